Source: an optimization exercise on an open RTL-to-GDS flow (aim: small area and few clock cycles). Production flows keep margins and buffers that such runs may drop. The RTL was checked by simulation tests, not by an equivalence proof against the original design. Runs are listed by start time; runs that overlapped did not see each other's results, and the first one shown may already differ from the original design. Some runs may be left out. An edit can pass the tests and still lose a function that they never use. No activity file was given, so power comes from the tool's default toggle rates.

### design/flow/design.v
package core_pkg;
    typedef logic [31:0] word_t;
    typedef logic [4:0]  reg_addr_t;
    typedef enum logic [3:0] {
        ALU_ADD,
        ALU_SUB,
        ALU_AND,
        ALU_OR,
        ALU_XOR,
        ALU_SLT,
        ALU_SLTU,
        ALU_SLL,
        ALU_SRL,
        ALU_SRA
    } alu_op_t;
    typedef enum logic [1:0] {
        FWD_RF  = 2'd0,
        FWD_MEM = 2'd1,
        FWD_WB  = 2'd2
    } fwd_sel_t;
    localparam logic [6:0] OPC_OP     = 7'b0110011;
    localparam logic [6:0] OPC_OP_IMM = 7'b0010011;
    localparam logic [6:0] OPC_LUI    = 7'b0110111;
    localparam logic [6:0] OPC_LOAD   = 7'b0000011;
    localparam logic [6:0] OPC_STORE  = 7'b0100011;
    localparam logic [6:0] OPC_SYSTEM = 7'b1110011;
    localparam logic [2:0] F3_ADD_SUB = 3'b000;
    localparam logic [2:0] F3_SLL     = 3'b001;
    localparam logic [2:0] F3_SLT     = 3'b010;
    localparam logic [2:0] F3_SLTU    = 3'b011;
    localparam logic [2:0] F3_XOR     = 3'b100;
    localparam logic [2:0] F3_SRL_SRA = 3'b101;
    localparam logic [2:0] F3_OR      = 3'b110;
    localparam logic [2:0] F3_AND     = 3'b111;
    localparam logic [2:0] F3_WORD    = 3'b010;
    localparam word_t INST_EBREAK = 32'h0010_0073;
    localparam word_t NOP_INST    = 32'h0000_0013;
endpackage
`timescale 1ns/1ps
module inst_decoder (
    input  core_pkg::word_t     i_inst,
    output core_pkg::reg_addr_t o_rs1,
    output core_pkg::reg_addr_t o_rs2,
    output core_pkg::reg_addr_t o_rd,
    output logic      o_uses_rs1,
    output logic      o_uses_rs2,
    output logic      o_reg_write,
    output logic      o_imm_src,
    output logic      o_is_lui,
    output logic      o_mem_read,
    output logic      o_mem_write,
    output logic      o_halt,
    output core_pkg::word_t     o_imm,
    output core_pkg::alu_op_t   o_alu_op
);
    logic [6:0] opcode;
    logic [2:0] funct3;
    logic       funct7_b5;
    logic       write_rd;
    logic       read_rs1;
    logic       read_rs2;
    core_pkg::word_t      imm_i;
    core_pkg::word_t      imm_s;
    core_pkg::word_t      imm_u;
    function automatic core_pkg::alu_op_t alu_sel(input logic [2:0] f3, input logic alt);
        case (f3)
            core_pkg::F3_ADD_SUB: alu_sel = alt ? core_pkg::ALU_SUB : core_pkg::ALU_ADD;
            core_pkg::F3_SLL:     alu_sel = core_pkg::ALU_SLL;
            core_pkg::F3_SLT:     alu_sel = core_pkg::ALU_SLT;
            core_pkg::F3_SLTU:    alu_sel = core_pkg::ALU_SLTU;
            core_pkg::F3_XOR:     alu_sel = core_pkg::ALU_XOR;
            core_pkg::F3_SRL_SRA: alu_sel = alt ? core_pkg::ALU_SRA : core_pkg::ALU_SRL;
            core_pkg::F3_OR:      alu_sel = core_pkg::ALU_OR;
            default:    alu_sel = core_pkg::ALU_AND;
        endcase
    endfunction
    assign opcode    = i_inst[6:0];
    assign funct3    = i_inst[14:12];
    assign funct7_b5 = i_inst[30];
    assign o_rs1     = i_inst[19:15];
    assign o_rs2     = i_inst[24:20];
    assign o_rd      = i_inst[11:7];
    assign imm_i = {{20{i_inst[31]}}, i_inst[31:20]};
    assign imm_s = {{20{i_inst[31]}}, i_inst[31:25], i_inst[11:7]};
    assign imm_u = {i_inst[31:12], 12'd0};
    always_comb begin
        write_rd    = 1'b0;
        read_rs1    = 1'b0;
        read_rs2    = 1'b0;
        o_imm_src   = 1'b0;
        o_is_lui    = 1'b0;
        o_mem_read  = 1'b0;
        o_mem_write = 1'b0;
        o_halt      = 1'b0;
        o_imm       = imm_i;
        o_alu_op    = core_pkg::ALU_ADD;
        case (opcode)
            core_pkg::OPC_OP: begin
                write_rd = 1'b1;
                read_rs1 = 1'b1;
                read_rs2 = 1'b1;
                o_alu_op = alu_sel(funct3, funct7_b5);
            end
            core_pkg::OPC_OP_IMM: begin
                write_rd  = 1'b1;
                read_rs1  = 1'b1;
                o_imm_src = 1'b1;
                o_alu_op  = alu_sel(funct3, (funct3 == core_pkg::F3_SRL_SRA) && funct7_b5);
            end
            core_pkg::OPC_LUI: begin
                write_rd  = 1'b1;
                o_imm_src = 1'b1;
                o_is_lui  = 1'b1;
                o_imm     = imm_u;
            end
            core_pkg::OPC_LOAD: begin
                if (funct3 == core_pkg::F3_WORD) begin
                    write_rd   = 1'b1;
                    read_rs1   = 1'b1;
                    o_imm_src  = 1'b1;
                    o_mem_read = 1'b1;
                end
            end
            core_pkg::OPC_STORE: begin
                if (funct3 == core_pkg::F3_WORD) begin
                    read_rs1    = 1'b1;
                    read_rs2    = 1'b1;
                    o_imm_src   = 1'b1;
                    o_mem_write = 1'b1;
                    o_imm       = imm_s;
                end
            end
            core_pkg::OPC_SYSTEM: o_halt = (i_inst == core_pkg::INST_EBREAK);
            default: ;
        endcase
    end
    assign o_reg_write = write_rd && (o_rd != '0);
    assign o_uses_rs1  = read_rs1 && (o_rs1 != '0);
    assign o_uses_rs2  = read_rs2 && (o_rs2 != '0);
endmodule
`timescale 1ns/1ps
module reg_file (
    input  logic      i_clk,
    input  logic      i_rst,
    input  core_pkg::reg_addr_t i_rs1_raddr,
    input  core_pkg::reg_addr_t i_rs2_raddr,
    input  core_pkg::reg_addr_t i_rd_waddr,
    input  logic      i_rd_wen,
    input  core_pkg::word_t     i_rd_wdata,
    output core_pkg::word_t     o_rs1_rdata,
    output core_pkg::word_t     o_rs2_rdata
);
    core_pkg::word_t regs [1:31];
    function automatic core_pkg::word_t read_port(input core_pkg::reg_addr_t raddr);
        if (raddr == '0)
            read_port = '0;
        else if (i_rd_wen && (i_rd_waddr == raddr))
            read_port = i_rd_wdata;
        else
            read_port = regs[raddr];
    endfunction
    always_ff @(posedge i_clk) begin
        if (i_rst) begin
            for (int i = 1; i < 32; i++)
                regs[i] <= '0;
        end else if (i_rd_wen && (i_rd_waddr != '0)) begin
            regs[i_rd_waddr] <= i_rd_wdata;
        end
    end
    always_comb begin
        o_rs1_rdata = read_port(i_rs1_raddr);
        o_rs2_rdata = read_port(i_rs2_raddr);
    end
endmodule
`timescale 1ns/1ps
module alu (
    input  core_pkg::word_t   i_op1,
    input  core_pkg::word_t   i_op2,
    input  core_pkg::alu_op_t i_op,
    output core_pkg::word_t   o_result
);
    logic [4:0] shamt;
    logic       lt_signed;
    logic       lt_unsigned;
    assign shamt       = i_op2[4:0];
    assign lt_signed   = $signed(i_op1) < $signed(i_op2);
    assign lt_unsigned = i_op1 < i_op2;
    always_comb begin
        case (i_op)
            core_pkg::ALU_ADD:  o_result = i_op1 + i_op2;
            core_pkg::ALU_SUB:  o_result = i_op1 - i_op2;
            core_pkg::ALU_AND:  o_result = i_op1 & i_op2;
            core_pkg::ALU_OR:   o_result = i_op1 | i_op2;
            core_pkg::ALU_XOR:  o_result = i_op1 ^ i_op2;
            core_pkg::ALU_SLT:  o_result = {31'd0, lt_signed};
            core_pkg::ALU_SLTU: o_result = {31'd0, lt_unsigned};
            core_pkg::ALU_SLL:  o_result = i_op1 << shamt;
            core_pkg::ALU_SRL:  o_result = i_op1 >> shamt;
            core_pkg::ALU_SRA:  o_result = core_pkg::word_t'($signed(i_op1) >>> shamt);
            default:  o_result = '0;
        endcase
    end
endmodule
`timescale 1ns/1ps
module hazard_unit (
    input  core_pkg::reg_addr_t i_id_rs1,
    input  core_pkg::reg_addr_t i_id_rs2,
    input  logic      i_id_uses_rs1,
    input  logic      i_id_uses_rs2,
    input  core_pkg::reg_addr_t i_ex_rd,
    input  core_pkg::reg_addr_t i_ex_rs1,
    input  core_pkg::reg_addr_t i_ex_rs2,
    input  logic      i_ex_mem_read,
    input  logic      i_ex_valid,
    input  core_pkg::reg_addr_t i_mem_rd,
    input  core_pkg::reg_addr_t i_wb_rd,
    input  logic      i_mem_reg_write,
    input  logic      i_wb_reg_write,
    output logic      o_stall,
    output core_pkg::fwd_sel_t  o_fwd_a,
    output core_pkg::fwd_sel_t  o_fwd_b
);
    logic rs1_hit;
    logic rs2_hit;
    assign rs1_hit = i_id_uses_rs1 && (i_id_rs1 == i_ex_rd);
    assign rs2_hit = i_id_uses_rs2 && (i_id_rs2 == i_ex_rd);
    assign o_stall = i_ex_valid && i_ex_mem_read && (rs1_hit || rs2_hit);
    always_comb begin
        o_fwd_a = core_pkg::FWD_RF;
        if (i_mem_reg_write && (i_mem_rd == i_ex_rs1))
            o_fwd_a = core_pkg::FWD_MEM;
        else if (i_wb_reg_write && (i_wb_rd == i_ex_rs1))
            o_fwd_a = core_pkg::FWD_WB;
    end
    always_comb begin
        o_fwd_b = core_pkg::FWD_RF;
        if (i_mem_reg_write && (i_mem_rd == i_ex_rs2))
            o_fwd_b = core_pkg::FWD_MEM;
        else if (i_wb_reg_write && (i_wb_rd == i_ex_rs2))
            o_fwd_b = core_pkg::FWD_WB;
    end
endmodule
`timescale 1ns/1ps
module core_top #(
    parameter core_pkg::word_t RESET_ADDR = 32'h0000_0000
) (
    input  logic       i_clk,
    input  logic       i_rst,
    output core_pkg::word_t      o_imem_raddr,
    input  core_pkg::word_t      i_imem_rdata,
    output core_pkg::word_t      o_dmem_addr,
    output logic       o_dmem_ren,
    output logic       o_dmem_wen,
    output core_pkg::word_t      o_dmem_wdata,
    output logic [3:0] o_dmem_mask,
    input  core_pkg::word_t      i_dmem_rdata,
    output logic       o_retire_valid,
    output logic       o_retire_halt,
    output core_pkg::word_t      o_retire_inst,
    output core_pkg::word_t      o_retire_pc,
    output core_pkg::reg_addr_t  o_retire_rd_waddr,
    output core_pkg::word_t      o_retire_rd_wdata
);
    core_pkg::word_t     pc_q;
    logic      fetch_valid, halted_q, fetch_stop, fetch_adv;
    core_pkg::word_t     id_pc, id_inst, id_imm, id_rs1_data, id_rs2_data;
    core_pkg::reg_addr_t id_rs1, id_rs2, id_rd;
    logic      id_valid, id_issue, id_uses_rs1, id_uses_rs2, id_reg_write, id_imm_src;
    logic      id_is_lui, id_mem_read, id_mem_write, id_halt, stall;
    core_pkg::alu_op_t   id_alu_op;
    core_pkg::word_t     ex_pc, ex_inst, ex_imm, ex_rs1_data, ex_rs2_data;
    core_pkg::word_t     ex_op_a, ex_op_b, ex_alu_in1, ex_alu_in2, ex_alu_result;
    core_pkg::reg_addr_t ex_rs1, ex_rs2, ex_rd;
    logic      ex_valid, ex_reg_write, ex_imm_src, ex_is_lui, ex_mem_read;
    logic      ex_mem_write, ex_halt;
    core_pkg::alu_op_t   ex_alu_op;
    core_pkg::fwd_sel_t  fwd_a, fwd_b;
    core_pkg::word_t     mem_pc, mem_inst, mem_alu_result, mem_store_data;
    core_pkg::reg_addr_t mem_rd;
    logic      mem_valid, mem_reg_write, mem_mem_read, mem_mem_write, mem_halt;
    core_pkg::word_t     wb_pc, wb_inst, wb_alu_result, wb_rd_wdata;
    core_pkg::reg_addr_t wb_rd;
    logic      wb_valid, wb_reg_write, wb_mem_read, wb_halt;
    function automatic core_pkg::word_t fwd_mux(
        input core_pkg::fwd_sel_t sel,
        input core_pkg::word_t    rf_data,
        input core_pkg::word_t    mem_data,
        input core_pkg::word_t    wb_data
    );
        case (sel)
            core_pkg::FWD_MEM: fwd_mux = mem_data;
            core_pkg::FWD_WB:  fwd_mux = wb_data;
            default: fwd_mux = rf_data;
        endcase
    endfunction
    assign fetch_stop   = halted_q || (id_valid && id_halt);
    assign fetch_adv    = fetch_valid && !stall && !fetch_stop;
    assign o_imem_raddr = fetch_adv ? pc_q + 32'd4 : pc_q;
    inst_decoder u_decoder (
        .i_inst(id_inst), .o_rs1(id_rs1), .o_rs2(id_rs2), .o_rd(id_rd),
        .o_uses_rs1(id_uses_rs1), .o_uses_rs2(id_uses_rs2),
        .o_reg_write(id_reg_write), .o_imm_src(id_imm_src), .o_is_lui(id_is_lui),
        .o_mem_read(id_mem_read), .o_mem_write(id_mem_write), .o_halt(id_halt),
        .o_imm(id_imm), .o_alu_op(id_alu_op)
    );
    reg_file u_reg_file (
        .i_clk(i_clk), .i_rst(i_rst),
        .i_rs1_raddr(id_rs1), .i_rs2_raddr(id_rs2),
        .i_rd_waddr(wb_rd), .i_rd_wen(wb_reg_write), .i_rd_wdata(wb_rd_wdata),
        .o_rs1_rdata(id_rs1_data), .o_rs2_rdata(id_rs2_data)
    );
    hazard_unit u_hazard (
        .i_id_rs1(id_rs1), .i_id_rs2(id_rs2),
        .i_id_uses_rs1(id_uses_rs1), .i_id_uses_rs2(id_uses_rs2),
        .i_ex_rd(ex_rd), .i_ex_rs1(ex_rs1), .i_ex_rs2(ex_rs2),
        .i_ex_mem_read(ex_mem_read), .i_ex_valid(ex_valid),
        .i_mem_rd(mem_rd), .i_wb_rd(wb_rd),
        .i_mem_reg_write(mem_reg_write), .i_wb_reg_write(wb_reg_write),
        .o_stall(stall), .o_fwd_a(fwd_a), .o_fwd_b(fwd_b)
    );
    assign id_issue = id_valid && !stall;
    assign ex_op_a    = fwd_mux(fwd_a, ex_rs1_data, mem_alu_result, wb_rd_wdata);
    assign ex_op_b    = fwd_mux(fwd_b, ex_rs2_data, mem_alu_result, wb_rd_wdata);
    assign ex_alu_in1 = ex_is_lui ? '0 : ex_op_a;
    assign ex_alu_in2 = ex_imm_src ? ex_imm : ex_op_b;
    alu u_alu (
        .i_op1(ex_alu_in1), .i_op2(ex_alu_in2), .i_op(ex_alu_op),
        .o_result(ex_alu_result)
    );
    assign o_dmem_addr  = {mem_alu_result[31:2], 2'b00};
    assign o_dmem_ren   = mem_mem_read;
    assign o_dmem_wen   = mem_mem_write;
    assign o_dmem_wdata = mem_store_data;
    assign o_dmem_mask  = 4'b1111;
    assign wb_rd_wdata = wb_mem_read ? i_dmem_rdata : wb_alu_result;
    assign o_retire_valid    = wb_valid;
    assign o_retire_halt     = wb_halt;
    assign o_retire_inst     = wb_inst;
    assign o_retire_pc       = wb_pc;
    assign o_retire_rd_waddr = wb_reg_write ? wb_rd : '0;
    assign o_retire_rd_wdata = wb_rd_wdata;
    always_ff @(posedge i_clk) begin
        if (i_rst) begin
            pc_q <= RESET_ADDR;
            {fetch_valid, halted_q, id_valid} <= '0;
            {ex_valid, ex_reg_write, ex_mem_read, ex_mem_write, ex_halt} <= '0;
            {mem_valid, mem_reg_write, mem_mem_read, mem_mem_write, mem_halt} <= '0;
            {wb_valid, wb_reg_write, wb_mem_read, wb_halt} <= '0;
        end else begin
            fetch_valid <= !fetch_stop;
            halted_q    <= fetch_stop;
            if (fetch_adv)
                pc_q <= pc_q + 32'd4;
            if (!stall)
                id_valid <= fetch_valid && !fetch_stop;
            ex_valid      <= id_issue;
            ex_reg_write  <= id_issue && id_reg_write;
            ex_mem_read   <= id_issue && id_mem_read;
            ex_mem_write  <= id_issue && id_mem_write;
            ex_halt       <= id_issue && id_halt;
            mem_valid     <= ex_valid;
            mem_reg_write <= ex_reg_write;
            mem_mem_read  <= ex_mem_read;
            mem_mem_write <= ex_mem_write;
            mem_halt      <= ex_halt;
            wb_valid      <= mem_valid;
            wb_reg_write  <= mem_reg_write;
            wb_mem_read   <= mem_mem_read;
            wb_halt       <= mem_halt;
        end
    end
    always_ff @(posedge i_clk) begin
        if (!stall) begin
            id_pc   <= pc_q;
            id_inst <= (fetch_valid && !fetch_stop) ? i_imem_rdata : core_pkg::NOP_INST;
        end
        ex_pc          <= id_pc;
        ex_inst        <= id_issue ? id_inst : core_pkg::NOP_INST;
        ex_imm         <= id_imm;
        ex_rs1_data    <= id_rs1_data;
        ex_rs2_data    <= id_rs2_data;
        ex_rs1         <= id_rs1;
        ex_rs2         <= id_rs2;
        ex_rd          <= id_rd;
        ex_imm_src     <= id_imm_src;
        ex_is_lui      <= id_is_lui;
        ex_alu_op      <= id_alu_op;
        mem_pc         <= ex_pc;
        mem_inst       <= ex_inst;
        mem_rd         <= ex_rd;
        mem_alu_result <= ex_alu_result;
        mem_store_data <= ex_op_b;
        wb_pc          <= mem_pc;
        wb_inst        <= mem_inst;
        wb_rd          <= mem_rd;
        wb_alu_result  <= mem_alu_result;
    end
endmodule
### design/flow/run.sh
#!/bin/bash
# synth_recipe.tcl (not shown) runs the flow's synth.tcl, then flattens the netlist and writes it again
# the make line also repeats each setting of config.mk as NAME=value (left out here)
make -C /OpenROAD-flow-scripts/flow DESIGN_CONFIG=/design/flow/config.mk WORK_HOME=/design/flow/orfs CLKGATE_MAP_FILE= SYNTH_SCRIPT=/design/flow/synth_recipe.tcl finish
### design/flow/config.mk
export PLATFORM = sky130hd
export DESIGN_NAME = core_top
export DESIGN_NICKNAME = core_top
export VERILOG_FILES = /design/flow/design.v
export SDC_FILE = /design/flow/constraint.sdc
export NUM_CORES = 4
export LEC_CHECK = 0
export CAP_MARGIN = 20
export CORE_MARGIN = 2
export CORE_UTILIZATION = 40
export SLEW_MARGIN = 20
### design/flow/constraint.sdc
create_clock -name core_clock -period 8.0 [get_ports {i_clk}]
set_input_delay 1.6000 -clock core_clock [delete_from_list [all_inputs] [get_ports {i_clk}]]
set_output_delay 1.6000 -clock core_clock [all_outputs]
set_load 0.01 [all_outputs]
==> results of run 1 <==
-- metrics by stage --
stage                     setup slack [ps]  area [um^2]  utilization (%)  std cells
final                                 1330        88800             46.3       8763
after global routing                  1100        88800             46.3       8760
after CTS                             1320        88800             46.3       8756
after detailed placement              1190        83200             43.4       8443
after global placement                 928        83200             43.3       8442
after floorplan                       1800        77300                -       6007
-- cells in the final DEF, fill, tap and decap left out, types with 131 or more instances in the layout --
cell type / n
a211oi_1: 154
a21oi_1: 165
buf_4: 218
clkbuf_16: 169
clkdlybuf4s50_1: 259
dfxtp_1: 454
edfxtp_1: 1086
inv_1: 131
mux4_2: 649
nand2_1: 249
nor2_1: 1137
o21ai_0: 147
-- critical path: stages (launching register included) --
cell,delay (ps)
edfxtp_1,620
or4_1,710
nand2_1,110
a2111oi_1,150
o21a_1,290
nor4_2,620
and3_1,320
and2b_1,200
and2_1,280
and3_1,200
xor2_1,180
clkdlybuf4s50_1,560
-- power by group --
| part | internal (mW) | switching [mW] | total, mW |
|---|---|---|---|
| clock network | 4.44 | 3.46 | 7.91 |
| logic | 2.07 | 4.22 | 6.29 |
| registers | 9.12 | 0.629 | 9.75 |
| total | 15.6 | 8.31 | 23.9 |
-- per-layer routing --
| layer | track usage [%] | vias up | share of wire (%) | routed length, um |
|---|---|---|---|---|
| met5 | 0 | - | 0.022 | 67 |
| met4 | 20.5 | 10 | 7.7 | 23700 |
| met3 | 7.94 | 860 | 11 | 35300 |
| met2 | 47.5 | 3978 | 46 | 141000 |
| met1 | 38.4 | 28480 | 35 | 109000 |
| li1 | - | 22556 | - | - |
-- flip-flops by register name, summed over array words and instances, names as in the netlist, 4 cells and up, named ones only --
signal	cells
u_reg_file.regs	1024
ex_imm	32
ex_inst	32
ex_rs1_data	32
ex_rs2_data	32
id_inst	32
mem_alu_result	32
mem_inst	32
mem_store_data	32
wb_alu_result	32
wb_inst	32
ex_pc	30
id_pc	30
mem_pc	30
pc_q	30
wb_pc	30
ex_rd	5
ex_rs1	5
ex_rs2	5
mem_rd	5
wb_rd	5
ex_alu_op	4
-- cell usage after synthesis (all sizes together), types with 48 or more instances --
cell    number  area, um^2
nor2      1142        4290
a211oi     155        1160
and2        58         363
mux2i      127        1280
and3        49         307
edfxtp    1086       32600
nand2      279        1050
buf        144         772
xnor2       53         464
a21oi      180         957
o21ai      154         771
mux4       649       14600
inv        135         507
mux2        65         732
clkbuf     431        1620
dfxtp      466        9330
nor2b      119         744
nand2b      48         300
ha         100        1250
-- kinds of logic after synthesis --
group,count (synthesis),synth area share (%)
AND/OR/NAND/NOR,1867,10.5
flip-flops,1552,54.4
multiplexers,841,21.6
AO/OA/AOI/OAI,804,7.10
buffers and inverters,710,3.76
adder cells (fa/ha/maj),102,1.67
XOR/XNOR,89,1.01
other,2,0.00974
-- final timing paths --
| path | from | endpoint | slack [ps] |
|---|---|---|---|
| setup / recovery | id_inst[23]$_SDFFCE_PN0N_ | o_imem_raddr[29] | 1330 |
| hold reg to reg | mem_pc[21]$_DFF_P_ | wb_pc[21]$_DFF_P_ | 290 |
| hold / removal | mem_pc[21]$_DFF_P_ | wb_pc[21]$_DFF_P_ | 290 |
| setup reg to reg | wb_rd[2]$_DFF_P_ | mem_alu_result[31]$_DFF_P_ | 1400 |
-- cell type report --
type	instances	area, um^2
diodes	7	17.5
clock buffers	226	4640
clock inverters	87	936
fillers	16951	103000
inverters	135	507
multi-input cells	3745	33200
flip-flops and latches	1552	42000
well taps	2526	3160
repair buffers	485	4370
==> results.toml, run 1 <==
[run_status]
status = "complete, no violations"

[die]
chipWidth_um = 443
floorplan.core_area_um2 = 192000
initial_utilization_pct = 40.2
die-area_um2 = 196000
die_height_um = 443
floorplan.io_pins = 271
core.rowCount = 161

[critical_path]
critical_path_class = "flop to primary output"
crit_required_ps = 6400
critical_path.max_fanout = 8
timing.critical_path.to_type = "primary output"
depth_of_the_most_critical_reg_to_reg_path = 19
start_kind = "flop"
crit_arrival_ps = 5070

[clocking]
count_of_cells_resized_by_post_cts_repair = 0
clk_pin_slew_worst_paths_ps = 60
cts_num_sinks = 1552
clockRootBuffer = "clkbuf_16"
cts.htree.levels = 4
cts_hold_buf = 0
worstSkewPairLatency_ps = 850
cts_tree = "built"
cts_bufs_inserted = 168
cts-root-to-sink-buffers = 3
post_cts_setup_driven_buffer_insertion_count = 0

[synthesis]
yosysSeqAreaShare_pct = 54.4
yosys_warnings = 5
synth_flop_cell = "edfxtp_1"
syn_inst = 5967
mappedNetlistArea_um2 = 77100
syn_area_per_cell_um2 = 12.9
count_of_unique_library_cells_instantiated_by_yosys = 92
asyncSetResetFlopFracSynth_pct = 0
number_of_flops_mapped_to_enable_cells_by_yosys = 1086
synth.ff_latch_count = 1552

[sta]
timing.slew.headroom_pct = 13.6
fin_hold_ws_ps = 294
setup_total_negative_slack_ps = 0
fmaxAchievable_ghz = 0.150
timing.final.crit_share_pct = 83.3
report.final.slew_viol_count = 0
finalHoldViolCount = 0
timing_worst_slew_pin_value_ps = 1280
fin_skew_ps = 58.8
grt_setup_unrepaired = "no"
setup_viol = 0
min_period_ps = 6670

[job]
drv.max_cap_violation_count = 0

[drt]
post_drt_via_cell_ratio = 6.38
routedWlPerCell_um = 35.2
drtIter0Drc = 8250
route.vias.total = 55884
drt_first_pass_iters = 6
remaining_drc_errors = 0
ant_nets = 0
route.final.wire_length_um = 309000

[placed_design]
place.gp.congestion = 1.04
detailedPlacementHpwl_um = 200000
io_buffer_count = 260

[final_layout]
syn_to_final_growth_pct = 15.2
final_layout_size_suffix_gt1_share_pct = 21.8
nNetsFinal = 6255

[worst_hold_path]
min_path_cells = 0
min_path_type = "flop to flop"

[power_and_ir_drop]
cellLeakagePower_nw = 31.9
vdd_drop_max_v = 0.000225
report.power.total_mw = 23.9
power_density_nw_per_um2 = 270

[global_routing]
global_route_wire_length_before_repair_um = 425000
grt_overflow_total = 0
via_count_of_the_first_global_routing_pass = 54443
grt_max_degree = 106
antenna_found_initial = 20
globalRouteTotalUtil_pct = 30.8
Testbench counts, summed over its fixed seeds: cycles 9,850.
==> run 2, diff against run 1 <==
==> design/flow/design.v (replaced) <==
package core_pkg;
    typedef logic [31:0] word_t;
    typedef logic [4:0]  reg_addr_t;
    localparam logic [6:0] OPC_OP     = 7'b0110011;
    localparam logic [6:0] OPC_OP_IMM = 7'b0010011;
    localparam logic [6:0] OPC_LUI    = 7'b0110111;
    localparam logic [6:0] OPC_LOAD   = 7'b0000011;
    localparam logic [6:0] OPC_STORE  = 7'b0100011;
    localparam logic [2:0] F3_ADD_SUB = 3'b000;
    localparam logic [2:0] F3_SLL     = 3'b001;
    localparam logic [2:0] F3_SLT     = 3'b010;
    localparam logic [2:0] F3_SLTU    = 3'b011;
    localparam logic [2:0] F3_XOR     = 3'b100;
    localparam logic [2:0] F3_SRL_SRA = 3'b101;
    localparam logic [2:0] F3_OR      = 3'b110;
    localparam logic [2:0] F3_AND     = 3'b111;
    localparam logic [2:0] F3_WORD    = 3'b010;
    localparam word_t INST_EBREAK = 32'h0010_0073;
endpackage
`timescale 1ns/1ps
module inst_decoder (
    input  core_pkg::word_t     i_inst,
    output core_pkg::reg_addr_t o_rs1,
    output core_pkg::reg_addr_t o_rs2,
    output core_pkg::reg_addr_t o_rd,
    output logic      o_reg_write,   
    output logic      o_is_op,       
    output logic      o_is_lui,
    output logic      o_mem_read,
    output logic      o_mem_write,
    output logic      o_halt,
    output logic      o_sub,         
    output logic      o_alt,         
    output core_pkg::word_t     o_imm    
);
    logic [6:0] opcode;
    logic [2:0] funct3;
    logic       is_opi, is_alu;
    assign opcode = i_inst[6:0];
    assign funct3 = i_inst[14:12];
    assign o_rs1  = i_inst[19:15];
    assign o_rs2  = i_inst[24:20];
    assign o_rd   = i_inst[11:7];
    assign o_is_op     = opcode == core_pkg::OPC_OP;
    assign is_opi      = opcode == core_pkg::OPC_OP_IMM;
    assign o_is_lui    = opcode == core_pkg::OPC_LUI;
    assign o_mem_read  = opcode == core_pkg::OPC_LOAD  && funct3 == core_pkg::F3_WORD;
    assign o_mem_write = opcode == core_pkg::OPC_STORE && funct3 == core_pkg::F3_WORD;
    assign o_halt      = i_inst == core_pkg::INST_EBREAK;
    assign is_alu      = o_is_op || is_opi;
    assign o_reg_write = (is_alu || o_is_lui || o_mem_read) && (o_rd != '0);
    assign o_sub = is_alu && (funct3 == core_pkg::F3_SLT || funct3 == core_pkg::F3_SLTU ||
                              (o_is_op && funct3 == core_pkg::F3_ADD_SUB && i_inst[30]));
    assign o_alt = i_inst[30];
    assign o_imm = {{20{i_inst[31]}}, i_inst[31:25],
                    o_mem_write ? i_inst[11:7] : i_inst[24:20]};
endmodule
`timescale 1ns/1ps
module rf_aoi3 (
    input  logic [2:0] i_sel,
    input  logic [2:0] i_data,
    output logic       o_n
);
    assign o_n = !(|(i_sel & i_data));
endmodule
module rf_read (
    input  logic [32:0]       i_sel,
    input  logic [32:0][31:0] i_data,
    output core_pkg::word_t   o_data
);
    for (genvar b = 0; b < 32; b++) begin : g_bit
        logic [10:0] n;
        for (genvar j = 0; j < 11; j++) begin : g_grp
            rf_aoi3 u_aoi (
                .i_sel(i_sel[3 * j +: 3]),
                .i_data({i_data[3 * j + 2][b], i_data[3 * j + 1][b], i_data[3 * j][b]}),
                .o_n(n[j])
            );
        end
        assign o_data[b] = !(&n);
    end
endmodule
module reg_file (
    input  logic                i_clk,
    input  logic                i_rst,
    input  core_pkg::reg_addr_t i_rs1_raddr,
    input  core_pkg::reg_addr_t i_rs2_raddr,
    input  logic                i_rs1_hit,    
    input  logic                i_rs2_hit,
    input  core_pkg::reg_addr_t i_rd_waddr,
    input  logic                i_rd_wen,     
    input  core_pkg::word_t     i_rd_wdata,
    output core_pkg::word_t     o_rs1_rdata,
    output core_pkg::word_t     o_rs2_rdata
);
    logic [32:0][31:0] rf;
    logic [31:1]       wsel;
    logic [32:0]       sel1, sel2;
    core_pkg::word_t   wdata;
    assign wdata = i_rst ? '0 : i_rd_wdata;
    for (genvar i = 1; i < 32; i++) begin : g_reg
        logic [31:0] q;
        assign wsel[i] = i_rst || (i_rd_wen && i_rd_waddr == 5'(i));
        always_ff @(posedge i_clk) begin
            if (wsel[i])
                q <= wdata;
        end
        assign rf[i] = q;
    end
    assign rf[0]  = i_rd_wdata;
    assign rf[32] = '0;
    assign sel1[0]  = i_rs1_hit;
    assign sel2[0]  = i_rs2_hit;
    assign sel1[32] = 1'b0;
    assign sel2[32] = 1'b0;
    for (genvar i = 1; i < 32; i++) begin : g_sel
        assign sel1[i] = !i_rs1_hit && i_rs1_raddr == 5'(i);
        assign sel2[i] = !i_rs2_hit && i_rs2_raddr == 5'(i);
    end
    rf_read u_rd1 (.i_sel(sel1), .i_data(rf), .o_data(o_rs1_rdata));
    rf_read u_rd2 (.i_sel(sel2), .i_data(rf), .o_data(o_rs2_rdata));
endmodule
`timescale 1ns/1ps
module alu_adder (
    input  core_pkg::word_t i_a,
    input  core_pkg::word_t i_b,
    input  logic            i_sub,
    output core_pkg::word_t o_sum,
    output logic            o_carry,
    output core_pkg::word_t o_xor,    
    output core_pkg::word_t o_and     
);
    logic [31:0] b, p, g, gg, pp;
    assign b = i_b ^ {32{i_sub}};
    always_comb begin
        p     = i_a ^ b;
        g     = i_a & b;
        o_xor = p;
        o_and = g;
        g[0] = g[0] | (p[0] & i_sub);
        gg   = g;
        pp   = p;
        for (int k = 0; k < 5; k++)
            for (int i = 0; i < 32; i++)
                if ((i + 1) % (2 << k) == 0) begin
                    gg[i] = gg[i] | (pp[i] & gg[i - (1 << k)]);
                    pp[i] = pp[i] & pp[i - (1 << k)];
                end
        for (int k = 3; k >= 0; k--)
            for (int i = 0; i < 32; i++)
                if ((i + 1) % (2 << k) == (1 << k) && i >= (2 << k)) begin
                    gg[i] = gg[i] | (pp[i] & gg[i - (1 << k)]);
                    pp[i] = pp[i] & pp[i - (1 << k)];
                end
        o_sum[0] = p[0] ^ i_sub;
        for (int i = 1; i < 32; i++)
            o_sum[i] = p[i] ^ gg[i - 1];
        o_carry = gg[31];
    end
endmodule
module alu_shift_level #(
    parameter int S = 1
) (
    input  core_pkg::word_t i_v,
    input  logic            i_keep,
    input  logic            i_left,
    input  logic            i_right,
    input  logic            i_zero,
    input  logic            i_fill,
    output core_pkg::word_t o_nv
);
    always_comb begin
        for (int i = 0; i < 32; i++)
            o_nv[i] = !((i_keep && i_v[i]) ||
                        (i_left && ((i >= S) ? i_v[i - S] : i_zero)) ||
                        (i_right && ((i + S < 32) ? i_v[i + S] : i_fill)));
    end
endmodule
module alu_shifter (
    input  core_pkg::word_t i_a,
    input  logic [4:0]      i_shamt,
    input  logic            i_left,
    input  logic            i_arith,
    output core_pkg::word_t o_nres
);
    logic [5:0][31:0] v;
    logic             fill;
    assign fill = i_arith && i_a[31];
    assign v[0] = i_a;
    for (genvar k = 0; k < 5; k++) begin : g_lvl
        alu_shift_level #(.S(1 << k)) u_lvl (
            .i_v(v[k]), .i_keep(!i_shamt[k]),
            .i_left(i_shamt[k] && i_left), .i_right(i_shamt[k] && !i_left),
            .i_zero(k % 2 == 1), .i_fill(fill ^ (k % 2 == 1)),
            .o_nv(v[k + 1])
        );
    end
    assign o_nres = v[5];
endmodule
module alu (
    input  core_pkg::word_t i_op1,
    input  core_pkg::word_t i_op2,
    input  logic [2:0]      i_f3,
    input  logic            i_sub,    
    input  logic            i_alt,    
    input  logic            i_lui,    
    input  logic [31:12]    i_upper,  
    output core_pkg::word_t o_sum,    
    output core_pkg::word_t o_result
);
    core_pkg::word_t sh_n, xor_v, and_v;
    logic            carry, lt_signed, lt_unsigned;
    logic            s_sum, s_slt, s_sltu, s_xor, s_or, s_and, s_sh;
    alu_adder u_adder (
        .i_a(i_op1), .i_b(i_op2), .i_sub(i_sub), .o_sum(o_sum), .o_carry(carry),
        .o_xor(xor_v), .o_and(and_v)
    );
    assign lt_unsigned = !carry;
    assign lt_signed   = (i_op1[31] ^ i_op2[31]) ? i_op1[31] : o_sum[31];
    alu_shifter u_shifter (
        .i_a(i_op1), .i_shamt(i_op2[4:0]), .i_left(!i_f3[2]),
        .i_arith(i_alt && i_f3[2]), .o_nres(sh_n)
    );
    assign s_sum  = !i_lui && i_f3 == core_pkg::F3_ADD_SUB;
    assign s_slt  = !i_lui && i_f3 == core_pkg::F3_SLT;
    assign s_sltu = !i_lui && i_f3 == core_pkg::F3_SLTU;
    assign s_xor  = !i_lui && i_f3 == core_pkg::F3_XOR;
    assign s_or   = !i_lui && i_f3 == core_pkg::F3_OR;
    assign s_and  = !i_lui && i_f3 == core_pkg::F3_AND;
    assign s_sh   = !i_lui && i_f3[1:0] == 2'b01;
    always_comb begin
        o_result = ({32{s_sum}} & o_sum) |
                   ({32{s_xor || s_or}} & xor_v) |
                   ({32{s_and || s_or}} & and_v) |
                   ({32{s_sh}}  & ~sh_n) |
                   ({32{i_lui}} & {i_upper, 12'd0});
        o_result[0] = o_result[0] | (s_slt && lt_signed) | (s_sltu && lt_unsigned);
    end
endmodule
`timescale 1ns/1ps
module hazard_unit (
    input  logic i_full,
    input  logic i_halted,
    output logic o_valid
);
    assign o_valid = i_full && !i_halted;
endmodule
`timescale 1ns/1ps
module core_top #(
    parameter core_pkg::word_t RESET_ADDR = 32'h0000_0000
) (
    input  logic       i_clk,
    input  logic       i_rst,
    output core_pkg::word_t      o_imem_raddr,
    input  core_pkg::word_t      i_imem_rdata,
    output core_pkg::word_t      o_dmem_addr,
    output logic       o_dmem_ren,
    output logic       o_dmem_wen,
    output core_pkg::word_t      o_dmem_wdata,
    output logic [3:0] o_dmem_mask,
    input  core_pkg::word_t      i_dmem_rdata,
    output logic       o_retire_valid,
    output logic       o_retire_halt,
    output core_pkg::word_t      o_retire_inst,
    output core_pkg::word_t      o_retire_pc,
    output core_pkg::reg_addr_t  o_retire_rd_waddr,
    output core_pkg::word_t      o_retire_rd_wdata
);
    logic [31:2] pc_q, pc_d;
    logic        halted_q;
    core_pkg::word_t     x_inst;
    logic                x_full, x_rs1_hit, x_rs2_hit;
    core_pkg::reg_addr_t x_rs1, x_rs2, x_rd;
    core_pkg::word_t     x_imm, x_rs1_data, x_rs2_data, x_op2, x_sum, x_result;
    logic                x_reg_write, x_is_op, x_is_lui, x_mem_read, x_mem_write;
    logic                x_halt, x_sub, x_alt, x_valid;
    core_pkg::word_t     w_inst, w_result, w_rd_wdata;
    logic                w_valid, w_halt, w_wen, w_load;
    assign pc_d         = i_rst ? RESET_ADDR[31:2] : pc_q + 30'd1;
    assign o_imem_raddr = {pc_d, 2'b00};
    inst_decoder u_decoder (
        .i_inst(x_inst), .o_rs1(x_rs1), .o_rs2(x_rs2), .o_rd(x_rd),
        .o_reg_write(x_reg_write), .o_is_op(x_is_op), .o_is_lui(x_is_lui),
        .o_mem_read(x_mem_read), .o_mem_write(x_mem_write), .o_halt(x_halt),
        .o_sub(x_sub), .o_alt(x_alt), .o_imm(x_imm)
    );
    hazard_unit u_hazard (
        .i_full(x_full), .i_halted(halted_q), .o_valid(x_valid)
    );
    reg_file u_reg_file (
        .i_clk(i_clk), .i_rst(i_rst),
        .i_rs1_raddr(x_rs1), .i_rs2_raddr(x_rs2),
        .i_rs1_hit(x_rs1_hit), .i_rs2_hit(x_rs2_hit),
        .i_rd_waddr(w_inst[11:7]), .i_rd_wen(w_wen), .i_rd_wdata(w_rd_wdata),
        .o_rs1_rdata(x_rs1_data), .o_rs2_rdata(x_rs2_data)
    );
    assign x_op2 = x_is_op ? x_rs2_data : x_imm;
    alu u_alu (
        .i_op1(x_rs1_data), .i_op2(x_op2), .i_f3(x_inst[14:12]),
        .i_sub(x_sub), .i_alt(x_alt), .i_lui(x_is_lui), .i_upper(x_inst[31:12]),
        .o_sum(x_sum), .o_result(x_result)
    );
    assign o_dmem_addr  = {x_sum[31:2], 2'b00};
    assign o_dmem_ren   = x_valid && x_mem_read;
    assign o_dmem_wen   = x_valid && x_mem_write;
    assign o_dmem_wdata = x_rs2_data;
    assign o_dmem_mask  = 4'b1111;
    assign w_rd_wdata = w_load ? i_dmem_rdata : w_result;
    assign o_retire_valid    = w_valid;
    assign o_retire_halt     = w_halt;
    assign o_retire_inst     = w_inst;
    assign o_retire_pc       = {pc_q - 30'd2, 2'b00};
    assign o_retire_rd_waddr = w_wen ? w_inst[11:7] : '0;
    assign o_retire_rd_wdata = w_rd_wdata;
    always_ff @(posedge i_clk) begin
        pc_q   <= pc_d;
        x_full <= !i_rst;
        x_rs1_hit <= !i_rst && x_valid && x_reg_write && x_rd == i_imem_rdata[19:15];
        x_rs2_hit <= !i_rst && x_valid && x_reg_write && x_rd == i_imem_rdata[24:20];
        if (i_rst) begin
            halted_q <= 1'b0;
            w_valid  <= 1'b0;
            w_halt   <= 1'b0;
            w_wen    <= 1'b0;
        end else begin
            if (x_valid && x_halt)
                halted_q <= 1'b1;
            w_valid <= x_valid;
            w_halt  <= x_valid && x_halt;
            w_wen   <= x_valid && x_reg_write;
        end
    end
    always_ff @(posedge i_clk) begin
        w_load   <= x_mem_read;
        x_inst   <= i_imem_rdata;
        w_inst   <= x_inst;
        w_result <= x_result;
    end
endmodule
--- a/design/flow/config.mk
+++ b/design/flow/config.mk
@@ -10,2 +10,5 @@
 export CORE_UTILIZATION = 40
+export GPL_TIMING_DRIVEN = 0
 export SLEW_MARGIN = 20
+export SYNTH_HIERARCHICAL = 1
+export SYNTH_MINIMUM_KEEP_SIZE = 0
==> results.toml, run 2 <==
[clocking]
cts_bufs_inserted = 115
cts-root-to-sink-buffers = 3
cts_tree = "built"
cts.htree.levels = 3
clockRootBuffer = "clkbuf_16"
clk_pin_slew_worst_paths_ps = 60
worstSkewPairLatency_ps = 730
cts_hold_buf = 0
cts_num_sinks = 1126

[sta]
timing_worst_slew_pin_value_ps = 1020
min_period_ps = 8030
setup_viol = 1
worst_slack_ps = -26.1
fin_skew_ps = 64.3
report.final.slew_viol_count = 0
finalHoldViolCount = 0
timing.slew.headroom_pct = 31.9
timing.final.crit_share_pct = 100
fmaxAchievable_ghz = 0.125

[critical_path]
crit_start = "x_inst[21]$_DFF_P_"
timing.critical_path.to_type = "primary output"
crit_arrival_ps = 6430
start_kind = "flop"
crit_slowest_cell = "a222oi_1"
critical_path.max_fanout = 8
crit_required_ps = 6400
crit_path_max_incr_delay_ps = 900
critical_path_class = "flop to primary output"
worst_path_most_repeated_cell = "fa_2"
timing.rr.start = "x_inst[21]$_DFF_P_"
cp_cell_sequence = "buf_4 -> nand2b_1 -> clkbuf_16 -> nor2_4 -> a222oi_1 -> nand4_1 -> or3_4 -> mux2_4 -> mux2i_2 -> fa_2 -> nand3b_4 -> a21o_1 -> a211o_1 -> o211ai_4 -> buf_12 -> a31oi_4 -> a21bo_1 -> fa_2 -> xnor2_2 -> buf_2"

[drt]
drtIter0Drc = 10674
post_drt_via_cell_ratio = 7.20
ant_nets = 0
route.final.wire_length_um = 214000
route.vias.total = 41687
drt_first_pass_iters = 23
routedWlPerCell_um = 37.0
remaining_drc_errors = 0

[synthesis]
number_of_flops_mapped_to_enable_cells_by_yosys = 992
synthTopCellsByCount = "edfxtp_1, a222oi_1, nand4_1, dfxtp_1, nor2_1"
count_of_unique_library_cells_instantiated_by_yosys = 81
synth.ff_latch_count = 1126
yosysSeqAreaShare_pct = 64.7
yosys_warnings = 15
synth_flop_cell = "edfxtp_1"
post-synth-top-count-cell = "edfxtp_1"
syn_inst = 3309
mappedNetlistArea_um2 = 50200
asyncSetResetFlopFracSynth_pct = 0
post-synth-top-area-fraction_pct = 59.3
synth_top_area_cell = "edfxtp_1"
syn_area_per_cell_um2 = 15.2
synth.top_cells.by_area = "edfxtp_1, a222oi_1, dfxtp_1"

[final_layout]
top_library_cells_by_usage_in_the_layout_fill_and_taps_aside = "edfxtp_1, a222oi_1, clkdlybuf4s50_1"
syn_to_final_growth_pct = 27.8
final_cells = 5790
top_register = "u_reg_file.g.q"
final_common_cell = "edfxtp_1"
nFillCells = 10212
largest_register_ffs = 992
final_layout_size_suffix_gt1_share_pct = 20.4
nNetsFinal = 4161

[die]
die-area_um2 = 128000
core.rowCount = 129
die_height_um = 358
floorplan.io_pins = 271
initial_utilization_pct = 40.4
floorplan.core_area_um2 = 124000
chipWidth_um = 358

[placed_design]
place.gp.congestion = 0.988
io_buffer_count = 260
dp_worst_setup_slack_ps = -1200
detailedPlacementHpwl_um = 148000
dp.cells = 5459

[power_and_ir_drop]
power_density_nw_per_um2 = 244
report.power.total_mw = 15.6
cellLeakagePower_nw = 22.4
vdd_drop_max_v = 0.000218

[job]
drv.max_cap_violation_count = 0

[worst_hold_path]
min-delay-start = "x_inst[21]$_DFF_P_"
min_path_type = "flop to flop"

[global_routing]
grt_max_degree = 33
grt_overflow_total = 0
global_route_wire_length_before_repair_um = 290000
globalRouteTotalUtil_pct = 31.9
antenna_found_initial = 19
via_count_of_the_first_global_routing_pass = 38330

[run_status]
violations = "negative setup slack"
status = "complete, but fails checks"
-- run 2: changes by cell type in the layout (fill, tap and decap cells not counted), moves of 96 or more --
cell      before  now
a211oi_1     154    1
a21oi_1      165   69
a222oi_1       3  864
conb_1        42  153
dfxtp_1      454  126
mux4_2       649    0
nand2_1      249   42
nand4_1       19  140
nor2_1      1137   50
o21ai_0      147    5
-- run 2: report_power, final --
part	switching (mW)	internal, mW
Combinational	1.77	1.04
Sequential	0.320	7.10
Clock	2.36	3.06
Total	4.45	11.2
-- run 2: worst paths after layout --
kind / to / slack [ps] / depth (start not counted)
worst min register to register: w_inst[21]$_DFF_P_ / 400 / 0
worst max register to register: w_result[23]$_DFF_P_ / 730 / 20
worst min-delay path: w_inst[21]$_DFF_P_ / 400 / 0
worst max-delay path: o_dmem_addr[31] / -30 / 20
-- run 2: Yosys stat by module, one instance, submodules excluded, excerpt --
| module | flip-flops and latches | area (um^2) |
|---|---|---|
| reg_file | 992 | 30900 |
| alu_adder | 0 | 1780 |
| alu_shifter | 0 | 98.8 |
| hazard_unit | 0 | 13.8 |
| rf_aoi3 | 0 | 10.0 |
| core_top | 134 | 5130 |
| alu | 0 | 1120 |
| inst_decoder | 0 | 594 |
| rf_read | 0 | 761 |
-- run 2: cell families (layout without fill, tap and decap cells) --
group,Yosys count,after routing,share of synthesized area [%]
AO/OA/AOI/OAI,1070,1070,20.0
XOR/XNOR,98,98,1.71
multiplexers,76,76,1.70
buffers and inverters,242,927,2.77
other,5,164,0.0374
flip-flops,1126,1126,64.7
AND/OR/NAND/NOR,639,639,7.52
adder cells (fa/ha/maj),53,53,1.56
-- run 2: routing by layer --
layer	GRT usage [%]	vias to the layer above	part of all wire, %	wire (um)
met2	47.8	3608	43	92500
met1	41.5	20718	35	75400
met5	0	-	0.016	35
met4	19.7	6	7.4	15900
met3	8.25	638	14	30300
li1	-	16717	-	-
-- run 2: critical path, delay by kind of cell, from the launching register on --
kind	cells	cell delay [ps]
buffers and inverters	4	700
adder cells (fa/ha/maj)	2	740
AND/OR/NAND/NOR	5	1140
XOR/XNOR	1	230
AO/OA/AOI/OAI	6	2020
multiplexers	2	460
flip-flops	1	370
-- run 2: area by class of cell --
type,instances,area (um^2),area share (%)
inverters,69,259,0.404
well taps,1637,2050,3.19
flip-flops and latches,1126,32500,50.6
repair buffers,470,6010,9.37
diodes,11,27.5,0.0429
clock inverters,75,746,1.16
plain buffers,172,1190,1.85
clock buffers,141,3040,4.73
multi-input cells,2089,18400,28.6
-- run 2: stage by stage --
step | hold slack, ps | cell area (um^2) | utilization [%] | setup TNS, ps
global placement | 398 | 55400 | 44.6 | -145860
detailed placement | 400 | 58800 | 47.4 | -18550
floorplan | 361 | 50800 | - | 0
global route | 403 | 64200 | 51.7 | -145
CTS | 394 | 63300 | 51.0 | -14.2
finish | 402 | 64200 | 51.7 | -26.1
-- run 2: timing repair --
| item | CTS | global route |
|---|---|---|
| endpoints found under the hold margin | 0 | 0 |
| pin swaps | 58 | 84 |
| gates cloned | 0 | 1 |
| resized for setup | 139 | 65 |
| setup buffers | 37 | 67 |
| setup endpoints to repair | 30 | 20 |
Testbench counts for the RTL of run 2, summed over its fixed seeds: cycles 9,696.
==> run 3, diff against run 2 <==
==> design/flow/flow/run.sh (new file) <==
#!/bin/bash
# Standard layout, with plain buffers (buf_1) in place of delay cells on the
# ports. The whole make output goes to flow_make.log; each ORFS step keeps its
# own log under orfs/logs/.
set -o pipefail
bash standard.sh "BUFFER_PORTS_ARGS=-buffer_cell sky130_fd_sc_hd__buf_1" finish > flow_make.log 2>&1
==> design/flow/standard.sh (new file) <==
#!/bin/bash
# synth_recipe.tcl (not shown) runs the flow's synth.tcl, then flattens the netlist and writes it again
# the make line also repeats each setting of config.mk as NAME=value (left out here)
make -C /OpenROAD-flow-scripts/flow DESIGN_CONFIG=/design/flow/config.mk WORK_HOME=/design/flow/orfs CLKGATE_MAP_FILE= SYNTH_SCRIPT=/design/flow/synth_recipe.tcl "${@:-finish}"
--- a/design/flow/config.mk
+++ b/design/flow/config.mk
@@ -8,5 +8,8 @@
 export CAP_MARGIN = 20
+export CELL_PAD_IN_SITES_DETAIL_PLACEMENT = 1
+export CELL_PAD_IN_SITES_GLOBAL_PLACEMENT = 1
 export CORE_MARGIN = 2
 export CORE_UTILIZATION = 40
-export GPL_TIMING_DRIVEN = 0
+export CTS_BUF_LIST = sky130_fd_sc_hd__clkbuf_8
+export SETUP_SLACK_MARGIN = 0.15
 export SLEW_MARGIN = 20
removed: design/flow/run.sh
==> results.toml, run 3 <==
[synthesis]
syn_inst = 3309
synth_flop_cell = "edfxtp_1"
number_of_flops_mapped_to_enable_cells_by_yosys = 992
syn_area_per_cell_um2 = 15.2
synth.ff_latch_count = 1126
synth.top_cells.by_area = "edfxtp_1, a222oi_1, dfxtp_1"
asyncSetResetFlopFracSynth_pct = 0
post-synth-top-count-cell = "edfxtp_1"
yosys_warnings = 15
post-synth-top-area-fraction_pct = 59.3
mappedNetlistArea_um2 = 50200
synthTopCellsByCount = "edfxtp_1, a222oi_1, nand4_1, dfxtp_1, nor2_1"
count_of_unique_library_cells_instantiated_by_yosys = 81
synth_top_area_cell = "edfxtp_1"
yosysSeqAreaShare_pct = 64.7

[critical_path]
crit_required_ps = 6400
critical_path.max_fanout = 7
critical_path_class = "flop to primary output"
crit_arrival_ps = 6340
timing.critical_path.to_type = "primary output"
start_kind = "flop"

[drt]
post_drt_via_cell_ratio = 7.15
drt-met1-wl_um = 85000
remaining_drc_errors = 0
ant_nets = 0
routedWlPerCell_um = 39.1
met3WireLength_um = 27700
route.final.wire_length_um = 228000
drt_first_pass_iters = 19
wl_met2_um = 101000
drtIter0Drc = 9540
route.vias.total = 41686
topRoutingLayerUsed = "met5"

[run_status]
status = "complete, no violations"

[die]
core.rowCount = 129
die-area_um2 = 128000
die_height_um = 358
floorplan.io_pins = 271
chipWidth_um = 358
initial_utilization_pct = 40.4
floorplan.core_area_um2 = 124000

[final_layout]
postLayoutCoreUtil_pct = 48.6
top_register = "u_reg_file.g.q"
nNetsFinal = 4151
syn_to_final_growth_pct = 20.2
final_common_cell = "edfxtp_1"
top_library_cells_by_usage_in_the_layout_fill_and_taps_aside = "edfxtp_1, a222oi_1, buf_4"
largest_register_ffs = 992
final_cells = 5831
final_layout_size_suffix_gt1_share_pct = 21.2
final_design_area_no_fill_um2 = 60400

[power_and_ir_drop]
power_density_nw_per_um2 = 250
cellLeakagePower_nw = 21.1
report.power.total_mw = 15.1
vdd_drop_max_v = 0.000183

[sta]
grt_setup_unrepaired = "yes"
worst_slack_ps = 64.0
timing.slew.headroom_pct = 21.0
fin_skew_ps = 43.0
finalHoldViolCount = 0
setup_total_negative_slack_ps = 0
fmaxAchievable_ghz = 0.126
timing_worst_slew_pin_value_ps = 1180
fin_hold_ws_ps = 417
report.final.slew_viol_count = 0
min_period_ps = 7940
timing.final.crit_share_pct = 99.2
setup_viol = 0

[placed_design]
placedInstanceArea_um2 = 55300
detailedPlacementHpwl_um = 149000
dp.cells = 5401
io_buffer_count = 260
dp_worst_setup_slack_ps = 87.6
place.gp.congestion = 0.996

[job]
drv.max_cap_violation_count = 0

[global_routing]
grt_overflow_total = 0
global_route_wire_length_before_repair_um = 312000
antenna_found_initial = 16
globalRouteTotalUtil_pct = 34.5
via_count_of_the_first_global_routing_pass = 39568
grt_max_degree = 52

[clocking]
worstSkewPairLatency_ps = 940
clockRootBuffer = "clkbuf_8"
clk_pin_slew_worst_paths_ps = 60
cts_num_sinks = 1126
cts.htree.levels = 4
cts-root-to-sink-buffers = 3
cts_tree = "built"
cts_hold_buf = 0
cts_bufs_inserted = 189

[worst_hold_path]
min_path_type = "flop to flop"
## run 3: worst paths after layout
| kind | from | endpoint | slack [ps] | depth (start not counted) |
|---|---|---|---|---|
| setup / recovery | x_inst[24]$_DFF_P_ | o_dmem_addr[31] | 60 | 19 |
| hold / removal | x_inst[24]$_DFF_P_ | w_inst[24]$_DFF_P_ | 420 | 0 |
| setup reg to reg | x_inst[24]$_DFF_P_ | w_result[15]$_DFF_P_ | 810 | 18 |
| hold reg to reg | x_inst[24]$_DFF_P_ | w_inst[24]$_DFF_P_ | 420 | 0 |
## run 3: critical path: stages (launching register included)
cell      delay, ps
dfxtp_4         370
buf_6           130
nand4b_1        110
buf_6           150
nor2_4           50
a222oi_1        980
nand3_1         270
or3_4           400
mux2_4          290
mux2i_2         160
fa_2            370
nand3b_4        170
a21o_1          180
a211o_1         360
o211ai_4        320
a31oi_4         160
a21bo_1         240
fa_2            380
xnor2_2         180
buf_2           150
## run 3: cells by family after synthesis
logic type	after synthesis	share of synthesized area (%)
XOR/XNOR	98	1.71
buffers and inverters	242	2.77
multiplexers	76	1.70
AND/OR/NAND/NOR	639	7.52
flip-flops	1126	64.7
other	5	0.0374
adder cells (fa/ha/maj)	53	1.56
AO/OA/AOI/OAI	1070	20.0
## run 3: repair_timing
item | in CTS | in global routing
pin swaps | 36 | 46
setup buffers | 39 | 34
gates resized for setup | 77 | 87
setup endpoints to repair | 23 | 21
gates cloned | 5 | 0
## run 3: area by class of cell
class,count,area [um^2]
Fill cell,12323,63800
Inverter,69,259
Sequential cell,1126,32500
Multi-Input combinational cell,2093,18200
Antenna cell,9,22.5
Clock buffer,201,2770
Tap cell,1637,2050
Timing Repair Buffer,554,3700
Clock inverter,142,905
## run 3: metal layers
layer / vias up / track usage (%)
li1: 16693 / -
met1: 21406 / 45.0
met2: 3079 / 52.5
met3: 496 / 9.02
met4: 12 / 19.2
met5: - / 0
## run 3: power breakdown
group,internal [mW],switching (mW)
clock,2.65,2.44
sequential,7.10,0.328
combinational,0.787,1.79
total,10.5,4.56
## run 3: Yosys stat by module, one instance, submodules excluded, a selection
module        cell area, um^2  cells inside
alu                      1120           183
alu_shifter              98.8            19
alu_adder                1780           224
rf_read                   761           128
rf_aoi3                  10.0             1
core_top                 5130           463
reg_file                30900          1172
inst_decoder              594            78
hazard_unit              13.8             1
==> run 4, diff against run 3 <==
--- a/design/flow/design.v
+++ b/design/flow/design.v
@@ -65,5 +65,12 @@
 endmodule
+module rf_aoi2 (
+    input  logic [1:0] i_sel,
+    input  logic [1:0] i_data,
+    output logic       o_n
+);
+    assign o_n = !(|(i_sel & i_data));
+endmodule
 module rf_read (
-    input  logic [32:0]       i_sel,
-    input  logic [32:0][31:0] i_data,
+    input  logic [31:0]       i_sel,
+    input  logic [31:0][31:0] i_data,
     output core_pkg::word_t   o_data
@@ -72,3 +79,3 @@
         logic [10:0] n;
-        for (genvar j = 0; j < 11; j++) begin : g_grp
+        for (genvar j = 0; j < 10; j++) begin : g_grp
             rf_aoi3 u_aoi (
@@ -79,2 +86,5 @@
         end
+        rf_aoi2 u_aoi_last (
+            .i_sel(i_sel[31:30]), .i_data({i_data[31][b], i_data[30][b]}), .o_n(n[10])
+        );
         assign o_data[b] = !(&n);
@@ -95,5 +105,5 @@
 );
-    logic [32:0][31:0] rf;
+    logic [31:0][31:0] rf;
     logic [31:1]       wsel;
-    logic [32:0]       sel1, sel2;
+    logic [31:0]       sel1, sel2;
     core_pkg::word_t   wdata;
@@ -110,7 +120,4 @@
     assign rf[0]  = i_rd_wdata;
-    assign rf[32] = '0;
     assign sel1[0]  = i_rs1_hit;
     assign sel2[0]  = i_rs2_hit;
-    assign sel1[32] = 1'b0;
-    assign sel2[32] = 1'b0;
     for (genvar i = 1; i < 32; i++) begin : g_sel
--- a/design/flow/config.mk
+++ b/design/flow/config.mk
@@ -8,4 +8,2 @@
 export CAP_MARGIN = 20
-export CELL_PAD_IN_SITES_DETAIL_PLACEMENT = 1
-export CELL_PAD_IN_SITES_GLOBAL_PLACEMENT = 1
 export CORE_MARGIN = 2
@@ -13,3 +11,4 @@
 export CTS_BUF_LIST = sky130_fd_sc_hd__clkbuf_8
-export SETUP_SLACK_MARGIN = 0.15
+export PLACE_DENSITY = 0.5
+export SETUP_SLACK_MARGIN = 0.12
 export SLEW_MARGIN = 20
==> results.toml, run 4 <==
[run_status]
status = "complete, no violations"

[drt]
post_drt_via_cell_ratio = 7.19
ant_nets = 0
route.vias.total = 40736
route.final.wire_length_um = 223000
drtIter0Drc = 10807
remaining_drc_errors = 0
drt_first_pass_iters = 17
routedWlPerCell_um = 39.4

[critical_path]
start_kind = "flop"
rrSetupSlack_ps = 1150
timing.rr.start = "x_inst[19]$_DFF_P_"
crit_start = "x_inst[21]$_DFF_P_"
timing.critical_path.to_type = "primary output"
crit_arrival_ps = 6260
critical_path.max_fanout = 10
critical_path_class = "flop to primary output"
crit_required_ps = 6400

[synthesis]
post-synth-top-count-cell = "edfxtp_1"
synth.top_cells.by_area = "edfxtp_1, a222oi_1, dfxtp_1"
mappedNetlistArea_um2 = 50400
syn_area_per_cell_um2 = 15.2
synth.ff_latch_count = 1126
asyncSetResetFlopFracSynth_pct = 0
post-synth-top-area-fraction_pct = 59.2
count_of_unique_library_cells_instantiated_by_yosys = 82
synth_top_area_cell = "edfxtp_1"
synth_flop_cell = "edfxtp_1"
yosysSeqAreaShare_pct = 64.5
yosys_warnings = 15
number_of_flops_mapped_to_enable_cells_by_yosys = 992
synthTopCellsByCount = "edfxtp_1, a222oi_1, nand4_1, dfxtp_1, nor2_1"
syn_inst = 3308

[clocking]
cts-root-to-sink-buffers = 3
cts_num_sinks = 1126
cts.htree.levels = 4
clockRootBuffer = "clkbuf_8"
cts_hold_buf = 0
cts_bufs_inserted = 191
clk_pin_slew_worst_paths_ps = 60
worstSkewPairLatency_ps = 920
cts_tree = "built"

[sta]
grt_setup_unrepaired = "yes"
report.final.slew_viol_count = 0
setup_viol = 0
timing.slew.headroom_pct = 31.0
fin_skew_ps = 57.5
min_period_ps = 7860
fmaxAchievable_ghz = 0.127
timing_worst_slew_pin_value_ps = 1030
timing.final.crit_share_pct = 98.2
setup_total_negative_slack_ps = 0
finalHoldViolCount = 0

[power_and_ir_drop]
cellLeakagePower_nw = 20.4
report.power.total_mw = 14.9
comb_power_share_pct = 16.6
switching_share_pct = 30.4
power_density_nw_per_um2 = 251
pwr-share-clk_pct = 33.3
sequentialPowerShare_pct = 50.1
netSwitchingPower_mw = 4.51
vdd_drop_max_v = 0.000186
internal-power_mw = 10.4

[global_routing]
antenna_found_initial = 8
grt_overflow_total = 0
globalRouteTotalUtil_pct = 33.7
global_route_wire_length_before_repair_um = 303000
grt_max_degree = 52
via_count_of_the_first_global_routing_pass = 38228

[final_layout]
final_layout_size_suffix_gt1_share_pct = 21.2
top_register = "u_reg_file.g.q"
top_library_cells_by_usage_in_the_layout_fill_and_taps_aside = "edfxtp_1, a222oi_1, buf_1"
largest_register_ffs = 992
final_common_cell = "edfxtp_1"
syn_to_final_growth_pct = 17.8
nNetsFinal = 3971

[placed_design]
place.gp.congestion = 0.986
detailedPlacementHpwl_um = 146000
io_buffer_count = 260

[die]
die_height_um = 359
chipWidth_um = 359
floorplan.io_pins = 271
die-area_um2 = 129000
core.rowCount = 130
initial_utilization_pct = 40.2
floorplan.core_area_um2 = 125000

[worst_hold_path]
min-delay-start = "x_inst[6]$_DFF_P_"
min_path_type = "flop to flop"

[job]
drv.max_cap_violation_count = 0
## run 4: cell count changes after synthesis, sizes merged
cell	previous run	this run
a222oi	864	800
a22oi	16	80
conb	5	4
## run 4: metrics by stage
step / instance area, um^2 / instances / hold slack, ps / setup slack [ps] / utilization [%]
floorplan: 50400 / 3329 / 361 / 339 / -
global placement: 54800 / 5276 / 388 / 257 / 43.7
detailed placement: 54800 / 5276 / 383 / 204 / 43.8
CTS: 58900 / 5636 / 397 / 124 / 47.0
global route: 59300 / 5658 / 416 / 48.9 / 47.4
finish: 59300 / 5663 / 404 / 143 / 47.4
## run 4: worst max-delay path: stages, from the launching register on
cell	delay, ps
dfxtp_4	360
buf_4	150
nand2b_1	120
buf_12	180
nor2_4	110
buf_4	170
a222oi_1	400
nand4_1	440
or3_4	510
mux2_2	290
xor2_1	140
ha_1	370
nand2_1	80
a21o_1	180
a211o_1	360
o211ai_4	300
a21oi_2	120
fa_1	390
xnor2_1	430
buf_1	220
## run 4: layout make-up
cell class | count | area [um^2]
sequential | 1126 | 32500
fill | 10981 | 65900
clock inverter | 135 | 707
tap | 1650 | 2060
antenna | 7 | 17.5
inverter | 69 | 259
timing repair buffer | 500 | 3300
clock buffer | 211 | 2900
multi-input combinational | 1965 | 17600
## run 4: worst paths after layout
kind | endpoint | cells after the start
min | w_inst[6]$_DFF_P_ | 0
min reg2reg | w_inst[6]$_DFF_P_ | 0
max reg2reg | w_result[23]$_DFF_P_ | 15
max | o_dmem_addr[21] | 19
## run 4: per-layer routing
metal | routed length, um | GRT usage [%] | up-vias | part of all wire, %
li1 | - | - | 16325 | -
met4 | 14000 | 19.0 | 0 | 6.3
met3 | 27600 | 7.96 | 483 | 12
met2 | 100000 | 52.3 | 3254 | 45
met5 | 0 | 0 | - | 0
met1 | 81600 | 43.5 | 20674 | 37
## run 4: modules after synthesis (local to each module, per instance), excerpt
| module | area, um^2 | times used | cells inside |
|---|---|---|---|
| rf_aoi3 | 10.0 | 640 | 1 |
| hazard_unit | 13.8 | 1 | 1 |
| alu_shifter | 98.8 | 1 | 19 |
| inst_decoder | 594 | 1 | 78 |
| alu | 1120 | 1 | 183 |
| reg_file | 30900 | 1 | 1171 |
## run 4: cells by family (layout without fill, tap and decap cells)
logic type	count (synthesis)	count (layout)	synth area share (%)
other	4	32	0.0298
AND/OR/NAND/NOR	639	643	7.50
multiplexers	76	76	1.70
adder cells (fa/ha/maj)	53	53	1.55
flip-flops	1126	1126	64.5
buffers and inverters	242	915	2.76
XOR/XNOR	98	98	1.70
AO/OA/AOI/OAI	1070	1070	20.3
## run 4: what timing repair did
| action | CTS | global route |
|---|---|---|
| gates cloned | 4 | 0 |
| setup buffers | 10 | 18 |
| gates resized for setup | 68 | 50 |
| pin swaps | 38 | 41 |
| setup endpoints to repair | 22 | 20 |
## run 4: power groups by stage
stage | sequential (mW) | combinational (mW) | clock, mW
floorplan | 7.42 | 1.18 | 0
global placement | 7.51 | 2.29 | 0
detailed placement | 7.55 | 2.31 | 0
CTS | 7.43 | 2.37 | 5.02
global route | 7.49 | 2.54 | 5.29
finish | 7.45 | 2.46 | 4.95
Testbench counts for the RTL of run 4, summed over its fixed seeds: cycles 9,696.
==> run 5, diff against run 4 <==
==> design/flow/flow/run.sh (replaced) <==
#!/bin/bash
# Standard layout, with plain buffers (buf_1) in place of delay cells on the
# ports, and a clock tree of clkbuf_8 without dummy balancing loads. The whole
# make output goes to flow_make.log; each ORFS step keeps its own log under
# orfs/logs/.
set -o pipefail
bash standard.sh "BUFFER_PORTS_ARGS=-buffer_cell sky130_fd_sc_hd__buf_1" \
    "CTS_ARGS=-sink_clustering_enable -repair_clock_nets -buf_list sky130_fd_sc_hd__clkbuf_8 -dont_use_dummy_load" \
    finish > flow_make.log 2>&1
--- a/design/flow/config.mk
+++ b/design/flow/config.mk
@@ -7,3 +7,5 @@
 export LEC_CHECK = 0
-export CAP_MARGIN = 20
+export CAP_MARGIN = 10
+export CELL_PAD_IN_SITES_DETAIL_PLACEMENT = 1
+export CELL_PAD_IN_SITES_GLOBAL_PLACEMENT = 1
 export CORE_MARGIN = 2
@@ -11,5 +13,4 @@
 export CTS_BUF_LIST = sky130_fd_sc_hd__clkbuf_8
-export PLACE_DENSITY = 0.5
-export SETUP_SLACK_MARGIN = 0.12
-export SLEW_MARGIN = 20
+export SETUP_SLACK_MARGIN = 0.15
+export SLEW_MARGIN = 10
 export SYNTH_HIERARCHICAL = 1
==> results.toml, run 5 <==
[run_status]
status = "complete, no violations"

[sta]
min_period_ps = 7880
setup_total_negative_slack_ps = 0
fin_skew_ps = 120
timing.slew.headroom_pct = 11.8
fin_hold_ws_ps = 406
grt_setup_unrepaired = "yes"
timing.final.crit_share_pct = 98.5
timing_worst_slew_pin_value_ps = 1320
report.final.slew_viol_count = 0
fmaxAchievable_ghz = 0.127
setup_viol = 0
finalHoldViolCount = 0

[global_routing]
via_count_of_the_first_global_routing_pass = 39778
globalRouteTotalUtil_pct = 34.5
grt_overflow_total = 0
global_route_wire_length_before_repair_um = 313000
grt_max_degree = 57
antenna_found_initial = 12

[synthesis]
number_of_flops_mapped_to_enable_cells_by_yosys = 992
post-synth-top-count-cell = "edfxtp_1"
synth_top_area_cell = "edfxtp_1"
synthTopCellsByCount = "edfxtp_1, a222oi_1, nand4_1, dfxtp_1, nor2_1"
count_of_unique_library_cells_instantiated_by_yosys = 82
asyncSetResetFlopFracSynth_pct = 0
post-synth-top-area-fraction_pct = 59.2
syn_area_per_cell_um2 = 15.2
synth.top_cells.by_area = "edfxtp_1, a222oi_1, dfxtp_1"
synth_flop_cell = "edfxtp_1"
yosysSeqAreaShare_pct = 64.5
synth.ff_latch_count = 1126
syn_inst = 3308
mappedNetlistArea_um2 = 50400
yosys_warnings = 15

[drt]
remaining_drc_errors = 0
route.final.wire_length_um = 229000
drt_first_pass_iters = 16
route.vias.total = 40780
post_drt_via_cell_ratio = 7.34
routedWlPerCell_um = 41.2
drtIter0Drc = 9198
ant_nets = 0

[clocking]
cts-root-to-sink-buffers = 3
worstSkewPairLatency_ps = 900
cts.htree.levels = 4
cts_num_sinks = 1126
clockRootBuffer = "clkbuf_8"
cts_bufs_inserted = 185
clk_pin_slew_worst_paths_ps = 60
cts_tree = "built"

[final_layout]
final_design_area_no_fill_um2 = 58900
top_register = "u_reg_file.g.q"
syn_to_final_growth_pct = 17.0
largest_register_ffs = 992
top_library_cells_by_usage_in_the_layout_fill_and_taps_aside = "edfxtp_1, a222oi_1, buf_1"
final_common_cell = "edfxtp_1"
nNetsFinal = 4014
final_layout_size_suffix_gt1_share_pct = 22.0
final_cells = 5557

[critical_path]
crit_slowest_cell = "or3_4"
critical_path.max_fanout = 11
crit_required_ps = 6400
crit_arrival_ps = 6280
start_kind = "flop"
critical_path_class = "flop to primary output"
worst_path_most_repeated_cell = "buf_4"
cp_cell_sequence = "buf_4 -> nand4bb_4 -> nor2_4 -> a222oi_1 -> nand4_1 -> or3_4 -> mux2_4 -> xor2_1 -> ha_1 -> nand3b_4 -> a21o_1 -> a211o_1 -> o211ai_4 -> a21oi_4 -> o21a_1 -> fa_2 -> xnor2_2 -> buf_4 -> buf_6"
crit_path_max_incr_delay_ps = 530
timing.critical_path.to_type = "primary output"
path_delay_family = "compound AO/OA/AOI/OAI gates"
critical_path.n_buffers_inverters = 3

[placed_design]
place.gp.congestion = 0.975
detailedPlacementHpwl_um = 150000
placedInstanceArea_um2 = 54900
dp.cells = 5296
io_buffer_count = 260

[die]
initial_utilization_pct = 40.2
floorplan.io_pins = 271
die_height_um = 359
core.rowCount = 130
die-area_um2 = 129000
chipWidth_um = 359
floorplan.core_area_um2 = 125000

[power_and_ir_drop]
report.power.total_mw = 14.1
cellLeakagePower_nw = 20.0
vdd_drop_max_v = 0.000180
power_density_nw_per_um2 = 240

[job]
drv.max_cap_violation_count = 0

[worst_hold_path]
min_path_type = "flop to flop"
==> run 5: stage by stage <==
| step | utilization [%] | setup WS, ps |
|---|---|---|
| after floorplan | - | 339 |
| after global placement | 43.8 | 171 |
| after detailed placement | 43.8 | 64.9 |
| after CTS | 46.4 | 125 |
| after global routing | 47.0 | 49.4 |
| final | 47.1 | 119 |
==> run 5: worst reg2reg max path, cell delays in order, from the launching register on <==
cell	delay [ps]
dfxtp_4	370
buf_8	160
or4b_4	570
buf_12	170
nor2_4	330
a222oi_1	210
nand4_1	320
or3_4	210
mux2_2	170
buf_4	160
nor2b_2	960
a222oi_1	390
a222oi_1	680
a222oi_1	280
a222oi_1	550
a222oi_1	200
nor2_1	160
a21oi_1	160
a21oi_1	890
==> run 5: cell type report <==
class	instances	area, um^2
Sequential cell	1126	32500
Fill cell	12314	66300
Timing Repair Buffer	553	3860
Multi-Input combinational cell	1961	17700
Clock buffer	185	2550
Antenna cell	13	32.5
Inverter	69	259
Tap cell	1650	2060
==> run 5: worst paths after layout <==
path	from	to	slack, ps	cells past startpoint
worst max-delay path	x_rs2_hit$_DFF_P_	o_dmem_addr[23]	120	19
worst min-delay path	x_inst[6]$_DFF_P_	w_inst[6]$_DFF_P_	410	0
worst max register to register	x_rs2_hit$_DFF_P_	w_result[20]$_DFF_P_	870	18
worst min register to register	x_inst[6]$_DFF_P_	w_inst[6]$_DFF_P_	410	0
==> run 5: power breakdown <==
part | internal [mW] | switching (mW) | total [mW]
Combinational | 0.770 | 1.80 | 2.57
Clock | 2.02 | 2.10 | 4.12
Sequential | 7.11 | 0.338 | 7.45
==> run 5: layer usage <==
layer | share of wire (%) | vias up | routed length [um] | track usage, %
li1 | - | 16250 | - | -
met1 | 37 | 20953 | 84300 | 44.1
met2 | 45 | 3048 | 103000 | 53.9
met3 | 12 | 527 | 26700 | 8.21
met4 | 6.2 | 2 | 14300 | 19.4
met5 | 0.0057 | - | 13 | 0
==> run 5: cell families (layout without fill, tap and decap cells) <==
kind of cell	count (synthesis)	count (layout)	synth area share (%)
other	4	38	0.0298
buffers and inverters	242	807	2.76
XOR/XNOR	98	98	1.70
adder cells (fa/ha/maj)	53	53	1.55
multiplexers	76	76	1.70
flip-flops	1126	1126	64.5
AO/OA/AOI/OAI	1070	1070	20.3
AND/OR/NAND/NOR	639	639	7.50
==> run 5: what timing repair did <==
action / 4_1_cts / 5_1_grt
setup endpoints to repair: 24 / 19
pin swaps: 38 / 77
resized for setup: 84 / 79
gates cloned: 1 / 2
hold buffers: 0 / 0
setup buffers: 25 / 34
==> run 5: per-module statistics from Yosys, one instance, submodules excluded, excerpt <==
module / flops+latches / times used / area (um^2) / cells
core_top: 134 / 1 / 5130 / 463
alu_shifter: 0 / 1 / 98.8 / 19
alu_adder: 0 / 1 / 1780 / 224
rf_aoi2: 0 / 64 / 12.5 / 1
hazard_unit: 0 / 1 / 13.8 / 1
reg_file: 992 / 1 / 30900 / 1171
rf_aoi3: 0 / 640 / 10.0 / 1
inst_decoder: 0 / 1 / 594 / 78
rf_read: 0 / 2 / 761 / 128
alu: 0 / 1 / 1120 / 183

[afterwards: timing with drivers on the ports]
The results above use ideal ports. As a check the final layouts listed here were re-extracted and re-timed, cells and wires unchanged. Step 1 assumes that a clkbuf_16 drives the clock port and a buf_2 every other input. Step 2, shift: input delay + t, output delay - t, t = (earliest + latest rising clock arrival at the registers) / 2. This alone moves slack from input paths to output paths. Three values: no drivers, after step 1, after step 2; two values: the first two.
run | shift t [ns] | setup slack, ns | worst slew at a driven data input, ns
run 1 | 0.908 | 1.334 / 1.251 / 1.041 | 0.13
run 2 | 0.788 | -0.026 / -0.107 / -0.023 | 0.13
run 3 | 0.994 | 0.064 / -0.007 / 0.178 | 0.10
run 4 | 0.980 | 0.143 / 0.061 / 0.247 | 0.11
run 5 | 0.923 | 0.119 / 0.043 / 0.077 | 0.10
The setup slack of run 1, which loses most, moves by -0.083 ns with the drivers and by -0.293 ns with both steps.
